This design comes from an exercise in tuning for small area on the open sky130 flow, not from production work.
RTL that was checked went through simulation tests only; none was proved equivalent to the original.
Runs are listed by start time; runs that overlapped did not see each other's results, and the first one shown may already differ from the original design.
The series may have gaps, and a smaller design here may also do less where the tests do not look.
Function not checked in run 1: the RTL went through the layout flow alone.
Power is estimated from default activity; no workload was simulated. No driver is modelled on the clock port, so clocking that relies on it looks cheaper here than on a real chip.

$ cat flow/config.mk
export PLATFORM = sky130hd
export DESIGN_NAME = scope_top
export DESIGN_NICKNAME = scope_top
export VERILOG_FILES = /design/flow/design.v
export SDC_FILE = /design/flow/constraint.sdc
export NUM_CORES = 4
export LEC_CHECK = 0
export CAP_MARGIN = 20
export CORE_MARGIN = 2
export CORE_UTILIZATION = 45
export SLEW_MARGIN = 20
export SYNTH_MEMORY_MAX_BITS = 8192
$ cat flow/run.sh
#!/bin/bash
# synth_recipe.tcl (not shown) runs the flow's synth.tcl, then flattens the netlist and writes it again
# the make line also repeats each setting of config.mk as NAME=value (left out here)
make -C /OpenROAD-flow-scripts/flow DESIGN_CONFIG=/design/flow/config.mk WORK_HOME=/design/flow/orfs CLKGATE_MAP_FILE= SYNTH_SCRIPT=/design/flow/synth_recipe.tcl finish
$ cat flow/constraint.sdc
create_clock -name core_clock -period 10.0 [get_ports {CLOCK_50}]
set_input_delay 2.0000 -clock core_clock [delete_from_list [all_inputs] [get_ports {CLOCK_50}]]
set_output_delay 2.0000 -clock core_clock [all_outputs]
set_load 0.01 [all_outputs]
$ cat flow/design.v
package scope_cfg_pkg;
  localparam int adc_width       = 12;    
  localparam int host_data_width = 16;    
  localparam int mbox_width      = 32;    
  localparam int period_width    = 18;    
  localparam int capture_depth = 405;
  localparam logic [period_width-1:0] hold_low_cycles = 18'd142;   
  localparam logic [period_width-1:0] convt_start     = 18'd20;    
  localparam logic [period_width-1:0] convt_end       = 18'd162;   
  localparam logic [period_width-1:0] default_period = 18'd199;
  localparam logic [3:0] mbox_addr_period  = 4'd1;   
  localparam logic [3:0] mbox_addr_trigger = 4'd2;   
  localparam logic [15:0] trigger_free_run = 16'hffff;
  localparam int config_refresh = 1024;
endpackage
package scope_types_pkg;
  typedef logic [12-1:0] sample_t;
  typedef logic [$clog2(405)-1:0] buf_addr_t;
  typedef logic [16-1:0] host_word_t;   
  typedef logic [3:0] mbox_addr_t;                                  
  typedef logic [18-1:0] period_t;         
  typedef union packed {
    struct packed {
      logic [32-18-1:0] pad;   
      period_t                                                         period;
    } period_view;
    struct packed {
      logic [32-17:0] pad;       
      logic [15:0]                           trigger;   
    } trigger_view;
  } mbox_word_u;
endpackage
module adc_sampler (
  input  logic                                CLOCK_50,
  input  logic                                hps_fpga_reset_n,
  input  scope_types_pkg::period_t            sample_period,   
  input  logic [scope_cfg_pkg::adc_width-1:0] adc_bus,         
  output logic                                hold_n,
  output logic                                convt,
  output scope_types_pkg::sample_t            sample,
  output logic                                sample_valid
);
  scope_types_pkg::period_t conv_cnt;     
  scope_types_pkg::sample_t bus_rev;      
  logic                     convt_next;   
  logic                     convt_fall;   
  always_comb begin
    for (int i = 0; i < scope_cfg_pkg::adc_width; i++) begin
      bus_rev[i] = adc_bus[scope_cfg_pkg::adc_width-1-i];
    end
  end
  assign convt_next = (conv_cnt > scope_cfg_pkg::convt_start) &&
                      (conv_cnt < scope_cfg_pkg::convt_end);    
  assign convt_fall = convt && !convt_next;
  always_ff @(posedge CLOCK_50 or negedge hps_fpga_reset_n) begin
    if (!hps_fpga_reset_n) begin
      conv_cnt     <= '0;
      hold_n       <= 1'b0;   
      convt        <= 1'b0;
      sample_valid <= 1'b0;
    end else begin
      if (conv_cnt >= sample_period) begin
        conv_cnt <= '0;
      end else begin
        conv_cnt <= conv_cnt + 1'b1;
      end
      hold_n       <= (conv_cnt >= scope_cfg_pkg::hold_low_cycles);   
      convt        <= convt_next;
      sample_valid <= convt_fall;   
    end
  end
  always_ff @(posedge CLOCK_50) begin
    if (convt_fall) begin
      sample <= bus_rev;
    end
  end
endmodule
module config_reader (
  input  logic                        CLOCK_50,
  input  logic                        hps_fpga_reset_n,
  output scope_types_pkg::mbox_addr_t mbox_addr,
  input  scope_types_pkg::mbox_word_u mbox_rdata,
  output scope_types_pkg::period_t    sample_period,
  output logic [15:0]                 trigger_word
);
  logic [$clog2(scope_cfg_pkg::config_refresh)-1:0] refresh_cnt;
  logic                                             refresh_tick;   
  logic [2:0]                                       rd_seq;         
  assign refresh_tick = (int'(refresh_cnt) == scope_cfg_pkg::config_refresh - 1);
  always_ff @(posedge CLOCK_50 or negedge hps_fpga_reset_n) begin
    if (!hps_fpga_reset_n) begin
      refresh_cnt <= '0;
      rd_seq      <= '0;
      mbox_addr   <= scope_cfg_pkg::mbox_addr_period;
    end else begin
      if (refresh_tick) begin
        refresh_cnt <= '0;
      end else begin
        refresh_cnt <= refresh_cnt + 1'b1;
      end
      rd_seq <= {rd_seq[1:0], refresh_tick};
      if (refresh_tick) begin
        mbox_addr <= scope_cfg_pkg::mbox_addr_period;
      end else if (rd_seq[0]) begin
        mbox_addr <= scope_cfg_pkg::mbox_addr_trigger;   
      end
    end
  end
  always_ff @(posedge CLOCK_50 or negedge hps_fpga_reset_n) begin
    if (!hps_fpga_reset_n) begin
      sample_period <= scope_cfg_pkg::default_period;
      trigger_word  <= scope_cfg_pkg::trigger_free_run;   
    end else begin
      if (rd_seq[1]) begin
        sample_period <= mbox_rdata.period_view.period;
      end
      if (rd_seq[2]) begin
        trigger_word <= mbox_rdata.trigger_view.trigger;
      end
    end
  end
endmodule
module trigger_capture (
  input  logic                          CLOCK_50,
  input  logic                          hps_fpga_reset_n,
  input  scope_types_pkg::sample_t      sample,
  input  logic                          sample_valid,
  input  logic [15:0]                   trigger_word,
  output logic                          capture_done,
  input  scope_types_pkg::buf_addr_t    buf_rd_addr,
  output scope_types_pkg::sample_t      buf_rd_data
);
  scope_types_pkg::sample_t   buf_mem [scope_cfg_pkg::capture_depth];   
  scope_types_pkg::sample_t   prev_sample;   
  scope_types_pkg::sample_t   level;         
  scope_types_pkg::buf_addr_t wr_addr;       
  logic                       capturing;     
  logic                       free_run;
  logic                       crossing;
  logic                       start;
  logic                       wr_en;
  assign level    = trigger_word[scope_cfg_pkg::adc_width-1:0];
  assign free_run = (trigger_word == scope_cfg_pkg::trigger_free_run);
  assign crossing = (prev_sample < level) && (sample > level);   
  assign start    = sample_valid && !capturing && (crossing || free_run);
  assign wr_en  = start || (sample_valid && capturing);
  assign capture_done = sample_valid && capturing &&
                        (wr_addr == scope_types_pkg::buf_addr_t'(scope_cfg_pkg::capture_depth - 1));
  always_ff @(posedge CLOCK_50 or negedge hps_fpga_reset_n) begin
    if (!hps_fpga_reset_n) begin
      prev_sample <= '0;
      capturing   <= 1'b0;
      wr_addr     <= '0;
    end else begin
      if (sample_valid) begin
        prev_sample <= sample;
      end
      if (start) begin
        capturing <= 1'b1;
        wr_addr   <= scope_types_pkg::buf_addr_t'(1);
      end else if (capture_done) begin
        capturing <= 1'b0;   
        wr_addr   <= '0;     
      end else if (wr_en) begin
        wr_addr <= wr_addr + 1'b1;
      end
    end
  end
  always_ff @(posedge CLOCK_50) begin
    if (wr_en) begin
      buf_mem[wr_addr] <= sample;
    end
    buf_rd_data <= buf_mem[buf_rd_addr];   
  end
endmodule
module host_copy (
  input  logic                          CLOCK_50,
  input  logic                          hps_fpga_reset_n,
  input  logic                          capture_done,
  input  logic                          host_reading,   
  output scope_types_pkg::buf_addr_t    buf_rd_addr,
  input  scope_types_pkg::sample_t      buf_rd_data,
  output scope_types_pkg::buf_addr_t    host_addr,
  output logic                          host_write,
  output scope_types_pkg::host_word_t   host_wdata,
  output logic                          host_busy
);
  logic fetching;    
  logic start;
  logic last_rd;     
  assign start   = capture_done && !host_reading && !fetching;
  assign last_rd = (buf_rd_addr ==
                    scope_types_pkg::buf_addr_t'(scope_cfg_pkg::capture_depth - 1));
  always_ff @(posedge CLOCK_50 or negedge hps_fpga_reset_n) begin
    if (!hps_fpga_reset_n) begin
      fetching    <= 1'b0;
      buf_rd_addr <= '0;
      host_write  <= 1'b0;
      host_addr   <= '0;
    end else begin
      if (start) begin
        fetching    <= 1'b1;
        buf_rd_addr <= '0;
      end else if (fetching) begin
        if (last_rd) begin
          fetching <= 1'b0;
        end else begin
          buf_rd_addr <= buf_rd_addr + 1'b1;
        end
      end
      host_write <= fetching;      
      host_addr  <= buf_rd_addr;
    end
  end
  assign host_wdata = {{(scope_cfg_pkg::host_data_width - scope_cfg_pkg::adc_width){1'b0}},
                       buf_rd_data};
  assign host_busy  = host_write;
endmodule
module scope_top (
  input  logic                                CLOCK_50,
  input  logic                                hps_fpga_reset_n,
  input  logic [scope_cfg_pkg::adc_width-1:0] adc_bus,
  output logic                                hold_n,
  output logic                                convt,
  output scope_types_pkg::mbox_addr_t         mbox_addr,
  input  scope_types_pkg::mbox_word_u         mbox_rdata,
  input  logic                                host_reading,
  output scope_types_pkg::buf_addr_t          host_addr,
  output logic                                host_write,
  output scope_types_pkg::host_word_t         host_wdata,
  output logic                                host_busy
);
  scope_types_pkg::period_t   sample_period;
  logic [15:0]                trigger_word;
  scope_types_pkg::sample_t   sample;
  logic                       sample_valid;
  logic                       capture_done;
  scope_types_pkg::buf_addr_t buf_rd_addr;
  scope_types_pkg::sample_t   buf_rd_data;
  adc_sampler u_adc_sampler (
    .CLOCK_50         (CLOCK_50),
    .hps_fpga_reset_n (hps_fpga_reset_n),
    .sample_period    (sample_period),
    .adc_bus          (adc_bus),
    .hold_n           (hold_n),
    .convt            (convt),
    .sample           (sample),
    .sample_valid     (sample_valid)
  );
  config_reader u_config_reader (
    .CLOCK_50         (CLOCK_50),
    .hps_fpga_reset_n (hps_fpga_reset_n),
    .mbox_addr        (mbox_addr),
    .mbox_rdata       (mbox_rdata),
    .sample_period    (sample_period),
    .trigger_word     (trigger_word)
  );
  trigger_capture u_trigger_capture (
    .CLOCK_50         (CLOCK_50),
    .hps_fpga_reset_n (hps_fpga_reset_n),
    .sample           (sample),
    .sample_valid     (sample_valid),
    .trigger_word     (trigger_word),
    .capture_done     (capture_done),
    .buf_rd_addr      (buf_rd_addr),
    .buf_rd_data      (buf_rd_data)
  );
  host_copy u_host_copy (
    .CLOCK_50         (CLOCK_50),
    .hps_fpga_reset_n (hps_fpga_reset_n),
    .capture_done     (capture_done),
    .host_reading     (host_reading),
    .buf_rd_addr      (buf_rd_addr),
    .buf_rd_data      (buf_rd_data),
    .host_addr        (host_addr),
    .host_write       (host_write),
    .host_wdata       (host_wdata),
    .host_busy        (host_busy)
  );
endmodule
==> results of run 1 <==
[logic make-up after synthesis]
logic type / Yosys count
flip-flops: 4996
multiplexers: 1479
other: 1
AO/OA/AOI/OAI: 882
XOR/XNOR: 30
buffers and inverters: 580
adder cells (fa/ha/maj): 50
AND/OR/NAND/NOR: 995
[final cells by class]
| type | count | share of cell area |
|---|---|---|
| sequential | 4996 | 0.6830 |
| clock inverter | 269 | 0.01085 |
| tap | 5687 | 0.03253 |
| timing repair buffer | 435 | 0.01817 |
| multi-input combinational | 3442 | 0.1902 |
| clock buffer | 661 | 0.06415 |
| inverter | 46 | 0.0008523 |
| antenna | 17 | 0.0001945 |
[metal layers]
metal / global-route usage / routed length (um) / up-vias
met4: 0.08944 / 22470 / 13
met2: 0.3978 / 263900 / 5496
met1: 0.3528 / 215100 / 52980
li1: - / - / 38770
met5: 0 / 115 / -
met3: 0.05779 / 59280 / 872
[worst max-delay path by stage]
stage | to | startpoint | slack (ns)
6_report | u_trigger_capture.buf_mem[198][1] | u_adc_sampler.sample[7] | 4.29
5_1_grt | u_trigger_capture.buf_mem[198][5] | u_adc_sampler.sample[7] | 4.07
4_1_cts | u_trigger_capture.buf_mem[38][1] | u_adc_sampler.sample[7] | 4.00
3_5_place_dp | u_trigger_capture.buf_mem[38][6] | u_adc_sampler.sample[7] | 3.99
3_3_place_gp | u_trigger_capture.buf_mem[166][0] | u_adc_sampler.sample[7] | 4.13
2_1_floorplan | u_trigger_capture.buf_mem[104][0] | u_adc_sampler.sample[3] | 1.69
[layout by cell type (no fill, tap or decap), drive strengths merged, types with 26 or more instances in the layout]
cell type	n
edfxtp	4872
mux4	1152
clkbuf	661
nor2	527
buf	377
mux2i	293
nand2	202
clkinv	202
a22oi	182
a21oi	174
o21ai	108
dfrtp	90
nand3	78
inv	76
a221oi	66
o22ai	59
clkdlybuf4s50	58
ha	50
a211oi	44
a22o	42
nand4	41
nor3	36
o221ai	35
o211ai	35
mux2	34
a31oi	29
bufinv	29
nor2b	26
[power by group]
part           total, mW  switching [mW]  internal, mW
Combinational       16.7            10.5          6.12
Sequential          23.1           0.382          22.7
Clock               18.8            8.09          10.7
[through the flow]
step	hold slack (ns)	total power, mW	worst slack (ns)	cells
global route	0.4284	59.85	4.074	15540
finish	0.4065	58.57	4.291	15550
global placement	0.3983	39.91	4.129	14570
floorplan	0.3487	33.37	1.694	9018
CTS	0.4033	58.61	4.003	15530
detailed placement	0.3902	39.99	3.992	14600
[flip-flops by register name (all words and copies together) (netlist names), 10 cells and up]
name	flops
u_trigger_capture.prev_sample	12
u_config_reader.trigger_word	16
u_config_reader.refresh_cnt	10
u_config_reader.sample_period	18
u_adc_sampler.sample	12
u_adc_sampler.conv_cnt	18
u_trigger_capture.buf_mem	4860
u_trigger_capture.buf_rd_data	12
==> flow_summary_export.csv, run 1 <==
group,metric,value,unit
critical_path,worst-path-buf-inv,4,
timing,fin_setup_tns,0,ns
pwr,p_leak,68.12,nW
finish,multiInputGateArea,41610,sq um
critical_path,crit_path_cell_trace,"buf_12 > ha_1 > nand4_1 > nor2_1 > a21oi_1 > o211ai_1 > a21oi_1 > a211o_1 > nand4_1 > buf_4 > buf_16 > nor2_1 > buf_4",
finish,final_area,218700,sq um
synth,ys_seq_area_frac,0.7712,
detailed_routing,ant_nets,0,
clock_tree,clkLatencyLatePin,1.07,ns
synth,synth_cells,9013,
global_routing,antenna_found_initial,33,
synth,synth_top_area_share,0.7553,
die,dieArea,435700,sq um
timing,slew_headroom,0.03849,
global_routing,grt.overflow.total,0,
detailed_routing,drt-wirelength-per-cell,36.06,um
timing,hold_viol,0,
critical_path,crit_slowest_cell,"nand4_1",
synth,syn_area_per_cell,21.49,sq um
clock_tree,cts.clk_slew.worst_paths,0.06,ns
global_routing,first_global_vias,96080,
die,ios,80,
synth,synth.area.top_cells,"edfxtp_1 76%, mux4_2 13%, mux2i_1 1.5%",
timing,slew_viol_final,0,
critical_path,worst_setup_path_end_kind,"flop",
synth,synth_edf_count,4872,
timing,post-route-period-util,0.5709,
detailed_routing,drc,0,
synth,ys.warnings.count,4,
die,fp.dieW,660.1,um
critical_path,r2r_slack,4.29,ns
outcome,outcome,"finished clean",
global_routing,grt_max_degree,185,
clock_tree,cts_resized,0,
synth,syn-cell-area,193700,sq um
critical_path,crit_type,"reg -> reg",
die,rows,240,
synth,yosysUniqueCellTypes,87,
finish,syn_to_final_growth,12.92,%
critical_path,crit_cells,13,
critical_path,startpoint_type,"flop",
synth,synth_comb_area_leader,"multiplexers",
placed_design,dpl_cell_area,201800,sq um
detailed_routing,via_per_inst,6.309,
die,core_area,427900,sq um
timing,maxClockFrequency,175.2,MHz
synth,ys_seq_elements,4996,
run,max_cap_violations,0,
finish,utilization,0.5112,
synth,synth_compound_area_frac,0.03176,
synth,async_reset_ff_frac,0.02242,
timing,rsz0062_at_grt,"no",
clock_tree,postCtsHoldBufs,0,
placed_design,dpl.hpwl,332500,um
synth,synth-xor-area-share,0.001357,
critical_path,critPathMaxFanout,171,
critical_path,cp_data_arrival_time,6.47,ns
clock_tree,numCtsBuffers,526,
timing,min_period,5.709,ns
synth,synthTopCellsByCount,"4872 x edfxtp_1, 1140 x mux4_2, 527 x nor2_1",
critical_path,crit_path_max_incr_delay,0.66,ns
pwr,p_per_area,267.8,nW/um^2
synth,synth_ff_type,"edfxtp_1",
clock_tree,clock_sinks,4996,
detailed_routing,drt_iter0_markers,15140,
pwr,ir_worst_vdd,0.2623,mV
hold_path,min-delay-start,"u_config_reader.rd_seq[0]",
timing,worstMarginPinSlew,1.442,ns
hold_path,min_to,"u_config_reader.rd_seq[1]",
synth,synth.largest_area_cell,"edfxtp_1",
hold_path,hold_class,"reg -> reg",
detailed_routing,vias,98130,
clock_tree,cts_root_buf,"clkbuf_16",
placed_design,io_buffers,59,
clock_tree,clk_path_buf_depth,4,
critical_path,r2r-start,"u_adc_sampler.sample[7]",
synth,synthSimpleGateAreaFrac,0.02235,
critical_path,rr_endpoint,"u_trigger_capture.buf_mem[198][1]",
timing,setup_viol,0,
finish,seqCellArea,149400,sq um
die,initial_utilization,0.4527,
clock_tree,htreeDepth,6,
global_routing,grt_usage,0.2541,
hold_path,hold_path_depth,0,
finish,fillerInstances,33300,
finish,drive_gt1_frac,0.2654,
synth,synthMuxAreaShare,0.1513,
critical_path,critPathRequiredTime,10.76,ns
global_routing,grt_pass1_wl,770400,um
die,die_h,660.1,um
detailed_routing,drt_wl_total,560900,um
finish,layout.nets,9544,
detailed_routing,drt_pass1_iterations,6,
clock_tree,post_cts_buffers,0,
synth,synth_most_common_cell,"edfxtp_1",
synth,synthAdderAreaFrac,0.003230,
clock_tree,cts_tree,"built",
critical_path,reg2reg_depth,13,
critical_path,crit_family,"buffers and inverters",
placed_design,place_congestion,0.8648,
timing,fin_worst_skew,0.04462,ns
==> inputs of run 2 (changes only) <==
--- a/flow/design.v
+++ b/flow/design.v
@@ -12,6 +12,8 @@
   localparam logic [3:0] mbox_addr_trigger = 4'd2;   
   localparam logic [15:0] trigger_free_run = 16'hffff;
   localparam int config_refresh = 1024;
+  localparam int ring_len   = 15;
+  localparam int ring_count = 27;
 endpackage
 package scope_types_pkg;
   typedef logic [12-1:0] sample_t;
@@ -19,6 +21,8 @@
   typedef logic [16-1:0] host_word_t;   
   typedef logic [3:0] mbox_addr_t;                                  
   typedef logic [18-1:0] period_t;         
+  typedef logic [3:0] phase_t;      
+  typedef logic [4:0] ring_sel_t;   
   typedef union packed {
     struct packed {
       logic [32-18-1:0] pad;   
@@ -81,17 +85,21 @@
   output scope_types_pkg::mbox_addr_t mbox_addr,
   input  scope_types_pkg::mbox_word_u mbox_rdata,
   output scope_types_pkg::period_t    sample_period,
-  output logic [15:0]                 trigger_word
+  output scope_types_pkg::sample_t    trig_level,    
+  output logic                        trig_free      
 );
   logic [$clog2(scope_cfg_pkg::config_refresh)-1:0] refresh_cnt;
   logic                                             refresh_tick;   
   logic [2:0]                                       rd_seq;         
+  logic                                             addr_trig;      
   assign refresh_tick = (int'(refresh_cnt) == scope_cfg_pkg::config_refresh - 1);
+  assign mbox_addr = addr_trig ? scope_cfg_pkg::mbox_addr_trigger
+                               : scope_cfg_pkg::mbox_addr_period;
   always_ff @(posedge CLOCK_50 or negedge hps_fpga_reset_n) begin
     if (!hps_fpga_reset_n) begin
       refresh_cnt <= '0;
       rd_seq      <= '0;
-      mbox_addr   <= scope_cfg_pkg::mbox_addr_period;
+      addr_trig   <= 1'b0;
     end else begin
       if (refresh_tick) begin
         refresh_cnt <= '0;
@@ -100,22 +108,24 @@
       end
       rd_seq <= {rd_seq[1:0], refresh_tick};
       if (refresh_tick) begin
-        mbox_addr <= scope_cfg_pkg::mbox_addr_period;
+        addr_trig <= 1'b0;
       end else if (rd_seq[0]) begin
-        mbox_addr <= scope_cfg_pkg::mbox_addr_trigger;   
+        addr_trig <= 1'b1;   
       end
     end
   end
   always_ff @(posedge CLOCK_50 or negedge hps_fpga_reset_n) begin
     if (!hps_fpga_reset_n) begin
       sample_period <= scope_cfg_pkg::default_period;
-      trigger_word  <= scope_cfg_pkg::trigger_free_run;   
+      trig_level    <= scope_cfg_pkg::trigger_free_run[scope_cfg_pkg::adc_width-1:0];
+      trig_free     <= 1'b1;   
     end else begin
       if (rd_seq[1]) begin
         sample_period <= mbox_rdata.period_view.period;
       end
       if (rd_seq[2]) begin
-        trigger_word <= mbox_rdata.trigger_view.trigger;
+        trig_level <= mbox_rdata.trigger_view.trigger[scope_cfg_pkg::adc_width-1:0];
+        trig_free  <= (mbox_rdata.trigger_view.trigger == scope_cfg_pkg::trigger_free_run);
       end
     end
   end
@@ -125,52 +135,87 @@
   input  logic                          hps_fpga_reset_n,
   input  scope_types_pkg::sample_t      sample,
   input  logic                          sample_valid,
-  input  logic [15:0]                   trigger_word,
+  input  scope_types_pkg::sample_t      trig_level,
+  input  logic                          trig_free,
   output logic                          capture_done,
-  input  scope_types_pkg::buf_addr_t    buf_rd_addr,
-  output scope_types_pkg::sample_t      buf_rd_data
+  output scope_types_pkg::phase_t       phase,       
+  input  scope_types_pkg::ring_sel_t    rd_ring,
+  output scope_types_pkg::sample_t      rd_data      
 );
-  scope_types_pkg::sample_t   buf_mem [scope_cfg_pkg::capture_depth];   
+  localparam int RL = scope_cfg_pkg::ring_len;
+  localparam int RC = scope_cfg_pkg::ring_count;
   scope_types_pkg::sample_t   prev_sample;   
-  scope_types_pkg::sample_t   level;         
-  scope_types_pkg::buf_addr_t wr_addr;       
+  scope_types_pkg::ring_sel_t wr_ring;       
+  scope_types_pkg::phase_t    wr_slot;       
+  logic                       wr_pend;       
   logic                       capturing;     
-  logic                       free_run;
   logic                       crossing;
   logic                       start;
-  logic                       wr_en;
-  assign level    = trigger_word[scope_cfg_pkg::adc_width-1:0];
-  assign free_run = (trigger_word == scope_cfg_pkg::trigger_free_run);
-  assign crossing = (prev_sample < level) && (sample > level);   
-  assign start    = sample_valid && !capturing && (crossing || free_run);
-  assign wr_en  = start || (sample_valid && capturing);
+  logic                       accept;
+  logic                       wr_now;        
+  assign crossing = (prev_sample < trig_level) && (sample > trig_level);   
+  assign start    = sample_valid && !capturing && (crossing || trig_free);
+  assign accept   = start || (sample_valid && capturing);
   assign capture_done = sample_valid && capturing &&
-                        (wr_addr == scope_types_pkg::buf_addr_t'(scope_cfg_pkg::capture_depth - 1));
+                        (wr_ring == scope_types_pkg::ring_sel_t'(RC - 1)) &&
+                        (wr_slot == scope_types_pkg::phase_t'(RL - 2));
   always_ff @(posedge CLOCK_50 or negedge hps_fpga_reset_n) begin
     if (!hps_fpga_reset_n) begin
       prev_sample <= '0;
       capturing   <= 1'b0;
-      wr_addr     <= '0;
+      wr_pend     <= 1'b0;
     end else begin
       if (sample_valid) begin
         prev_sample <= sample;
       end
       if (start) begin
         capturing <= 1'b1;
-        wr_addr   <= scope_types_pkg::buf_addr_t'(1);
       end else if (capture_done) begin
         capturing <= 1'b0;   
-        wr_addr   <= '0;     
-      end else if (wr_en) begin
-        wr_addr <= wr_addr + 1'b1;
+      end
+      if (accept) begin
+        wr_pend <= 1'b1;
+      end else if (wr_now) begin
+        wr_pend <= 1'b0;
       end
     end
   end
   always_ff @(posedge CLOCK_50) begin
-    if (wr_en) begin
-      buf_mem[wr_addr] <= sample;
+    if (start) begin
+      wr_ring <= '0;
+      wr_slot <= '0;
+    end else if (accept) begin
+      if (wr_slot == scope_types_pkg::phase_t'(RL - 1)) begin
+        wr_ring <= wr_ring + 1'b1;
+        wr_slot <= '0;
+      end else begin
+        wr_slot <= wr_slot + 1'b1;
+      end
+    end
+  end
+  always_ff @(posedge CLOCK_50 or negedge hps_fpga_reset_n) begin
+    if (!hps_fpga_reset_n) begin
+      phase <= '0;
+    end else if (phase == scope_types_pkg::phase_t'(RL - 1)) begin
+      phase <= '0;
+    end else begin
+      phase <= phase + 1'b1;
+    end
+  end
+  assign wr_now = wr_pend && (phase == wr_slot);
+  logic [RC-1:0][RL-1:0][scope_cfg_pkg::adc_width-1:0] ring;
+  logic [RC-1:0]                                        ring_wr;
+  for (genvar r = 0; r < RC; r++) begin : g_ring
+    assign ring_wr[r] = wr_now && (wr_ring == scope_types_pkg::ring_sel_t'(r));
+    always_ff @(posedge CLOCK_50) begin
+      ring[r] <= {ring[r][RL-2:0], (ring_wr[r] ? sample : ring[r][RL-1])};
+    end
+  end
+  always_comb begin
+    rd_data = '0;
+    for (int r = 0; r < RC; r++) begin
+      rd_data |= ring[r][RL-1] & {scope_cfg_pkg::adc_width{rd_ring == scope_types_pkg::ring_sel_t'(r)}};
     end
-    buf_rd_data <= buf_mem[buf_rd_addr];   
   end
 endmodule
 module host_copy (
@@ -178,42 +223,60 @@
   input  logic                          hps_fpga_reset_n,
   input  logic                          capture_done,
   input  logic                          host_reading,   
-  output scope_types_pkg::buf_addr_t    buf_rd_addr,
-  input  scope_types_pkg::sample_t      buf_rd_data,
+  input  scope_types_pkg::phase_t       phase,
+  output scope_types_pkg::ring_sel_t    rd_ring,
+  input  scope_types_pkg::sample_t      rd_data,
   output scope_types_pkg::buf_addr_t    host_addr,
   output logic                          host_write,
   output scope_types_pkg::host_word_t   host_wdata,
   output logic                          host_busy
 );
-  logic fetching;    
-  logic start;
-  logic last_rd;     
-  assign start   = capture_done && !host_reading && !fetching;
-  assign last_rd = (buf_rd_addr ==
-                    scope_types_pkg::buf_addr_t'(scope_cfg_pkg::capture_depth - 1));
+  localparam int RL = scope_cfg_pkg::ring_len;
+  logic                     fetching;    
+  logic                     start;
+  logic                     last_wr;     
+  scope_types_pkg::phase_t  lag;         
+  scope_types_pkg::phase_t  start_lag;   
+  scope_types_pkg::sample_t wdata;
+  logic [RL-2:0][scope_cfg_pkg::adc_width-1:0] dly;   
+  assign start     = capture_done && !host_reading && !fetching;
+  assign last_wr   = host_write &&
+                     (host_addr == scope_types_pkg::buf_addr_t'(scope_cfg_pkg::capture_depth - 2));
+  assign start_lag = (phase >= scope_types_pkg::phase_t'(RL - 2)) ? phase - (RL - 2)
+                                                                  : phase + 2'd2;
   always_ff @(posedge CLOCK_50 or negedge hps_fpga_reset_n) begin
     if (!hps_fpga_reset_n) begin
-      fetching    <= 1'b0;
-      buf_rd_addr <= '0;
-      host_write  <= 1'b0;
-      host_addr   <= '0;
+      fetching   <= 1'b0;
+      host_write <= 1'b0;
     end else begin
       if (start) begin
-        fetching    <= 1'b1;
-        buf_rd_addr <= '0;
-      end else if (fetching) begin
-        if (last_rd) begin
-          fetching <= 1'b0;
-        end else begin
-          buf_rd_addr <= buf_rd_addr + 1'b1;
-        end
+        fetching <= 1'b1;
+      end else if (last_wr) begin
+        fetching <= 1'b0;
       end
-      host_write <= fetching;      
-      host_addr  <= buf_rd_addr;
+      host_write <= fetching;
+    end
+  end
+  always_ff @(posedge CLOCK_50) begin
+    if (start) begin
+      lag <= start_lag;
+    end
+    host_addr <= host_write ? host_addr + 1'b1 : '0;
+    if (!host_write) begin
+      rd_ring <= '0;
+    end else if (phase == scope_types_pkg::phase_t'(RL - 1)) begin
+      rd_ring <= rd_ring + 1'b1;
+    end
+    dly <= {dly[RL-3:0], rd_data};
+  end
+  always_comb begin
+    wdata = rd_data & {scope_cfg_pkg::adc_width{lag == '0}};
+    for (int i = 0; i < RL - 1; i++) begin
+      wdata |= dly[i] & {scope_cfg_pkg::adc_width{lag == scope_types_pkg::phase_t'(i + 1)}};
     end
   end
   assign host_wdata = {{(scope_cfg_pkg::host_data_width - scope_cfg_pkg::adc_width){1'b0}},
-                       buf_rd_data};
+                       wdata};
   assign host_busy  = host_write;
 endmodule
 module scope_top (
@@ -231,12 +294,14 @@
   output logic                                host_busy
 );
   scope_types_pkg::period_t   sample_period;
-  logic [15:0]                trigger_word;
+  scope_types_pkg::sample_t   trig_level;
+  logic                       trig_free;
   scope_types_pkg::sample_t   sample;
   logic                       sample_valid;
   logic                       capture_done;
-  scope_types_pkg::buf_addr_t buf_rd_addr;
-  scope_types_pkg::sample_t   buf_rd_data;
+  scope_types_pkg::phase_t    phase;
+  scope_types_pkg::ring_sel_t rd_ring;
+  scope_types_pkg::sample_t   rd_data;
   adc_sampler u_adc_sampler (
     .CLOCK_50         (CLOCK_50),
     .hps_fpga_reset_n (hps_fpga_reset_n),
@@ -253,25 +318,29 @@
     .mbox_addr        (mbox_addr),
     .mbox_rdata       (mbox_rdata),
     .sample_period    (sample_period),
-    .trigger_word     (trigger_word)
+    .trig_level       (trig_level),
+    .trig_free        (trig_free)
   );
   trigger_capture u_trigger_capture (
     .CLOCK_50         (CLOCK_50),
     .hps_fpga_reset_n (hps_fpga_reset_n),
     .sample           (sample),
     .sample_valid     (sample_valid),
-    .trigger_word     (trigger_word),
+    .trig_level       (trig_level),
+    .trig_free        (trig_free),
     .capture_done     (capture_done),
-    .buf_rd_addr      (buf_rd_addr),
-    .buf_rd_data      (buf_rd_data)
+    .phase            (phase),
+    .rd_ring          (rd_ring),
+    .rd_data          (rd_data)
   );
   host_copy u_host_copy (
     .CLOCK_50         (CLOCK_50),
     .hps_fpga_reset_n (hps_fpga_reset_n),
     .capture_done     (capture_done),
     .host_reading     (host_reading),
-    .buf_rd_addr      (buf_rd_addr),
-    .buf_rd_data      (buf_rd_data),
+    .phase            (phase),
+    .rd_ring          (rd_ring),
+    .rd_data          (rd_data),
     .host_addr        (host_addr),
     .host_write       (host_write),
     .host_wdata       (host_wdata),
==> flow_summary_export.csv, run 2 <==
group,metric,value,unit
critical_path,crit_family,"compound AO/OA/AOI/OAI gates",
timing,hold_viol,0,
timing,rsz0062_at_grt,"no",
die,ios,80,
timing,fin_worst_skew,0.08766,ns
global_routing,antenna_found_initial,14,
clock_tree,post_cts_buffers,0,
critical_path,startpoint_type,"flop",
timing,slew_viol_final,0,
finish,largest_register,"u_trigger_capture.ring",
timing,slew_headroom,0.2425,
global_routing,grt_usage,0.1532,
synth,synth_most_common_cell,"dfxtp_1",
critical_path,cp_data_arrival_time,5.39,ns
finish,multiInputGateArea,10800,sq um
die,die_h,510.4,um
global_routing,grt_max_degree,60,
critical_path,critPathRequiredTime,8.00,ns
clock_tree,clk_path_buf_depth,4,
timing,maxClockFrequency,135.3,MHz
die,fp.dieW,510.4,um
detailed_routing,drt_iter0_markers,3215,
detailed_routing,ant_nets,0,
synth,syn_area_per_cell,17.24,sq um
timing,min_period,7.389,ns
synth,syn-cell-area,115400,sq um
finish,syn_to_final_growth,17.27,%
detailed_routing,drc,0,
global_routing,grt.overflow.total,0,
synth,ys_seq_elements,5153,
die,dieArea,260500,sq um
clock_tree,cts_tree,"built",
detailed_routing,vias,47310,
placed_design,io_buffers,59,
clock_tree,cts.clk_slew.worst_paths,0.07,ns
finish,largest_register_ffs,4860,
timing,fin_setup_tns,0,ns
critical_path,worst-path-buf-inv,3,
run,max_cap_violations,0,
finish,mostFrequentLayoutCells,"5048 x dfxtp_1, 454 x clkbuf_16, 362 x mux2_2",
timing,post-route-period-util,0.7389,
synth,yosysUniqueCellTypes,76,
critical_path,crit_path_max_incr_delay,0.71,ns
die,rows,185,
clock_tree,postCtsHoldBufs,0,
clock_tree,numCtsBuffers,447,
timing,setup_viol,0,
detailed_routing,drt_wl_total,200500,um
detailed_routing,via_per_inst,4.355,
placed_design,place_congestion,0.8350,
global_routing,first_global_vias,46660,
synth,synth_top_area_share,0.8762,
placed_design,dpl.hpwl,124100,um
critical_path,critPathMaxFanout,24,
detailed_routing,drt-wirelength-per-cell,18.46,um
clock_tree,cts_resized,0,
synth,synth_ff_type,"dfxtp_1",
synth,async_reset_ff_frac,0.01669,
finish,layout.nets,7228,
finish,reg_top3,"u_trigger_capture.ring (4860), u_host_copy.dly (168)",
hold_path,hold_class,"reg -> reg",
detailed_routing,drt_pass1_iterations,6,
finish,final_common_cell,"dfxtp_1",
finish,fillerInstances,20080,
synth,synth.area.top_cells,"dfxtp_1 88%, mux2_2 3.5%, dfrtp_1 1.5%",
synth,synth_cells,6694,
critical_path,crit_path_frequent_cell,"buf_4",
synth,ys.warnings.count,4,
finish,seqCellArea,103800,sq um
clock_tree,clock_sinks,5153,
synth,synthTopCellsByCount,"5051 x dfxtp_1, 362 x mux2_2, 114 x nand2_1",
critical_path,crit_path_cell_trace,"buf_4 > nor2_2 > buf_4 > a32oi_1 > o211ai_1 > a2111oi_2 > nand4_1 > a221o_1 > clkdlybuf4s50_1",
clock_tree,cts_root_buf,"clkbuf_16",
critical_path,worst_setup_path_end_kind,"output pin",
die,initial_utilization,0.4532,
die,core_area,254600,sq um
critical_path,crit_slowest_cell,"nand4_1",
synth,synth.largest_area_cell,"dfxtp_1",
timing,worstMarginPinSlew,1.136,ns
finish,drive_gt1_frac,0.1612,
outcome,outcome,"finished clean",
synth,synth_edf_count,16,
global_routing,grt_pass1_wl,293700,um
critical_path,crit_type,"reg -> out",
clock_tree,clkLatencyLatePin,0.99,ns
clock_tree,htreeDepth,5,
synth,ys_seq_area_frac,0.8993,
-- run 2: final timing paths --
check	startpoint	end	slack [ns]	cells past startpoint
setup / recovery	u_host_copy.rd_ring[4]	host_wdata[11]	2.61	9
max in group asynchronous	hps_fpga_reset_n	u_trigger_capture.capturing	7.83	2
min in group asynchronous	hps_fpga_reset_n	u_adc_sampler.convt	0.99	1
setup reg to reg	u_trigger_capture.phase[3]	u_trigger_capture.ring[2171]	6.07	6
hold / removal	u_trigger_capture.ring[4718]	u_trigger_capture.ring[4730]	0.25	0
hold reg to reg	u_trigger_capture.ring[4718]	u_trigger_capture.ring[4730]	0.25	0
-- run 2: per-stage QoR --
stage	cell area, sq um	setup slack [ns]	util	std cells	hold slack, ns
finish	135300	2.611	0.5315	10860	0.2520
global placement	120100	3.586	0.4718	10040	0.3095
floorplan	115400	5.330	-	6699	0.3096
global route	135300	2.569	0.5314	10860	0.2663
CTS	135300	2.529	0.5314	10850	0.2520
detailed placement	120100	3.617	0.4718	10040	0.3121
-- run 2: kinds of logic (layout without fill, tap and decap cells) --
family / after synthesis / after routing / synth area share
buf+inv: 216 / 1005 / 0.008143
simple gates: 453 / 453 / 0.02012
fa+ha+maj: 61 / 61 / 0.006614
xor+xnor: 40 / 40 / 0.003036
compound gates: 361 / 361 / 0.02241
flops: 5153 / 5153 / 0.8993
other cells: 1 / 16 / 0.00003250
mux: 409 / 409 / 0.04039
-- run 2: cell type report --
class / instances / area share
timing repair buffer: 135 / 0.008561
tap: 3366 / 0.03112
antenna: 10 / 0.0001849
inverter: 53 / 0.001470
multi-input combinational: 1330 / 0.07977
clock inverter: 168 / 0.01589
sequential: 5153 / 0.7668
clock buffer: 649 / 0.09616
-- run 2: layer usage --
metal | GRT usage | wire length [um] | vias to the layer above
met5 | 0 | 34 | -
met4 | 0.06936 | 8380 | 4
met3 | 0.03450 | 10870 | 448
met2 | 0.2225 | 83490 | 1166
met1 | 0.2182 | 97750 | 22960
li1 | - | - | 22730
Power of run 2 is not shown: the default activity estimate is doubtful for this run.
==> inputs of run 3 (changes only) <==
--- a/flow/design.v
+++ b/flow/design.v
@@ -117,18 +117,21 @@
   always_ff @(posedge CLOCK_50 or negedge hps_fpga_reset_n) begin
     if (!hps_fpga_reset_n) begin
       sample_period <= scope_cfg_pkg::default_period;
-      trig_level    <= scope_cfg_pkg::trigger_free_run[scope_cfg_pkg::adc_width-1:0];
       trig_free     <= 1'b1;   
     end else begin
       if (rd_seq[1]) begin
         sample_period <= mbox_rdata.period_view.period;
       end
       if (rd_seq[2]) begin
-        trig_level <= mbox_rdata.trigger_view.trigger[scope_cfg_pkg::adc_width-1:0];
-        trig_free  <= (mbox_rdata.trigger_view.trigger == scope_cfg_pkg::trigger_free_run);
+        trig_free <= (mbox_rdata.trigger_view.trigger == scope_cfg_pkg::trigger_free_run);
       end
     end
   end
+  always_ff @(posedge CLOCK_50) begin
+    if (rd_seq[2]) begin
+      trig_level <= mbox_rdata.trigger_view.trigger[scope_cfg_pkg::adc_width-1:0];
+    end
+  end
 endmodule
 module trigger_capture (
   input  logic                          CLOCK_50,
--- a/flow/config.mk
+++ b/flow/config.mk
@@ -5,8 +5,12 @@
 export SDC_FILE = /design/flow/constraint.sdc
 export NUM_CORES = 4
 export LEC_CHECK = 0
+export ABC_AREA = 1
 export CAP_MARGIN = 20
 export CORE_MARGIN = 2
-export CORE_UTILIZATION = 45
+export CORE_UTILIZATION = 65
+export CTS_BUF_LIST = sky130_fd_sc_hd__clkbuf_8
+export CTS_CLUSTER_DIAMETER = 50
+export CTS_CLUSTER_SIZE = 16
 export SLEW_MARGIN = 20
 export SYNTH_MEMORY_MAX_BITS = 8192
==> flow_summary_export.csv, run 3 <==
group,metric,value,unit
global_routing,first_global_vias,45980,
clock_tree,cts_tree,"built",
critical_path,crit_cells,13,
synth,synth.area.top_cells,"dfxtp_1 89%, nand2_1 2.9%, o21ai_0 1.7%",
synth,syn_area_per_cell,15.61,sq um
clock_tree,post_cts_buffers,0,
clock_tree,cts_root_buf,"clkbuf_8",
timing,setup_viol,0,
finish,largest_register,"u_trigger_capture.ring",
critical_path,crit_slowest_cell,"nor3_1",
die,die_h,423.2,um
critical_path,worst-path-buf-inv,4,
critical_path,r2r-start,"u_host_copy.rd_ring[0]",
finish,layout.nets,7775,
finish,final_common_cell,"dfxtp_1",
synth,synth_edf_count,28,
detailed_routing,via_per_inst,4.717,
timing,hold_viol,0,
finish,syn_to_final_growth,7.780,%
global_routing,antenna_found_initial,16,
synth,synth.largest_area_cell,"dfxtp_1",
critical_path,crit_family,"simple AND/OR/NAND/NOR gates",
outcome,outcome,"finished clean",
synth,syn-cell-area,114200,sq um
die,ios,80,
global_routing,grt_max_degree,64,
placed_design,dpl.hpwl,114000,um
global_routing,grt.overflow.total,0,
global_routing,grt_usage,0.2038,
die,fp.dieW,423.2,um
critical_path,cp_data_arrival_time,4.98,ns
run,max_cap_violations,0,
hold_path,hold_class,"reg -> reg",
critical_path,startpoint_type,"flop",
critical_path,critPathRequiredTime,8.00,ns
finish,reg_top3,"u_trigger_capture.ring (4860), u_host_copy.dly (168)",
clock_tree,numCtsBuffers,378,
critical_path,reg2reg_depth,10,
critical_path,crit_path_max_incr_delay,0.74,ns
timing,maxClockFrequency,143.3,MHz
detailed_routing,drt_wl_total,181000,um
critical_path,crit_path_frequent_cell,"nand2_1",
synth,synth_most_common_cell,"dfxtp_1",
die,rows,153,
timing,worstMarginPinSlew,1.090,ns
timing,worst_slack,3.021,ns
finish,drive_gt1_frac,0.06290,
timing,min_period,6.979,ns
detailed_routing,ant_nets,0,
timing,post-route-period-util,0.6979,
critical_path,rr_endpoint,"u_host_copy.dly[6]",
clock_tree,cts.clk_slew.worst_paths,0.10,ns
critical_path,crit_start,"u_host_copy.rd_ring[0]",
hold_path,hold_path_depth,0,
timing,slew_viol_final,0,
detailed_routing,drt_iter0_markers,2889,
timing,fin_setup_tns,0,ns
clock_tree,cts_resized,0,
timing,slew_headroom,0.2672,
critical_path,r2r_slack,6.58,ns
synth,async_reset_ff_frac,0.01436,
global_routing,grt_pass1_wl,271500,um
placed_design,io_buffers,59,
detailed_routing,drt-wirelength-per-cell,18.01,um
finish,mostFrequentLayoutCells,"5051 x dfxtp_1, 885 x nand2_1, 386 x clkbuf_8",
clock_tree,htreeDepth,5,
synth,ys.warnings.count,4,
synth,ys_seq_elements,5153,
synth,yosysUniqueCellTypes,51,
synth,synthTopCellsByCount,"5051 x dfxtp_1, 885 x nand2_1, 384 x o21ai_0",
timing,hold-worst-slack,0.3006,ns
critical_path,crit_path_cell_trace,"inv_1 > ha_1 > inv_1 > nor2_1 > nand2_1 > inv_1 > nand2_1 > o2111ai_1 > nor3_1 > nand4_1 > nand2_1 > nand2_1 > clkdlybuf4s50_1",
timing,rsz0062_at_grt,"no",
synth,synth_top_area_share,0.8854,
critical_path,crit_path_end,"host_wdata[9]",
detailed_routing,vias,47420,
finish,fillerInstances,11790,
clock_tree,clk_path_buf_depth,4,
synth,synth_cells,7316,
die,initial_utilization,0.6556,
die,dieArea,179100,sq um
placed_design,place_congestion,0.8273,
timing,fin_worst_skew,0.04063,ns
critical_path,worst_setup_path_end_kind,"output pin",
clock_tree,postCtsHoldBufs,0,
clock_tree,clkLatencyLatePin,1.07,ns
synth,ys_seq_area_frac,0.9090,
die,core_area,174200,sq um
critical_path,crit_type,"reg -> out",
placed_design,pre_cts_slack,4.105,ns
detailed_routing,drt_pass1_iterations,5,
critical_path,critPathMaxFanout,8,
synth,synth_ff_type,"dfxtp_1",
finish,largest_register_ffs,4860,
clock_tree,clock_sinks,5153,
detailed_routing,drc,0,
run 3: cell count changes in the layout (fill, tap and decap cells not counted), moves of 37 or more:
cell       previous run  this run
a22oi_1              55         0
buf_4                77        39
bufinv_16            43         2
clkbuf_1            103         0
clkbuf_16           454         0
clkbuf_8             92       386
clkinv_2             74         5
inv_1                51       234
mux2_2              362         1
mux2i_1              37         0
nand2_1             114       885
o21ai_0              82       384
run 3: final cells by class:
type,instances,area (sq um),area share
sequential,5153,103800,0.8434
multi-input combinational,1806,8974,0.07290
clock buffer,386,5313,0.04316
tap,2325,2909,0.02363
timing repair buffer,97,873.3,0.007095
inverter,231,867.1,0.007044
clock inverter,38,301.5,0.002450
antenna,15,37.54,0.0003049
run 3: metal layers:
layer	vias to the layer above	routed length, um	global-route usage
met2	887	72540	0.2842
li1	23490	-	-
met4	0	5793	0.07331
met1	22660	94540	0.3193
met5	-	0	0
met3	379	8162	0.03682
run 3: how the worst min path moves through the flow:
| stage | startpoint | endpoint |
|---|---|---|
| after floorplan | u_trigger_capture.ring[988] | u_trigger_capture.ring[1000] |
| after global placement | u_trigger_capture.ring[3100] | u_trigger_capture.ring[3112] |
| after detailed placement | u_trigger_capture.ring[1967] | u_trigger_capture.ring[1979] |
| after CTS | u_trigger_capture.ring[194] | u_trigger_capture.ring[206] |
| after global routing | u_trigger_capture.ring[194] | u_trigger_capture.ring[206] |
| final | u_trigger_capture.ring[194] | u_trigger_capture.ring[206] |
run 3: metrics by stage:
step,cell area (sq um),instances,util
after floorplan,114200,7321,-
after global placement,117400,9611,0.6741
after detailed placement,117400,9611,0.6741
after CTS,123000,10040,0.7063
after global routing,123100,10040,0.7064
final,123100,10050,0.7066
run 3: logic make-up (layout without fill, tap and decap cells):
kind of cell,after synthesis,count (layout),synth area share
other,1,21,0.00003284
adder cells (fa/ha/maj),61,61,0.006683
AO/OA/AOI/OAI,546,546,0.02717
AND/OR/NAND/NOR,1176,1176,0.04285
XOR/XNOR,16,16,0.001227
buffers and inverters,362,752,0.01292
multiplexers,1,1,0.00009859
flip-flops,5153,5153,0.9090
Power of run 3 is not shown: the default activity estimate is doubtful for this run.
==> inputs of run 4 (changes only) <==
--- a/flow/config.mk
+++ b/flow/config.mk
@@ -9,8 +9,8 @@
 export CAP_MARGIN = 20
 export CORE_MARGIN = 2
 export CORE_UTILIZATION = 65
-export CTS_BUF_LIST = sky130_fd_sc_hd__clkbuf_8
-export CTS_CLUSTER_DIAMETER = 50
-export CTS_CLUSTER_SIZE = 16
+export CTS_BUF_LIST = sky130_fd_sc_hd__clkbuf_16
+export CTS_CLUSTER_DIAMETER = 80
+export CTS_CLUSTER_SIZE = 32
 export SLEW_MARGIN = 20
 export SYNTH_MEMORY_MAX_BITS = 8192
==> flow_summary_export.csv, run 4 <==
group,metric,value,unit
clock_tree,cts.clk_slew.worst_paths,0.11,ns
global_routing,grt_usage,0.2005,
finish,fin_cells,9824,
finish,fillerInstances,11820,
timing,maxClockFrequency,146.4,MHz
global_routing,grt_max_degree,64,
critical_path,crit_type,"reg -> out",
timing,post-route-period-util,0.6829,
global_routing,grt.met2_usage,0.2819,
detailed_routing,drt_wl_total,179000,um
timing,worstMarginPinSlew,1.078,ns
timing,setup_viol,0,
critical_path,cp_data_arrival_time,4.83,ns
placed_design,dp_cells,9611,
global_routing,antenna_found_initial,12,
synth,ys_seq_area_frac,0.9090,
run,max_cap_violations,0,
synth,synth_top_area_share,0.8854,
finish,largest_register_ffs,4860,
detailed_routing,drc,0,
critical_path,critPathRequiredTime,8.00,ns
global_routing,grt_util_met3,0.03294,
synth,synthTopCellsByCount,"5051 x dfxtp_1, 885 x nand2_1, 384 x o21ai_0",
placed_design,dpl.hpwl,114000,um
synth,ys_seq_elements,5153,
outcome,outcome,"finished clean",
clock_tree,clock_sinks,5153,
placed_design,io_buffers,59,
die,rows,153,
global_routing,grt.overflow.total,0,
finish,largest_register,"u_trigger_capture.ring",
detailed_routing,drt-wirelength-per-cell,18.22,um
timing,slew_viol_final,0,
clock_tree,cts_root_buf,"clkbuf_16",
synth,synth_edf_count,28,
detailed_routing,via_per_inst,4.721,
synth,yosysUniqueCellTypes,51,
synth,synth_cells,7316,
die,core_area,174200,sq um
detailed_routing,drt_iter0_markers,3103,
finish,syn_to_final_growth,7.142,%
hold_path,min-delay-start,"u_trigger_capture.ring[1374]",
synth,syn-cell-area,114200,sq um
critical_path,r2r_slack,6.53,ns
die,die_h,423.2,um
global_routing,met1_usage,0.3191,
clock_tree,numCtsBuffers,182,
clock_tree,htreeDepth,4,
timing,min_period,6.829,ns
critical_path,crit_start,"u_host_copy.rd_ring[0]",
finish,drive_gt1_frac,0.03656,
die,fp.dieW,423.2,um
global_routing,busiest_layer,"met1",
clock_tree,post_cts_buffers,0,
timing,fin_worst_skew,0.03348,ns
clock_tree,clkLatencyLatePin,0.86,ns
finish,layout.nets,7578,
finish,seqCellArea,103800,sq um
critical_path,crit_path_end,"host_wdata[9]",
critical_path,critPathMaxFanout,8,
placed_design,place_congestion,0.8273,
critical_path,reg2reg_depth,10,
synth,synth_most_common_cell,"dfxtp_1",
clock_tree,cts_tree,"built",
synth,synth_ff_type,"dfxtp_1",
finish,mostFrequentLayoutCells,"5051 x dfxtp_1, 885 x nand2_1, 384 x o21ai_0",
detailed_routing,ant_nets,0,
finish,final_common_cell,"dfxtp_1",
synth,async_reset_ff_frac,0.01436,
timing,fin_setup_tns,0,ns
detailed_routing,drt_pass1_iterations,5,
hold_path,hold_class,"reg -> reg",
clock_tree,clk_path_buf_depth,3,
global_routing,grt_pass1_wl,266700,um
timing,rsz0062_at_grt,"no",
clock_tree,cts_resized,0,
detailed_routing,vias,46380,
placed_design,dpl_cell_area,117400,sq um
synth,synth.area.top_cells,"dfxtp_1 89%, nand2_1 2.9%, o21ai_0 1.7%",
timing,hold-worst-slack,0.3124,ns
timing,slew_headroom,0.2756,
timing,hold_viol,0,
finish,final_area,122400,sq um
synth,synth.largest_area_cell,"dfxtp_1",
finish,reg_top3,"u_trigger_capture.ring (4860), u_host_copy.dly (168)",
critical_path,rr_endpoint,"u_host_copy.dly[9]",
die,dieArea,179100,sq um
synth,syn_area_per_cell,15.61,sq um
die,ios,80,
critical_path,startpoint_type,"flop",
finish,multiInputGateArea,8976,sq um
critical_path,worst_setup_path_end_kind,"output pin",
global_routing,first_global_vias,44310,
synth,ys.warnings.count,4,
die,initial_utilization,0.6556,
critical_path,r2r-start,"u_host_copy.rd_ring[0]",
clock_tree,postCtsHoldBufs,0,
-- run 4: final cells by class --
cell class | count | share of cell area
Antenna cell | 5 | 0.0001023
Sequential cell | 5153 | 0.8484
Tap cell | 2325 | 0.02377
Timing Repair Buffer | 96 | 0.007076
Multi-Input combinational cell | 1806 | 0.07336
Clock inverter | 21 | 0.001933
Clock buffer | 187 | 0.03824
Inverter | 231 | 0.007086
-- run 4: worst min path at each step --
stage	slack (ns)	to	cells past startpoint
floorplan	0.31	u_trigger_capture.ring[1000]	0
global placement	0.31	u_trigger_capture.ring[3112]	0
detailed placement	0.31	u_trigger_capture.ring[1979]	0
CTS	0.32	u_trigger_capture.ring[3565]	0
global route	0.32	u_trigger_capture.ring[3335]	0
finish	0.31	u_trigger_capture.ring[1386]	0
-- run 4: stage by stage --
stage	setup slack, ns	utilization
after global placement	4.142	0.6741
after CTS	3.136	0.7023
final	3.171	0.7024
after global routing	2.891	0.7023
after floorplan	6.233	-
after detailed placement	4.105	0.6741
-- run 4: cell families (layout without fill, tap and decap cells) --
group / count (synthesis) / after routing / share of synthesized area
flip-flops: 5153 / 5153 / 0.9090
AND/OR/NAND/NOR: 1176 / 1176 / 0.04285
AO/OA/AOI/OAI: 546 / 546 / 0.02717
buffers and inverters: 362 / 535 / 0.01292
adder cells (fa/ha/maj): 61 / 61 / 0.006683
XOR/XNOR: 16 / 16 / 0.001227
other: 1 / 11 / 0.00003284
multiplexers: 1 / 1 / 0.00009859
-- run 4: per-layer routing --
layer | part of all wire | wire length [um]
met1 | 0.53 | 94810
met2 | 0.40 | 71980
met3 | 0.041 | 7342
met4 | 0.027 | 4884
met5 | 0.000084 | 15
-- run 4: critical path, cell delays in order, from the launching register on --
cell,delay [ns]
dfxtp_1,0.40
inv_1,0.12
ha_1,0.23
inv_1,0.05
nor2_1,0.17
nand2_1,0.21
inv_1,0.29
nand2_1,0.14
o2111ai_1,0.10
nor3_1,0.82
nand4_1,0.59
nand2_1,0.20
nand2_1,0.13
clkdlybuf4s50_1,0.51
Power of run 4 is not shown: the default activity estimate is doubtful for this run.
==> inputs of run 5 (changes only) <==
==> flow/flow/run.sh (new file) <==
#!/bin/bash
# Standard layout, with two changes: port buffers use the smallest buffer, and clock tree
# synthesis inserts no dummy loads. Each tool's output goes to a log file in this folder.
set -e
cp standard.sh standard_sh.log.txt 2>/dev/null || true
export BUFFER_PORTS_ARGS="-buffer_cell sky130_fd_sc_hd__buf_1"
export CTS_ARGS="-sink_clustering_enable -repair_clock_nets -sink_clustering_size 32 -sink_clustering_max_diameter 80 -buf_list sky130_fd_sc_hd__clkbuf_16 -dont_use_dummy_load"
bash standard.sh > standard.log 2>&1
==> flow/standard.sh (new file) <==
#!/bin/bash
# synth_recipe.tcl (not shown) runs the flow's synth.tcl, then flattens the netlist and writes it again
# the make line also repeats each setting of config.mk as NAME=value (left out here)
make -C /OpenROAD-flow-scripts/flow DESIGN_CONFIG=/design/flow/config.mk WORK_HOME=/design/flow/orfs CLKGATE_MAP_FILE= SYNTH_SCRIPT=/design/flow/synth_recipe.tcl "${@:-finish}"
removed: flow/run.sh
==> flow_summary_export.csv, run 5 <==
group,metric,value,unit
detailed_routing,via_per_inst,4.681,
critical_path,cp_data_arrival_time,4.40,ns
detailed_routing,vias,45880,
clock_tree,clock_sinks,5153,
detailed_routing,drt_iter0_markers,2886,
synth,ys.warnings.count,4,
detailed_routing,drc,0,
critical_path,worst_setup_path_end_kind,"output pin",
timing,slew_headroom,0.3431,
global_routing,grt_usage,0.1987,
die,die_h,423.2,um
detailed_routing,drt-wirelength-per-cell,18.19,um
clock_tree,clkLatencyLatePin,0.85,ns
timing,fin_setup_tns,0,ns
synth,synth_top_area_share,0.8854,
clock_tree,cts_tree,"built",
timing,fin_worst_skew,0.07255,ns
synth,syn_area_per_cell,15.61,sq um
critical_path,critPathMaxFanout,9,
clock_tree,cts.clk_slew.worst_paths,0.11,ns
synth,synth.area.top_cells,"dfxtp_1 89%, nand2_1 2.9%, o21ai_0 1.7%",
clock_tree,clk_path_buf_depth,3,
run,max_cap_violations,0,
synth,synth_ff_type,"dfxtp_1",
timing,post-route-period-util,0.6400,
synth,ys_seq_area_frac,0.9090,
timing,rsz0062_at_grt,"no",
die,dieArea,179100,sq um
timing,slew_viol_final,0,
synth,synth.largest_area_cell,"dfxtp_1",
die,initial_utilization,0.6556,
critical_path,reg2reg_depth,8,
clock_tree,cts_resized,0,
clock_tree,numCtsBuffers,181,
clock_tree,cts_root_buf,"clkbuf_16",
synth,yosysUniqueCellTypes,51,
placed_design,place_congestion,0.8121,
finish,final_common_cell,"dfxtp_1",
die,core_area,174200,sq um
hold_path,hold_class,"reg -> reg",
die,fp.dieW,423.2,um
detailed_routing,drt_wl_total,178300,um
finish,drive_gt1_frac,0.03454,
timing,maxClockFrequency,156.2,MHz
hold_path,hold_path_depth,0,
synth,ys_seq_elements,5153,
detailed_routing,highest_layer,"met4",
synth,synthTopCellsByCount,"5051 x dfxtp_1, 885 x nand2_1, 384 x o21ai_0",
placed_design,io_buffers,59,
placed_design,dpl.hpwl,113100,um
die,ios,80,
clock_tree,post_cts_buffers,0,
critical_path,startpoint_type,"flop",
global_routing,grt.overflow.total,0,
synth,synth_cells,7316,
finish,reg_top3,"u_trigger_capture.ring (4860), u_host_copy.dly (168)",
synth,async_reset_ff_frac,0.01436,
die,rows,153,
clock_tree,postCtsHoldBufs,0,
timing,hold_viol,0,
timing,min_period,6.400,ns
finish,largest_register,"u_trigger_capture.ring",
global_routing,antenna_found_initial,8,
detailed_routing,ant_nets,0,
detailed_routing,dr_wl_met2,72630,um
finish,layout.nets,7580,
global_routing,grt_pass1_wl,263700,um
finish,syn_to_final_growth,6.510,%
critical_path,crit_type,"reg -> out",
synth,synth_most_common_cell,"dfxtp_1",
global_routing,grt_max_degree,63,
timing,setup_viol,0,
synth,syn-cell-area,114200,sq um
critical_path,r2r_slack,6.58,ns
synth,synth_edf_count,28,
detailed_routing,met1_length,96030,um
global_routing,first_global_vias,43510,
detailed_routing,wl_met3,5700,um
clock_tree,htreeDepth,4,
critical_path,critPathRequiredTime,8.00,ns
timing,worstMarginPinSlew,0.9778,ns
finish,mostFrequentLayoutCells,"5051 x dfxtp_1, 885 x nand2_1, 384 x o21ai_0",
detailed_routing,drt_pass1_iterations,5,
finish,largest_register_ffs,4860,
outcome,outcome,"finished clean",
-- run 5: cells by family after synthesis --
group	share of synthesized area
buffers and inverters	0.01292
multiplexers	0.00009859
AND/OR/NAND/NOR	0.04285
adder cells (fa/ha/maj)	0.006683
AO/OA/AOI/OAI	0.02717
other	0.00003284
flip-flops	0.9090
XOR/XNOR	0.001227
-- run 5: layer usage --
metal,track usage,vias up
met1,0.3184,22010
met2,0.2843,554
met5,0,-
li1,-,23080
met4,0.05148,0
met3,0.02816,242
-- run 5: layout make-up --
type,count,area [sq um]
repair buffers,99,525.5
clock buffers,181,4529
inverters,231,867.1
flip-flops and latches,5153,103800
multi-input cells,1806,8979
well taps,2325,2909
diodes,6,15.01
fillers,11860,52560
-- run 5: final timing paths --
path | startpoint | to
max | u_host_copy.rd_ring[0] | host_wdata[6]
min | u_trigger_capture.ring[3012] | u_trigger_capture.ring[3024]
max reg2reg | u_host_copy.rd_ring[0] | u_host_copy.dly[6]
min reg2reg | u_trigger_capture.ring[3012] | u_trigger_capture.ring[3024]
max in group asynchronous | hps_fpga_reset_n | u_adc_sampler.sample_valid
min in group asynchronous | hps_fpga_reset_n | u_config_reader.refresh_cnt[9]
-- run 5: worst max-delay path: stages, from the launching register on --
cell      delay [ns]
dfxtp_1         0.36
ha_1            0.24
inv_1           0.09
nor2_1          0.14
nand2_1         0.23
clkinv_1        0.55
a22o_1          0.41
nor3_1          0.75
nand4_1         0.41
nand2_1         0.17
nand2_1         0.09
buf_1           0.14
-- run 5: stage by stage --
step	setup WS (ns)	hold slack, ns	cells	area, sq um	util
after floorplan	6.233	0.3096	7321	114200	-
after global placement	4.459	0.3095	9614	117100	0.6722
after detailed placement	4.479	0.3121	9614	117100	0.6722
after CTS	3.547	0.2978	9795	121600	0.6982
after global routing	3.459	0.3087	9796	121600	0.6982
final	3.600	0.2932	9801	121600	0.6983
Power of run 5 is not shown: the default activity estimate is doubtful for this run.
==> inputs of run 6 (changes only) <==
--- a/flow/design.v
+++ b/flow/design.v
@@ -41,8 +41,8 @@
   input  logic [scope_cfg_pkg::adc_width-1:0] adc_bus,         
   output logic                                hold_n,
   output logic                                convt,
-  output scope_types_pkg::sample_t            sample,
-  output logic                                sample_valid
+  output scope_types_pkg::sample_t            sample,         
+  output logic                                sample_valid    
 );
   scope_types_pkg::period_t conv_cnt;     
   scope_types_pkg::sample_t bus_rev;      
@@ -61,7 +61,6 @@
       conv_cnt     <= '0;
       hold_n       <= 1'b0;   
       convt        <= 1'b0;
-      sample_valid <= 1'b0;
     end else begin
       if (conv_cnt >= sample_period) begin
         conv_cnt <= '0;
@@ -70,14 +69,10 @@
       end
       hold_n       <= (conv_cnt >= scope_cfg_pkg::hold_low_cycles);   
       convt        <= convt_next;
-      sample_valid <= convt_fall;   
-    end
-  end
-  always_ff @(posedge CLOCK_50) begin
-    if (convt_fall) begin
-      sample <= bus_rev;
     end
   end
+  assign sample       = bus_rev;
+  assign sample_valid = convt_fall;
 endmodule
 module config_reader (
   input  logic                        CLOCK_50,
@@ -92,6 +87,8 @@
   logic                                             refresh_tick;   
   logic [2:0]                                       rd_seq;         
   logic                                             addr_trig;      
+  scope_types_pkg::sample_t                         level_q;
+  logic                                             free_q;
   assign refresh_tick = (int'(refresh_cnt) == scope_cfg_pkg::config_refresh - 1);
   assign mbox_addr = addr_trig ? scope_cfg_pkg::mbox_addr_trigger
                                : scope_cfg_pkg::mbox_addr_period;
@@ -117,21 +114,25 @@
   always_ff @(posedge CLOCK_50 or negedge hps_fpga_reset_n) begin
     if (!hps_fpga_reset_n) begin
       sample_period <= scope_cfg_pkg::default_period;
-      trig_free     <= 1'b1;   
+      free_q        <= 1'b1;   
     end else begin
       if (rd_seq[1]) begin
         sample_period <= mbox_rdata.period_view.period;
       end
       if (rd_seq[2]) begin
-        trig_free <= (mbox_rdata.trigger_view.trigger == scope_cfg_pkg::trigger_free_run);
+        free_q <= (mbox_rdata.trigger_view.trigger == scope_cfg_pkg::trigger_free_run);
       end
     end
   end
   always_ff @(posedge CLOCK_50) begin
     if (rd_seq[2]) begin
-      trig_level <= mbox_rdata.trigger_view.trigger[scope_cfg_pkg::adc_width-1:0];
+      level_q <= mbox_rdata.trigger_view.trigger[scope_cfg_pkg::adc_width-1:0];
     end
   end
+  assign trig_level = rd_seq[2] ? mbox_rdata.trigger_view.trigger[scope_cfg_pkg::adc_width-1:0]
+                               : level_q;
+  assign trig_free  = rd_seq[2] ? (mbox_rdata.trigger_view.trigger == scope_cfg_pkg::trigger_free_run)
+                               : free_q;
 endmodule
 module trigger_capture (
   input  logic                          CLOCK_50,
@@ -140,7 +141,7 @@
   input  logic                          sample_valid,
   input  scope_types_pkg::sample_t      trig_level,
   input  logic                          trig_free,
-  output logic                          capture_done,
+  output logic                          capture_done,   
   output scope_types_pkg::phase_t       phase,       
   input  scope_types_pkg::ring_sel_t    rd_ring,
   output scope_types_pkg::sample_t      rd_data      
@@ -156,24 +157,27 @@
   logic                       start;
   logic                       accept;
   logic                       wr_now;        
+  logic                       last;          
   assign crossing = (prev_sample < trig_level) && (sample > trig_level);   
   assign start    = sample_valid && !capturing && (crossing || trig_free);
   assign accept   = start || (sample_valid && capturing);
-  assign capture_done = sample_valid && capturing &&
+  assign last         = sample_valid && capturing &&
                         (wr_ring == scope_types_pkg::ring_sel_t'(RC - 1)) &&
                         (wr_slot == scope_types_pkg::phase_t'(RL - 2));
   always_ff @(posedge CLOCK_50 or negedge hps_fpga_reset_n) begin
     if (!hps_fpga_reset_n) begin
       prev_sample <= '0;
+      capture_done <= 1'b0;
       capturing   <= 1'b0;
       wr_pend     <= 1'b0;
     end else begin
       if (sample_valid) begin
         prev_sample <= sample;
       end
+      capture_done <= last;
       if (start) begin
         capturing <= 1'b1;
-      end else if (capture_done) begin
+      end else if (last) begin
         capturing <= 1'b0;   
       end
       if (accept) begin
@@ -211,7 +215,7 @@
   for (genvar r = 0; r < RC; r++) begin : g_ring
     assign ring_wr[r] = wr_now && (wr_ring == scope_types_pkg::ring_sel_t'(r));
     always_ff @(posedge CLOCK_50) begin
-      ring[r] <= {ring[r][RL-2:0], (ring_wr[r] ? sample : ring[r][RL-1])};
+      ring[r] <= {ring[r][RL-2:0], (ring_wr[r] ? prev_sample : ring[r][RL-1])};
     end
   end
   always_comb begin
==> flow/run.sh (new file) <==
#!/bin/bash
# synth_recipe.tcl (not shown) runs the flow's synth.tcl, then flattens the netlist and writes it again
# the make line also repeats each setting of config.mk as NAME=value (left out here)
make -C /OpenROAD-flow-scripts/flow DESIGN_CONFIG=/design/flow/config.mk WORK_HOME=/design/flow/orfs CLKGATE_MAP_FILE= SYNTH_SCRIPT=/design/flow/synth_recipe.tcl finish
removed: flow/flow/run.sh
removed: flow/standard.sh
==> flow_summary_export.csv, run 6 <==
group,metric,value,unit
critical_path,crit_path_frequent_cell,"nand2_1",
global_routing,grt_max_degree,70,
die,ios,80,
timing,worstMarginPinSlew,1.223,ns
hold_path,hold_class,"reg -> reg",
synth,ys_seq_elements,5141,
critical_path,critPathMaxFanout,15,
finish,mostFrequentLayoutCells,"5063 x dfxtp_1, 840 x nand2_1, 346 x o21ai_0",
hold_path,hold_path_depth,0,
die,die_h,423.2,um
finish,final_common_cell,"dfxtp_1",
detailed_routing,vias,46280,
synth,synth_most_common_cell,"dfxtp_1",
placed_design,dpl.hpwl,112400,um
timing,fin_setup_tns,0,ns
die,rows,153,
global_routing,grt_usage,0.2015,
critical_path,reg2reg_depth,7,
placed_design,place_congestion,0.8233,
die,initial_utilization,0.6556,
detailed_routing,via_per_inst,4.709,
critical_path,crit_slowest_cell,"a211oi_1",
synth,synth_edf_count,4,
synth,ys_seq_area_frac,0.9048,
hold_path,min_to,"u_trigger_capture.ring[4087]",
run,max_cap_violations,0,
clock_tree,cts_root_buf,"clkbuf_16",
synth,synth_cells,7323,
die,core_area,174200,sq um
critical_path,r2r-start,"u_trigger_capture.phase[0]",
global_routing,grt.overflow.total,0,
hold_path,min-delay-start,"u_trigger_capture.ring[4075]",
timing,worst_slack,3.199,ns
finish,reg_top3,"u_trigger_capture.ring (4860), u_host_copy.dly (168)",
placed_design,pre_cts_slack,4.032,ns
critical_path,critPathRequiredTime,8.00,ns
clock_tree,clock_sinks,5141,
timing,hold_viol,0,
synth,yosysUniqueCellTypes,56,
global_routing,antenna_found_initial,8,
timing,min_period,6.801,ns
critical_path,rr_endpoint,"u_trigger_capture.ring[1980]",
die,fp.dieW,423.2,um
synth,synth_top_area_share,0.8874,
finish,utilization,0.7007,
synth,synth.largest_area_cell,"dfxtp_1",
timing,slew_headroom,0.1816,
critical_path,crit_type,"reg -> out",
finish,fin_cells,9828,
synth,async_reset_ff_frac,0.01439,
timing,slew_viol_final,0,
synth,synthTopCellsByCount,"5063 x dfxtp_1, 840 x nand2_1, 346 x o21ai_0",
synth,synth.area.top_cells,"dfxtp_1 89%, nand2_1 2.8%, o21ai_0 1.5%",
synth,syn_area_per_cell,15.60,sq um
placed_design,dp_cells,9617,
synth,synth_ff_type,"dfxtp_1",
clock_tree,htreeDepth,4,
global_routing,first_global_vias,44280,
critical_path,cp_data_arrival_time,4.80,ns
clock_tree,cts_tree,"built",
critical_path,worst-path-buf-inv,6,
critical_path,r2r_slack,6.57,ns
detailed_routing,drt_wl_total,180400,um
die,dieArea,179100,sq um
critical_path,crit_family,"buffers and inverters",
critical_path,crit_path_max_incr_delay,0.66,ns
clock_tree,post_cts_buffers,0,
critical_path,startpoint_type,"flop",
clock_tree,clkLatencyLatePin,0.86,ns
clock_tree,postCtsHoldBufs,0,
clock_tree,clk_path_buf_depth,3,
timing,setup_viol,0,
global_routing,grt_pass1_wl,267500,um
clock_tree,cts.clk_slew.worst_paths,0.12,ns
finish,largest_register,"u_trigger_capture.ring",
detailed_routing,drt_pass1_iterations,6,
critical_path,crit_path_cell_trace,"inv_1 > ha_1 > inv_1 > nor2_1 > buf_4 > nand2_1 > inv_1 > buf_4 > nand2_1 > nand4_1 > a211oi_1 > nand4_1 > nand2_1 > nand2_1 > clkdlybuf4s50_1",
detailed_routing,drt_iter0_markers,3097,
finish,syn_to_final_growth,6.875,%
synth,ys.warnings.count,4,
detailed_routing,ant_nets,0,
clock_tree,numCtsBuffers,179,
clock_tree,cts_resized,0,
detailed_routing,drt-wirelength-per-cell,18.36,um
synth,syn-cell-area,114200,sq um
finish,layout.nets,7581,
outcome,outcome,"finished clean",
timing,rsz0062_at_grt,"no",
finish,largest_register_ffs,4860,
critical_path,worst_setup_path_end_kind,"output pin",
finish,drive_gt1_frac,0.04121,
timing,post-route-period-util,0.6801,
timing,maxClockFrequency,147.0,MHz
placed_design,io_buffers,59,
detailed_routing,drc,0,
timing,fin_worst_skew,0.03201,ns
[run 6: cell count changes after synthesis, sizes merged, moves of 24 or more]
cell and change:
inv -24, nand2 -29, nor2 +26, clkbuf -24, buf +34, edfxtp -24
[run 6: area by class of cell]
class | count | area, sq um
multi-input cells | 1843 | 9283
diodes | 4 | 10.01
repair buffers | 105 | 933.4
flip-flops and latches | 5141 | 103300
inverters | 203 | 763.2
fillers | 11870 | 52140
clock buffers | 185 | 4629
clock inverters | 22 | 200.2
well taps | 2325 | 2909
[run 6: per-stage QoR]
stage,hold slack (ns),area [sq um]
final,0.3126,122100
after global routing,0.3234,122100
after CTS,0.3146,122100
after detailed placement,0.3121,117200
after global placement,0.3095,117200
after floorplan,0.3096,114200
[run 6: worst max path at each step]
| stage | from | end | cells past startpoint |
|---|---|---|---|
| final | u_host_copy.rd_ring[0] | host_wdata[0] | 15 |
| after CTS | u_host_copy.rd_ring[0] | host_wdata[4] | 17 |
| after detailed placement | u_host_copy.rd_ring[0] | host_wdata[4] | 17 |
| after floorplan | u_host_copy.rd_ring[0] | host_wdata[1] | 13 |
| after global placement | u_host_copy.rd_ring[0] | host_wdata[3] | 15 |
| after global routing | u_host_copy.rd_ring[0] | host_wdata[4] | 17 |
[run 6: cell families (layout without fill, tap and decap cells)]
group / after synthesis / after routing / share of synthesized area
and+or+nand+nor: 1190 / 1190 / 0.04389
AOI/OAI and AO/OA: 565 / 565 / 0.02847
other: 1 / 10 / 0.00003283
buffers and inverters: 344 / 515 / 0.01455
adders and majority gates: 61 / 61 / 0.006682
xor gates and xnor gates: 21 / 21 / 0.001610
DFF: 5141 / 5141 / 0.9048
[run 6: layer usage]
metal  global-route usage  vias to the layer above  share of wire
met4              0.05599                        2          0.024
met5                    0                        -       0.000061
met2               0.2990                      623           0.42
met3              0.02633                      261          0.036
li1                     -                    23120              -
met1               0.3132                    22270           0.52
Power of run 6 is not shown: the default activity estimate is doubtful for this run.
==> inputs of run 7 (changes only) <==
==> flow/flow/run.sh (new file) <==
#!/bin/bash
# Standard layout, with two changes: port buffers use the smallest buffer, and clock tree
# synthesis inserts no dummy loads. Each tool's output goes to a log file in this folder.
set -e

export BUFFER_PORTS_ARGS="-buffer_cell sky130_fd_sc_hd__buf_1"
export CTS_ARGS="-sink_clustering_enable -repair_clock_nets -sink_clustering_size 32 -sink_clustering_max_diameter 80 -buf_list sky130_fd_sc_hd__clkbuf_16 -dont_use_dummy_load"
bash standard.sh > standard.log 2>&1
==> flow/standard.sh (new file) <==
#!/bin/bash
# synth_recipe.tcl (not shown) runs the flow's synth.tcl, then flattens the netlist and writes it again
# the make line also repeats each setting of config.mk as NAME=value (left out here)
make -C /OpenROAD-flow-scripts/flow DESIGN_CONFIG=/design/flow/config.mk WORK_HOME=/design/flow/orfs CLKGATE_MAP_FILE= SYNTH_SCRIPT=/design/flow/synth_recipe.tcl "${@:-finish}"
removed: flow/run.sh
==> flow_summary_export.csv, run 7 <==
group,metric,value,unit
timing,worstMarginPinSlew,1.132,ns
finish,largest_register_ffs,4860,
critical_path,crit_path_cell_trace,"inv_1 > ha_1 > nand2_1 > inv_1 > nand2_1 > inv_1 > buf_4 > nand2_1 > nand2_1 > a21oi_1 > nand4_1 > nor3_1 > nand3_1 > nand2_1 > nand2_1 > buf_1",
detailed_routing,via_per_inst,4.696,
run,max_cap_violations,0,
timing,fin_worst_skew,0.07669,ns
clock_tree,clkLatencyLatePin,0.85,ns
finish,reg_top3,"u_trigger_capture.ring (4860), u_host_copy.dly (168)",
clock_tree,cts.clk_slew.worst_paths,0.10,ns
outcome,outcome,"finished clean",
synth,yosysUniqueCellTypes,56,
synth,synthTopCellsByCount,"5063 x dfxtp_1, 840 x nand2_1, 346 x o21ai_0",
synth,syn-cell-area,114200,sq um
synth,ys_seq_area_frac,0.9048,
timing,rsz0062_at_grt,"no",
critical_path,worst-path-buf-inv,5,
finish,mostFrequentLayoutCells,"5063 x dfxtp_1, 840 x nand2_1, 346 x o21ai_0",
finish,fillerInstances,11880,
detailed_routing,drc,0,
die,core_area,174200,sq um
clock_tree,htreeDepth,4,
hold_path,hold_class,"reg -> reg",
timing,fin_setup_tns,0,ns
timing,min_period,6.564,ns
synth,synth_edf_count,4,
placed_design,dpl.hpwl,111600,um
clock_tree,postCtsHoldBufs,0,
timing,slew_viol_final,0,
clock_tree,cts_tree,"built",
finish,largest_register,"u_trigger_capture.ring",
critical_path,worst_setup_path_end_kind,"output pin",
die,ios,80,
critical_path,crit_slowest_cell,"nor3_1",
critical_path,critPathRequiredTime,8.00,ns
clock_tree,numCtsBuffers,180,
detailed_routing,drt_wl_total,179800,um
clock_tree,clk_path_buf_depth,3,
synth,synth_most_common_cell,"dfxtp_1",
synth,synth.area.top_cells,"dfxtp_1 89%, nand2_1 2.8%, o21ai_0 1.5%",
synth,synth_ff_type,"dfxtp_1",
critical_path,crit_path_max_incr_delay,1.01,ns
global_routing,first_global_vias,43990,
global_routing,antenna_found_initial,12,
timing,post-route-period-util,0.6564,
synth,async_reset_ff_frac,0.01439,
die,initial_utilization,0.6556,
clock_tree,cts_root_buf,"clkbuf_16",
finish,syn_to_final_growth,6.266,%
finish,final_area,121400,sq um
clock_tree,clock_sinks,5141,
detailed_routing,drt-wirelength-per-cell,18.34,um
timing,hold_viol,0,
finish,layout.nets,7580,
global_routing,grt_usage,0.2010,
finish,drive_gt1_frac,0.03896,
die,die_h,423.2,um
detailed_routing,ant_nets,0,
die,rows,153,
critical_path,crit_family,"simple AND/OR/NAND/NOR gates",
global_routing,grt_pass1_wl,265700,um
global_routing,grt_max_degree,70,
placed_design,place_congestion,0.8182,
critical_path,critPathMaxFanout,12,
placed_design,dpl_cell_area,116800,sq um
detailed_routing,drt_pass1_iterations,6,
timing,setup_viol,0,
timing,slew_headroom,0.2396,
timing,hold-worst-slack,0.2875,ns
critical_path,startpoint_type,"flop",
placed_design,io_buffers,59,
timing,maxClockFrequency,152.3,MHz
synth,ys_seq_elements,5141,
clock_tree,cts_resized,0,
global_routing,grt.overflow.total,0,
finish,final_common_cell,"dfxtp_1",
synth,synth_cells,7323,
synth,ys.warnings.count,4,
clock_tree,post_cts_buffers,0,
critical_path,crit_type,"reg -> out",
synth,synth_top_area_share,0.8874,
synth,syn_area_per_cell,15.60,sq um
detailed_routing,vias,46040,
detailed_routing,drt_iter0_markers,3238,
critical_path,crit_path_frequent_cell,"nand2_1",
synth,synth.largest_area_cell,"dfxtp_1",
die,fp.dieW,423.2,um
critical_path,cp_data_arrival_time,4.56,ns
die,dieArea,179100,sq um
==> run 7: through the flow <==
| step | std cells | util | setup WS, ns |
|---|---|---|---|
| 2_1_floorplan | 7328 | - | 6.217 |
| 3_3_place_gp | 9615 | 0.6707 | 4.362 |
| 3_5_place_dp | 9615 | 0.6707 | 4.384 |
| 4_1_cts | 9795 | 0.6966 | 3.444 |
| 5_1_grt | 9795 | 0.6966 | 3.354 |
| 6_report | 9802 | 0.6967 | 3.436 |
==> run 7: layer usage <==
| metal | part of all wire | up-vias | GRT usage |
|---|---|---|---|
| met5 | 0.00019 | - | 0 |
| met4 | 0.030 | 4 | 0.06489 |
| met3 | 0.047 | 272 | 0.03520 |
| met2 | 0.41 | 689 | 0.2916 |
| li1 | - | 23090 | - |
| met1 | 0.51 | 21980 | 0.3085 |
==> run 7: area by class of cell <==
class / instances / area (sq um) / area share
Sequential cell: 5141 / 103300 / 0.8514
Multi-Input combinational cell: 1843 / 9284 / 0.07649
Clock buffer: 180 / 4504 / 0.03711
Tap cell: 2325 / 2909 / 0.02397
Inverter: 203 / 763.2 / 0.006288
Timing Repair Buffer: 103 / 555.5 / 0.004577
Antenna cell: 7 / 17.52 / 0.0001443
==> run 7: cell families (layout without fill, tap and decap cells) <==
logic type / count (synthesis) / in the layout / share of synthesized area
other cells: 1 / 13 / 0.00003283
buf+inv: 344 / 486 / 0.01455
xor+xnor: 21 / 21 / 0.001610
flops: 5141 / 5141 / 0.9048
simple gates: 1190 / 1190 / 0.04389
compound gates: 565 / 565 / 0.02847
fa+ha+maj: 61 / 61 / 0.006682
==> run 7: path summary, 6_finish.rpt <==
kind | from | endpoint | slack, ns | cells past startpoint
max | u_host_copy.rd_ring[0] | host_wdata[4] | 3.44 | 16
min | u_trigger_capture.ring[3811] | u_trigger_capture.ring[3823] | 0.29 | 0
max in group asynchronous | hps_fpga_reset_n | u_config_reader.refresh_cnt[2] | 7.70 | 2
min in group asynchronous | hps_fpga_reset_n | u_trigger_capture.phase[1] | 1.02 | 1
max reg2reg | u_host_copy.rd_ring[0] | u_host_copy.dly[4] | 6.50 | 13
min reg2reg | u_trigger_capture.ring[3811] | u_trigger_capture.ring[3823] | 0.29 | 0
==> run 7: worst reg2reg max path, stage by stage, from the launching register on <==
cell     delay [ns]
dfxtp_1        0.40
inv_1          0.12
ha_1           0.24
nand2_1        0.07
inv_1          0.08
nand2_1        0.11
inv_1          0.06
buf_4          0.23
nand2_1        0.11
nand2_1        0.05
a21oi_1        0.24
nand4_1        0.36
nor3_1         1.01
nand3_1        0.26
Power of run 7 is not shown: the default activity estimate is doubtful for this run.
==> inputs of run 8 (changes only) <==
==> flow/flow/run.sh (replaced) <==
#!/bin/bash
# Standard layout, with two changes: port buffers use the smallest buffer, and clock tree
# synthesis inserts no dummy loads. Each tool's output goes to a log file in this folder.
set -e

export BUFFER_PORTS_ARGS="-buffer_cell sky130_fd_sc_hd__buf_1"
export CTS_ARGS="-sink_clustering_enable -repair_clock_nets -sink_clustering_size 38 -sink_clustering_max_diameter 50 -buf_list sky130_fd_sc_hd__clkbuf_16 -dont_use_dummy_load"
bash standard.sh > standard.log 2>&1
==> flow_summary_export.csv, run 8 <==
group,metric,value,unit
outcome,outcome,"finished clean",
timing,hold_viol,0,
critical_path,crit_family,"simple AND/OR/NAND/NOR gates",
synth,syn-cell-area,114200,sq um
synth,synth_ff_type,"dfxtp_1",
finish,largest_register_ffs,4860,
placed_design,dp_cells,9615,
clock_tree,clk_path_buf_depth,3,
timing,rsz0062_at_grt,"no",
clock_tree,cts_resized,0,
critical_path,crit_path_frequent_cell,"nand2_1",
critical_path,r2r-start,"u_trigger_capture.phase[3]",
placed_design,dpl.hpwl,111600,um
synth,ys.warnings.count,4,
detailed_routing,via_per_inst,4.697,
clock_tree,cts_tree,"built",
global_routing,grt_pass1_wl,267900,um
critical_path,critPathRequiredTime,8.00,ns
clock_tree,clkLatencyLatePin,0.90,ns
synth,synth_top_area_share,0.8874,
critical_path,cp_data_arrival_time,4.50,ns
clock_tree,numCtsBuffers,227,
synth,synth_cells,7323,
synth,ys_seq_area_frac,0.9048,
clock_tree,postCtsHoldBufs,0,
synth,synth.largest_area_cell,"dfxtp_1",
run,max_cap_violations,0,
clock_tree,htreeDepth,4,
die,dieArea,179100,sq um
critical_path,worst_setup_path_end_kind,"output pin",
detailed_routing,ant_nets,0,
clock_tree,cts_root_buf,"clkbuf_16",
die,core_area,174200,sq um
placed_design,place_congestion,0.8182,
placed_design,dpl_cell_area,116800,sq um
detailed_routing,drt_iter0_markers,3098,
critical_path,r2r_slack,6.51,ns
critical_path,crit_slowest_cell,"nor3_1",
hold_path,hold_class,"reg -> reg",
finish,reg_top3,"u_trigger_capture.ring (4860), u_host_copy.dly (168)",
clock_tree,clock_sinks,5141,
global_routing,grt.overflow.total,0,
critical_path,worst-path-buf-inv,5,
finish,syn_to_final_growth,7.320,%
timing,setup_viol,0,
finish,final_area,122600,sq um
synth,synth.area.top_cells,"dfxtp_1 89%, nand2_1 2.8%, o21ai_0 1.5%",
global_routing,grt_max_degree,70,
critical_path,reg2reg_depth,6,
die,fp.dieW,423.2,um
finish,final_common_cell,"dfxtp_1",
finish,largest_register,"u_trigger_capture.ring",
synth,synth_edf_count,4,
critical_path,critPathMaxFanout,12,
detailed_routing,drt_pass1_iterations,8,
finish,mostFrequentLayoutCells,"5063 x dfxtp_1, 840 x nand2_1, 346 x o21ai_0",
die,die_h,423.2,um
synth,ys_seq_elements,5141,
hold_path,min-delay-start,"u_trigger_capture.ring[368]",
clock_tree,cts.clk_slew.worst_paths,0.12,ns
finish,layout.nets,7628,
placed_design,pre_cts_slack,4.384,ns
critical_path,rr_endpoint,"u_trigger_capture.ring[1989]",
die,initial_utilization,0.6556,
timing,maxClockFrequency,153.9,MHz
finish,fin_cells,9850,
timing,slew_headroom,0.2345,
critical_path,crit_path_cell_trace,"inv_1 > ha_1 > nand2_1 > inv_1 > nand2_1 > inv_1 > buf_4 > nand2_1 > nand2_1 > a21oi_1 > nand4_1 > nor3_1 > nand3_1 > nand2_1 > nand2_1 > buf_1",
global_routing,first_global_vias,44560,
timing,slew_viol_final,0,
timing,worst_slack,3.501,ns
detailed_routing,drc,0,
synth,synthTopCellsByCount,"5063 x dfxtp_1, 840 x nand2_1, 346 x o21ai_0",
detailed_routing,vias,46270,
die,rows,153,
hold_path,hold_path_depth,0,
hold_path,min_to,"u_trigger_capture.ring[380]",
placed_design,io_buffers,59,
synth,synth_most_common_cell,"dfxtp_1",
global_routing,antenna_found_initial,12,
timing,post-route-period-util,0.6499,
global_routing,grt_usage,0.2024,
die,ios,80,
timing,min_period,6.499,ns
critical_path,crit_type,"reg -> out",
detailed_routing,drt-wirelength-per-cell,18.38,um
timing,fin_worst_skew,0.09175,ns
detailed_routing,drt_wl_total,181000,um
timing,worstMarginPinSlew,1.148,ns
critical_path,startpoint_type,"flop",
synth,syn_area_per_cell,15.60,sq um
synth,yosysUniqueCellTypes,56,
critical_path,crit_path_max_incr_delay,0.94,ns
timing,fin_setup_tns,0,ns
synth,async_reset_ff_frac,0.01439,
clock_tree,post_cts_buffers,0,
finish,drive_gt1_frac,0.04509,
run 8: changes by cell type in the layout (fill, tap and decap cells not counted):
cell / before / now
buf_16: 0 / 1
clkbuf_16: 180 / 227
run 8: worst max path at each step:
stage / to / cells past startpoint / startpoint
after detailed placement: host_wdata[4] / 16 / u_host_copy.rd_ring[0]
after floorplan: host_wdata[1] / 13 / u_host_copy.rd_ring[0]
after CTS: host_wdata[4] / 16 / u_host_copy.rd_ring[0]
final: host_wdata[4] / 16 / u_host_copy.rd_ring[0]
after global routing: host_wdata[4] / 16 / u_host_copy.rd_ring[0]
after global placement: host_wdata[4] / 16 / u_host_copy.rd_ring[0]
run 8: cells by family after synthesis:
family                   share of synthesized area
adder cells (fa/ha/maj)                   0.006682
AO/OA/AOI/OAI                              0.02847
other                                   0.00003283
flip-flops                                  0.9048
AND/OR/NAND/NOR                            0.04389
buffers and inverters                      0.01455
XOR/XNOR                                  0.001610
run 8: per-stage QoR:
stage | hold WS, ns | utilization
4_1_cts | 0.2557 | 0.7033
6_report | 0.2561 | 0.7036
3_3_place_gp | 0.3095 | 0.6707
5_1_grt | 0.2588 | 0.7035
3_5_place_dp | 0.3121 | 0.6707
2_1_floorplan | 0.3096 | -
run 8: worst register-to-register path: stages (launching register included):
cell and delay, ns:
dfrtp_1 0.48, xor2_1 0.18, a2111oi_2 0.33, nand2_1 0.16, clkinv_2 0.60, nand3_2 0.96
o21ai_0 0.61
run 8: routing by layer:
layer  wire length (um)  vias up  global-route usage  part of all wire
li1                   -    23210                   -                 -
met5                 30        -                   0           0.00017
met4               6400        4             0.07479             0.035
met2              74610      751              0.2917              0.41
met3               8245      325             0.03610             0.046
met1              91750    21980              0.3081              0.51
run 8: final cells by class:
class,instances,area (sq um)
diodes,7,17.52
clock buffers,227,5680
fillers,11740,51630
inverters,203,763.2
multi-input cells,1843,9284
flip-flops and latches,5141,103300
well taps,2325,2909
repair buffers,104,583.1
Power of run 8 is not shown: the default activity estimate is doubtful for this run.
==> inputs of run 9 (changes only) <==
==> flow/flow/run.sh (replaced) <==
#!/bin/bash
# Standard layout, with two changes: port buffers use the smallest buffer, and clock tree
# synthesis inserts no dummy loads. Each tool's output goes to a log file in this folder.
set -e

export BUFFER_PORTS_ARGS="-buffer_cell sky130_fd_sc_hd__buf_1"
export CTS_ARGS="-sink_clustering_enable -repair_clock_nets -sink_clustering_size 35 -sink_clustering_max_diameter 70 -buf_list sky130_fd_sc_hd__clkbuf_16 -dont_use_dummy_load"
bash standard.sh > standard.log 2>&1
==> flow/config.mk (replaced) <==
export PLATFORM = sky130hd
export DESIGN_NAME = scope_top
export DESIGN_NICKNAME = scope_top
export VERILOG_FILES = /design/flow/design.v
export SDC_FILE = /design/flow/constraint.sdc
export NUM_CORES = 4
export LEC_CHECK = 0
export ABC_AREA = 1
export CAP_MARGIN = 0
export CORE_MARGIN = 2
export CORE_UTILIZATION = 65
export SLEW_MARGIN = 0
export SYNTH_MEMORY_MAX_BITS = 8192
==> flow_summary_export.csv, run 9 <==
group,metric,value,unit
placed_design,io_buffers,59,
timing,min_period,6.403,ns
synth,synth_edf_count,4,
global_routing,first_global_vias,43880,
synth,syn-cell-area,114200,sq um
die,rows,153,
die,fp.dieW,423.2,um
global_routing,grt.overflow.total,0,
global_routing,grt_usage,0.2013,
synth,yosysUniqueCellTypes,56,
global_routing,grt_max_degree,70,
clock_tree,clkLatencyLatePin,0.85,ns
timing,maxClockFrequency,156.2,MHz
timing,slew_headroom,0.1183,
global_routing,antenna_found_initial,11,
critical_path,crit_path_frequent_cell,"nand2_1",
clock_tree,cts_root_buf,"clkbuf_16",
finish,syn_to_final_growth,6.060,%
outcome,outcome,"finished clean",
synth,synth_ff_type,"dfxtp_1",
finish,fillerInstances,11900,
timing,rsz0062_at_grt,"no",
critical_path,cp_data_arrival_time,4.40,ns
finish,final_common_cell,"dfxtp_1",
synth,synth.largest_area_cell,"dfxtp_1",
timing,worst_slack,3.597,ns
finish,largest_register,"u_trigger_capture.ring",
critical_path,critPathMaxFanout,12,
hold_path,hold_class,"reg -> reg",
detailed_routing,vias,45880,
critical_path,startpoint_type,"flop",
timing,fin_setup_tns,0,ns
detailed_routing,drt-wirelength-per-cell,18.38,um
critical_path,crit_slowest_cell,"a31oi_1",
timing,setup_viol,0,
timing,hold-worst-slack,0.2659,ns
clock_tree,postCtsHoldBufs,0,
die,core_area,174200,sq um
placed_design,pre_cts_slack,4.398,ns
detailed_routing,drt_iter0_markers,3174,
clock_tree,cts_tree,"built",
synth,ys.warnings.count,4,
critical_path,worst_setup_path_end_kind,"output pin",
synth,ys_seq_area_frac,0.9048,
timing,hold_viol,0,
critical_path,critPathRequiredTime,8.00,ns
detailed_routing,drt_wl_total,180000,um
clock_tree,htreeDepth,4,
detailed_routing,via_per_inst,4.685,
clock_tree,clock_sinks,5141,
finish,fin_cells,9792,
clock_tree,clk_path_buf_depth,3,
timing,fin_worst_skew,0.07569,ns
clock_tree,cts_resized,0,
synth,synth.area.top_cells,"dfxtp_1 89%, nand2_1 2.8%, o21ai_0 1.5%",
synth,synth_most_common_cell,"dfxtp_1",
finish,layout.nets,7571,
timing,post-route-period-util,0.6403,
detailed_routing,ant_nets,0,
synth,synth_cells,7323,
hold_path,hold_path_depth,0,
synth,synth_top_area_share,0.8874,
die,dieArea,179100,sq um
synth,ys_seq_elements,5141,
finish,largest_register_ffs,4860,
critical_path,reg2reg_depth,7,
synth,async_reset_ff_frac,0.01439,
detailed_routing,drt_pass1_iterations,5,
placed_design,place_congestion,0.8182,
placed_design,dpl.hpwl,111600,um
timing,slew_viol_final,0,
critical_path,crit_type,"reg -> out",
global_routing,grt_pass1_wl,267000,um
synth,syn_area_per_cell,15.60,sq um
finish,reg_top3,"u_trigger_capture.ring (4860), u_host_copy.dly (168)",
critical_path,crit_path_cell_trace,"inv_1 > ha_1 > inv_1 > nor2_1 > buf_4 > nand2_1 > inv_1 > buf_4 > nand2_1 > nand4_1 > a31oi_1 > nand4_1 > nand2_1 > nand2_1 > buf_1",
die,ios,80,
clock_tree,numCtsBuffers,171,
finish,drive_gt1_frac,0.03726,
die,initial_utilization,0.6556,
clock_tree,cts.clk_slew.worst_paths,0.12,ns
placed_design,dp_cells,9615,
die,die_h,423.2,um
detailed_routing,drc,0,
finish,mostFrequentLayoutCells,"5063 x dfxtp_1, 840 x nand2_1, 346 x o21ai_0",
synth,synthTopCellsByCount,"5063 x dfxtp_1, 840 x nand2_1, 346 x o21ai_0",
critical_path,crit_path_max_incr_delay,0.81,ns
clock_tree,post_cts_buffers,0,
timing,worstMarginPinSlew,1.322,ns
run,max_cap_violations,0,
[run 9: cell count changes in the layout (fill, tap and decap cells not counted), sizes merged]
cell | previous run | this run
diode | 7 | 6
buf | 103 | 102
clkbuf | 228 | 172
[run 9: worst max-delay path: cells and delay by family (launching register included)]
family,cells,cell delay [ns]
and+or+nand+nor,7,1.04
buffers and inverters,6,1.11
DFF,1,0.39
AOI/OAI and AO/OA,1,0.81
adders and majority gates,1,0.23
[run 9: path summary, 6_finish.rpt]
| kind | from | slack, ns | to |
|---|---|---|---|
| setup / recovery | u_host_copy.rd_ring[0] | 3.60 | host_wdata[3] |
| hold / removal | u_trigger_capture.ring[190] | 0.27 | u_trigger_capture.ring[202] |
| setup reg to reg | u_trigger_capture.phase[0] | 6.57 | u_trigger_capture.ring[1989] |
| hold reg to reg | u_trigger_capture.ring[190] | 0.27 | u_trigger_capture.ring[202] |
| max in group asynchronous | hps_fpga_reset_n | 7.68 | u_adc_sampler.conv_cnt[10] |
| min in group asynchronous | hps_fpga_reset_n | 1.02 | u_trigger_capture.phase[3] |
[run 9: cell type report]
class                   count  area (sq um)  area share
diodes                      6         15.01   0.0001239
clock buffers             171          4279     0.03533
inverters                 203         763.2    0.006301
multi-input cells        1843          9276     0.07658
flip-flops and latches   5141        103300      0.8531
well taps                2325          2909     0.02401
repair buffers            103         555.5    0.004586
[run 9: metrics by stage]
step | instance area (sq um) | util
finish | 121100 | 0.6954
floorplan | 114200 | -
global placement | 116800 | 0.6707
CTS | 121100 | 0.6953
global route | 121100 | 0.6953
detailed placement | 116800 | 0.6707
[run 9: logic make-up (layout without fill, tap and decap cells)]
logic type | Yosys count | after routing | share of synthesized area
other | 1 | 12 | 0.00003283
flip-flops | 5141 | 5141 | 0.9048
AO/OA/AOI/OAI | 565 | 565 | 0.02847
adder cells (fa/ha/maj) | 61 | 61 | 0.006682
AND/OR/NAND/NOR | 1190 | 1190 | 0.04389
XOR/XNOR | 21 | 21 | 0.001610
buffers and inverters | 344 | 477 | 0.01455
[run 9: per-layer routing]
layer | vias up | GRT usage | routed length [um]
li1 | 23080 | - | -
met1 | 21940 | 0.3143 | 93640
met2 | 617 | 0.2925 | 74860
met3 | 233 | 0.02888 | 6683
met4 | 4 | 0.06145 | 4775
met5 | - | 0 | 28
Power of run 9 is not shown: the default activity estimate is doubtful for this run.
==> inputs of run 10 (changes only) <==
--- a/flow/config.mk
+++ b/flow/config.mk
@@ -6,8 +6,11 @@
 export NUM_CORES = 4
 export LEC_CHECK = 0
 export ABC_AREA = 1
-export CAP_MARGIN = 0
+export CAP_MARGIN = 20
 export CORE_MARGIN = 2
 export CORE_UTILIZATION = 65
-export SLEW_MARGIN = 0
+export CTS_BUF_LIST = sky130_fd_sc_hd__clkbuf_16
+export CTS_CLUSTER_DIAMETER = 80
+export CTS_CLUSTER_SIZE = 32
+export SLEW_MARGIN = 20
 export SYNTH_MEMORY_MAX_BITS = 8192
==> flow_summary_export.csv, run 10 <==
group,metric,value,unit
outcome,outcome,"finished clean",
global_routing,first_global_vias,43780,
critical_path,startpoint_type,"flop",
detailed_routing,drt-wirelength-per-cell,18.37,um
timing,fin_setup_tns,0,ns
timing,rsz0062_at_grt,"no",
run,max_cap_violations,0,
finish,fillerInstances,11910,
synth,synth_cells,7323,
synth,syn-cell-area,114200,sq um
critical_path,crit_path_cell_trace,"inv_1 > ha_1 > nand2_1 > inv_1 > nand2_1 > inv_1 > nand2_1 > nand2_1 > a21oi_1 > nand3_1 > nor3_1 > nand3_1 > nand2_1 > nand2_1 > buf_1",
hold_path,min-delay-start,"u_trigger_capture.ring[190]",
synth,synthTopCellsByCount,"5063 x dfxtp_1, 840 x nand2_1, 346 x o21ai_0",
synth,synthMuxAreaShare,0,
detailed_routing,vias,45960,
clock_tree,cts.clk_slew.worst_paths,0.12,ns
placed_design,io_buffers,59,
die,die_h,423.2,um
timing,slew_headroom,0.2055,
die,initial_utilization,0.6556,
synth,ys_seq_elements,5141,
synth,synth_edf_count,4,
detailed_routing,drt_wl_total,179900,um
die,core_area,174200,sq um
synth,async_reset_ff_frac,0.01439,
clock_tree,numCtsBuffers,171,
synth,synth_most_common_cell,"dfxtp_1",
clock_tree,post_cts_buffers,0,
die,fp.dieW,423.2,um
clock_tree,cts_resized,0,
finish,largest_register_ffs,4860,
critical_path,crit_path_frequent_cell,"nand2_1",
synth,synthSimpleGateAreaFrac,0.04389,
clock_tree,htreeDepth,4,
finish,utilization,0.6954,
global_routing,busiest_layer,"met1",
timing,hold_viol,0,
finish,layout.nets,7571,
finish,final_common_cell,"dfxtp_1",
synth,synth.largest_area_cell,"dfxtp_1",
synth,synth-xor-area-share,0.001610,
synth,synth_top_area_share,0.8874,
timing,min_period,6.586,ns
critical_path,crit_type,"reg -> out",
global_routing,grt_usage,0.2008,
global_routing,grt.met2_usage,0.2883,
timing,worstMarginPinSlew,1.183,ns
critical_path,critPathMaxFanout,7,
timing,fin_worst_skew,0.08293,ns
synth,synth_ff_type,"dfxtp_1",
timing,slew_viol_final,0,
die,ios,80,
detailed_routing,via_per_inst,4.695,
synth,synthAdderAreaFrac,0.006683,
synth,synth_comb_area_leader,"simple AND/OR/NAND/NOR gates",
critical_path,crit_slowest_cell,"nor3_1",
global_routing,grt_max_degree,70,
finish,drive_gt1_frac,0.03780,
finish,reg_top3,"u_trigger_capture.ring (4860), u_host_copy.dly (168)",
clock_tree,cts_root_buf,"clkbuf_16",
critical_path,worst_setup_path_end_kind,"output pin",
clock_tree,clock_sinks,5141,
global_routing,grt.overflow.total,0,
clock_tree,clk_path_buf_depth,3,
clock_tree,postCtsHoldBufs,0,
critical_path,crit_path_max_incr_delay,1.00,ns
detailed_routing,drt_iter0_markers,3333,
detailed_routing,drt_pass1_iterations,5,
timing,post-route-period-util,0.6586,
clock_tree,cts_tree,"built",
global_routing,antenna_found_initial,15,
synth,ys.warnings.count,4,
critical_path,cp_data_arrival_time,4.59,ns
critical_path,r2r-start,"u_host_copy.rd_ring[1]",
clock_tree,clkLatencyLatePin,0.85,ns
placed_design,place_congestion,0.8182,
synth,yosysUniqueCellTypes,56,
synth,synth.area.top_cells,"dfxtp_1 89%, nand2_1 2.8%, o21ai_0 1.5%",
finish,largest_register,"u_trigger_capture.ring",
synth,synth_compound_area_frac,0.02847,
die,dieArea,179100,sq um
placed_design,dpl.hpwl,111600,um
global_routing,grt_pass1_wl,265000,um
finish,mostFrequentLayoutCells,"5063 x dfxtp_1, 840 x nand2_1, 346 x o21ai_0",
synth,ys_seq_area_frac,0.9048,
timing,maxClockFrequency,151.8,MHz
synth,syn_area_per_cell,15.60,sq um
timing,setup_viol,0,
global_routing,grt_util_met3,0.03509,
die,rows,153,
critical_path,crit_start,"u_host_copy.rd_ring[1]",
critical_path,critPathRequiredTime,8.00,ns
detailed_routing,drc,0,
detailed_routing,ant_nets,0,
finish,syn_to_final_growth,6.065,%
hold_path,hold_class,"reg -> reg",
global_routing,met1_usage,0.3090,
## run 10: changes by cell type in the layout (fill, tap and decap cells not counted), sizes merged
cell and delta:
diode -1
## run 10: logic make-up after synthesis
| group | after synthesis |
|---|---|
| XOR/XNOR | 21 |
| AND/OR/NAND/NOR | 1190 |
| other | 1 |
| flip-flops | 5141 |
| AO/OA/AOI/OAI | 565 |
| buffers and inverters | 344 |
| adder cells (fa/ha/maj) | 61 |
## run 10: per-stage QoR
stage	setup slack, ns	cells	cell area, sq um	hold WS [ns]
after floorplan	6.217	7328	114200	0.3096
after global placement	4.362	9615	116800	0.3095
after detailed placement	4.384	9615	116800	0.3121
after CTS	3.498	9786	121100	0.2730
after global routing	3.399	9786	121100	0.2735
final	3.414	9791	121100	0.2724
## run 10: routing by layer
| layer | part of all wire | routed length, um |
|---|---|---|
| met2 | 0.41 | 73860 |
| met3 | 0.046 | 8285 |
| met5 | 0.00021 | 37 |
| met1 | 0.51 | 91710 |
| met4 | 0.033 | 5985 |
## run 10: worst max-delay path: cells and delay by family, from the launching register on
family,cells,cell delay [ns]
flip-flops,1,0.40
AND/OR/NAND/NOR,9,2.13
buffers and inverters,4,0.57
AO/OA/AOI/OAI,1,0.45
adder cells (fa/ha/maj),1,0.21
## run 10: worst paths after layout
kind,to,slack [ns],cells past startpoint
setup reg to reg,u_host_copy.dly[4],6.48,12
hold reg to reg,u_trigger_capture.ring[202],0.27,0
min in group asynchronous,u_trigger_capture.wr_pend,1.03,1
max in group asynchronous,u_adc_sampler.conv_cnt[8],7.69,2
setup / recovery,host_wdata[4],3.41,15
hold / removal,u_trigger_capture.ring[202],0.27,0
## run 10: layout make-up
class | instances | area (sq um) | share of cell area
antenna | 5 | 12.51 | 0.0001033
inverter | 203 | 763.2 | 0.006300
clock buffer | 171 | 4279 | 0.03532
sequential | 5141 | 103300 | 0.8530
multi-input combinational | 1843 | 9284 | 0.07664
timing repair buffer | 103 | 555.5 | 0.004586
tap | 2325 | 2909 | 0.02401
Power of run 10 is not shown: the default activity estimate is doubtful for this run.
==> inputs of run 11 (changes only) <==
--- a/flow/config.mk
+++ b/flow/config.mk
@@ -9,8 +9,7 @@
 export CAP_MARGIN = 20
 export CORE_MARGIN = 2
 export CORE_UTILIZATION = 65
-export CTS_BUF_LIST = sky130_fd_sc_hd__clkbuf_16
-export CTS_CLUSTER_DIAMETER = 80
-export CTS_CLUSTER_SIZE = 32
+export GPL_TIMING_DRIVEN = 0
 export SLEW_MARGIN = 20
 export SYNTH_MEMORY_MAX_BITS = 8192
+export TNS_END_PERCENT = 0
==> flow_summary_export.csv, run 11 <==
group,metric,value,unit
outcome,outcome,"finished clean",
global_routing,grt.met2_usage,0.3063,
global_routing,grt_max_degree,36,
synth,synth_top_area_share,0.8874,
synth,async_reset_ff_frac,0.01439,
global_routing,grt.overflow.total,0,
critical_path,critPathRequiredTime,8.00,ns
detailed_routing,ant_nets,0,
global_routing,antenna_found_initial,9,
detailed_routing,drt-wirelength-per-cell,18.94,um
timing,slew_headroom,0.2253,
placed_design,dpl.hpwl,129900,um
synth,synth_most_common_cell,"dfxtp_1",
finish,seqCellArea,103300,sq um
critical_path,crit_type,"reg -> out",
global_routing,first_global_vias,44600,
synth,synth.largest_area_cell,"dfxtp_1",
die,dieArea,179100,sq um
synth,synth.area.top_cells,"dfxtp_1 89%, nand2_1 2.8%, o21ai_0 1.5%",
finish,layout.nets,7680,
clock_tree,cts.clk_slew.worst_paths,0.11,ns
clock_tree,numCtsBuffers,174,
hold_path,min-delay-start,"u_trigger_capture.ring[2761]",
global_routing,met1_usage,0.3218,
finish,multiInputGateArea,9273,sq um
timing,post-route-period-util,0.7134,
synth,synth_cells,7323,
synth,ys.warnings.count,4,
detailed_routing,vias,46850,
die,ios,80,
synth,syn-cell-area,114200,sq um
detailed_routing,drt_pass1_iterations,5,
finish,mostFrequentLayoutCells,"5063 x dfxtp_1, 840 x nand2_1, 346 x o21ai_0",
hold_path,hold_path_depth,0,
detailed_routing,drt_iter0_markers,3234,
run,max_cap_violations,0,
synth,synthTopCellsByCount,"5063 x dfxtp_1, 840 x nand2_1, 346 x o21ai_0",
detailed_routing,drc,0,
critical_path,cp_data_arrival_time,5.13,ns
detailed_routing,via_per_inst,4.732,
global_routing,grt_util_met3,0.02827,
die,fp.dieW,423.2,um
die,rows,153,
die,core_area,174200,sq um
clock_tree,cts_root_buf,"clkbuf_16",
finish,largest_register_ffs,4860,
die,initial_utilization,0.6556,
detailed_routing,drt_wl_total,187600,um
timing,fin_setup_tns,0,ns
clock_tree,post_cts_buffers,0,
critical_path,worst_setup_path_end_kind,"output pin",
timing,worstMarginPinSlew,1.158,ns
clock_tree,clkLatencyLatePin,0.86,ns
timing,slew_viol_final,0,
synth,ys_seq_elements,5141,
placed_design,place_congestion,0.8609,
critical_path,r2r-start,"u_host_copy.rd_ring[0]",
clock_tree,cts_resized,0,
global_routing,busiest_layer,"met1",
clock_tree,htreeDepth,4,
clock_tree,clk_path_buf_depth,3,
timing,rsz0062_at_grt,"no",
clock_tree,clock_sinks,5141,
critical_path,critPathMaxFanout,10,
critical_path,reg2reg_depth,9,
synth,syn_area_per_cell,15.60,sq um
hold_path,hold_class,"reg -> reg",
synth,synth_ff_type,"dfxtp_1",
global_routing,grt_pass1_wl,274400,um
synth,yosysUniqueCellTypes,56,
placed_design,io_buffers,59,
clock_tree,cts_tree,"built",
die,die_h,423.2,um
finish,drive_gt1_frac,0.04439,
clock_tree,postCtsHoldBufs,0,
finish,final_common_cell,"dfxtp_1",
global_routing,grt_usage,0.2093,
timing,min_period,7.134,ns
critical_path,startpoint_type,"flop",
finish,fillerInstances,11900,
synth,synth_edf_count,4,
timing,setup_viol,0,
timing,maxClockFrequency,140.2,MHz
synth,ys_seq_area_frac,0.9048,
finish,reg_top3,"u_trigger_capture.ring (4860), u_host_copy.dly (168)",
critical_path,crit_start,"u_host_copy.rd_ring[0]",
finish,largest_register,"u_trigger_capture.ring",
timing,fin_worst_skew,0.07269,ns
timing,hold_viol,0,
finish,syn_to_final_growth,6.729,%
-- run 11: changes by cell type in the layout (fill, tap and decap cells not counted), moves of 3 or more --
cell	change
clkbuf_2	+9
nand3_1	+4
inv_1	+3
clkbuf_16	+3
buf_12	+4
buf_6	+34
buf_4	-31
nand3_2	-4
clkbuf_1	+49
buf_2	+39
-- run 11: final cells by class --
cell class	instances	area share
sequential	5141	0.8477
tap	2325	0.02386
buffer	141	0.007452
inverter	203	0.006261
multi-input combinational	1843	0.07607
antenna	6	0.0001232
timing repair buffer	68	0.002792
clock buffer	174	0.03572
-- run 11: kinds of logic (layout without fill, tap and decap cells) --
kind of cell,count (synthesis),in the layout,share of synthesized area
xor gates and xnor gates,21,21,0.001610
adders and majority gates,61,61,0.006682
and+or+nand+nor,1190,1190,0.04389
DFF,5141,5141,0.9048
other,1,12,0.00003283
AOI/OAI and AO/OA,565,565,0.02847
buffers and inverters,344,586,0.01455
-- run 11: metal layers --
metal  vias to the layer above  share of wire
li1                      23320              -
met1                     22550           0.51
met2                       719           0.42
met3                       259          0.039
met4                         2          0.035
met5                         -       0.000064
-- run 11: worst paths after layout --
check                                               endpoint  slack [ns]
worst max-delay path                           host_wdata[8]        2.87
worst min-delay path            u_trigger_capture.ring[2773]        0.28
worst max register to register            u_host_copy.dly[8]        5.98
worst min register to register  u_trigger_capture.ring[2773]        0.28
max in group asynchronous          u_adc_sampler.conv_cnt[6]        8.12
min in group asynchronous          u_config_reader.rd_seq[2]        1.18
-- run 11: worst max-delay path: stages (launching register included) --
cell	delay (ns)
dfxtp_1	0.35
inv_1	0.15
ha_1	0.20
inv_1	0.04
nor2_1	0.86
clkbuf_1	0.80
nand2_1	0.27
o22ai_1	0.64
nor4_1	0.29
nand4_1	0.31
nand2_1	0.09
nand2_1	0.14
buf_1	0.17
-- run 11: through the flow --
stage	hold slack, ns	instances	setup slack (ns)	utilization	area [sq um]
final	0.2814	9901	2.866	0.6997	121900
after global routing	0.2813	9895	2.783	0.6997	121900
after CTS	0.2742	9895	2.825	0.6997	121900
after detailed placement	0.3121	9721	3.712	0.6747	117500
after global placement	0.3095	9712	3.289	0.6737	117400
after floorplan	0.3096	7328	6.217	-	114200
Power of run 11 is not shown: the default activity estimate is doubtful for this run.
==> inputs of run 12 (changes only) <==
--- a/flow/design.v
+++ b/flow/design.v
@@ -220,9 +220,36 @@
   end
   always_comb begin
     rd_data = '0;
-    for (int r = 0; r < RC; r++) begin
-      rd_data |= ring[r][RL-1] & {scope_cfg_pkg::adc_width{rd_ring == scope_types_pkg::ring_sel_t'(r)}};
-    end
+    case (rd_ring)
+      5'd0: rd_data = ring[0][RL-1];
+      5'd1: rd_data = ring[1][RL-1];
+      5'd2: rd_data = ring[2][RL-1];
+      5'd3: rd_data = ring[3][RL-1];
+      5'd4: rd_data = ring[4][RL-1];
+      5'd5: rd_data = ring[5][RL-1];
+      5'd6: rd_data = ring[6][RL-1];
+      5'd7: rd_data = ring[7][RL-1];
+      5'd8: rd_data = ring[8][RL-1];
+      5'd9: rd_data = ring[9][RL-1];
+      5'd10: rd_data = ring[10][RL-1];
+      5'd11: rd_data = ring[11][RL-1];
+      5'd12: rd_data = ring[12][RL-1];
+      5'd13: rd_data = ring[13][RL-1];
+      5'd14: rd_data = ring[14][RL-1];
+      5'd15: rd_data = ring[15][RL-1];
+      5'd16: rd_data = ring[16][RL-1];
+      5'd17: rd_data = ring[17][RL-1];
+      5'd18: rd_data = ring[18][RL-1];
+      5'd19: rd_data = ring[19][RL-1];
+      5'd20: rd_data = ring[20][RL-1];
+      5'd21: rd_data = ring[21][RL-1];
+      5'd22: rd_data = ring[22][RL-1];
+      5'd23: rd_data = ring[23][RL-1];
+      5'd24: rd_data = ring[24][RL-1];
+      5'd25: rd_data = ring[25][RL-1];
+      5'd26: rd_data = ring[26][RL-1];
+      default: rd_data = '0;
+    endcase
   end
 endmodule
 module host_copy (
@@ -277,10 +304,24 @@
     dly <= {dly[RL-3:0], rd_data};
   end
   always_comb begin
-    wdata = rd_data & {scope_cfg_pkg::adc_width{lag == '0}};
-    for (int i = 0; i < RL - 1; i++) begin
-      wdata |= dly[i] & {scope_cfg_pkg::adc_width{lag == scope_types_pkg::phase_t'(i + 1)}};
-    end
+    case (lag)
+      4'd0:    wdata = rd_data;
+      4'd1:    wdata = dly[0];
+      4'd2:    wdata = dly[1];
+      4'd3:    wdata = dly[2];
+      4'd4:    wdata = dly[3];
+      4'd5:    wdata = dly[4];
+      4'd6:    wdata = dly[5];
+      4'd7:    wdata = dly[6];
+      4'd8:    wdata = dly[7];
+      4'd9:    wdata = dly[8];
+      4'd10:    wdata = dly[9];
+      4'd11:    wdata = dly[10];
+      4'd12:    wdata = dly[11];
+      4'd13:    wdata = dly[12];
+      4'd14:    wdata = dly[13];
+      default: wdata = dly[RL-2];
+    endcase
   end
   assign host_wdata = {{(scope_cfg_pkg::host_data_width - scope_cfg_pkg::adc_width){1'b0}},
                        wdata};
--- a/flow/config.mk
+++ b/flow/config.mk
@@ -9,7 +9,8 @@
 export CAP_MARGIN = 20
 export CORE_MARGIN = 2
 export CORE_UTILIZATION = 65
-export GPL_TIMING_DRIVEN = 0
+export CTS_BUF_LIST = sky130_fd_sc_hd__clkbuf_16
+export CTS_CLUSTER_DIAMETER = 80
+export CTS_CLUSTER_SIZE = 32
 export SLEW_MARGIN = 20
 export SYNTH_MEMORY_MAX_BITS = 8192
-export TNS_END_PERCENT = 0
==> flow_summary_export.csv, run 12 <==
group,metric,value,unit
timing,fin_setup_tns,0,ns
critical_path,critPathRequiredTime,8.00,ns
timing,min_period,6.245,ns
detailed_routing,vias,46150,
timing,hold-worst-slack,0.2835,ns
timing,hold_viol,0,
synth,ys_seq_area_frac,0.9080,
finish,final_common_cell,"dfxtp_1",
clock_tree,numCtsBuffers,174,
critical_path,critPathMaxFanout,9,
die,rows,153,
detailed_routing,via_per_inst,4.677,
timing,maxClockFrequency,160.1,MHz
global_routing,antenna_found_initial,10,
hold_path,hold_path_depth,0,
synth,synth_edf_count,4,
finish,mostFrequentLayoutCells,"5063 x dfxtp_1, 931 x nand2_1, 377 x o21ai_0",
synth,syn-cell-area,113800,sq um
detailed_routing,drc,0,
detailed_routing,drt-wirelength-per-cell,17.95,um
clock_tree,cts_root_buf,"clkbuf_16",
synth,synth.largest_area_cell,"dfxtp_1",
critical_path,r2r_slack,6.61,ns
finish,largest_register,"u_trigger_capture.ring",
hold_path,hold_class,"reg -> reg",
placed_design,dpl.hpwl,107500,um
clock_tree,cts_tree,"built",
global_routing,grt_pass1_wl,264400,um
timing,worstMarginPinSlew,1.117,ns
finish,syn_to_final_growth,6.583,%
die,initial_utilization,0.6540,
detailed_routing,drt_iter0_markers,3219,
synth,synthTopCellsByCount,"5063 x dfxtp_1, 931 x nand2_1, 377 x o21ai_0",
finish,drive_gt1_frac,0.03861,
synth,ys_seq_elements,5141,
timing,post-route-period-util,0.6245,
clock_tree,postCtsHoldBufs,0,
clock_tree,htreeDepth,4,
timing,slew_viol_final,0,
clock_tree,clkLatencyLatePin,0.83,ns
die,core_area,174000,sq um
detailed_routing,drt_wl_total,177100,um
critical_path,crit_type,"reg -> out",
critical_path,reg2reg_depth,6,
die,ios,80,
timing,setup_viol,0,
detailed_routing,drt_pass1_iterations,6,
finish,largest_register_ffs,4860,
critical_path,crit_start,"u_host_copy.rd_ring[3]",
die,die_h,422.4,um
detailed_routing,ant_nets,0,
critical_path,crit_path_end,"host_wdata[6]",
placed_design,place_congestion,0.8179,
finish,layout.nets,7647,
synth,synth_top_area_share,0.8906,
synth,synth_ff_type,"dfxtp_1",
critical_path,cp_data_arrival_time,4.25,ns
die,fp.dieW,422.4,um
synth,synth_cells,7383,
clock_tree,cts_resized,0,
critical_path,rr_endpoint,"u_trigger_capture.ring[1980]",
critical_path,worst_setup_path_end_kind,"output pin",
clock_tree,clk_path_buf_depth,3,
synth,synth.area.top_cells,"dfxtp_1 89%, nand2_1 3.1%, o21ai_0 1.7%",
global_routing,grt_max_degree,50,
finish,final_area,121300,sq um
run,max_cap_violations,0,
global_routing,grt_usage,0.1983,
clock_tree,clock_sinks,5141,
placed_design,io_buffers,59,
synth,yosysUniqueCellTypes,45,
synth,ys.warnings.count,4,
timing,fin_worst_skew,0.06271,ns
global_routing,grt.overflow.total,0,
outcome,outcome,"finished clean",
synth,syn_area_per_cell,15.42,sq um
placed_design,dpl_cell_area,116900,sq um
clock_tree,post_cts_buffers,0,
critical_path,startpoint_type,"flop",
clock_tree,cts.clk_slew.worst_paths,0.11,ns
die,dieArea,178500,sq um
timing,rsz0062_at_grt,"no",
synth,synth_most_common_cell,"dfxtp_1",
synth,async_reset_ff_frac,0.01439,
timing,slew_headroom,0.2543,
global_routing,first_global_vias,44120,
finish,reg_top3,"u_trigger_capture.ring (4860), u_host_copy.dly (168)",
critical_path,r2r-start,"u_trigger_capture.phase[1]",
run 12: critical path: stages, from the launching register on:
cell and delay [ns]:
dfxtp_1 0.38, nor2_1 0.41, inv_1 0.25, nor2_2 0.78
buf_4 0.30, nand2_1 0.07, nand4_1 0.22, nor3_1 0.15
nand3_1 0.28, nand2_1 0.12, a21oi_1 0.28, buf_1 0.18
run 12: worst min path at each step:
stage	startpoint	endpoint	slack [ns]
floorplan	u_trigger_capture.ring[988]	u_trigger_capture.ring[1000]	0.31
global placement	u_trigger_capture.ring[226]	u_trigger_capture.ring[238]	0.31
detailed placement	u_trigger_capture.ring[1086]	u_trigger_capture.ring[1098]	0.31
CTS	u_trigger_capture.ring[6]	u_trigger_capture.ring[18]	0.28
global route	u_trigger_capture.ring[6]	u_trigger_capture.ring[18]	0.29
finish	u_trigger_capture.ring[6]	u_trigger_capture.ring[18]	0.28
run 12: cell type report:
| cell class | instances | area, sq um |
|---|---|---|
| diodes | 5 | 12.51 |
| multi-input cells | 1921 | 9306 |
| well taps | 2325 | 2909 |
| inverters | 184 | 690.7 |
| clock buffers | 174 | 4354 |
| repair buffers | 117 | 695.7 |
| fillers | 11790 | 52710 |
| flip-flops and latches | 5141 | 103300 |
run 12: per-stage QoR:
stage | utilization | worst slack, ns | cells
floorplan | - | 6.254 | 7388
global placement | 0.6717 | 4.777 | 9685
detailed placement | 0.6717 | 4.699 | 9685
CTS | 0.6967 | 3.794 | 9859
global route | 0.6970 | 3.510 | 9862
finish | 0.6971 | 3.755 | 9867
run 12: kinds of logic (layout without fill, tap and decap cells):
group	Yosys count	after routing	synth area share
flip-flops	5141	5141	0.9080
AO/OA/AOI/OAI	495	495	0.02332
adder cells (fa/ha/maj)	61	61	0.006706
XOR/XNOR	17	17	0.001308
buffers and inverters	326	475	0.01113
other	1	11	0.00003295
AND/OR/NAND/NOR	1342	1342	0.04956
run 12: metal layers:
metal / wire length, um / vias to the layer above / global-route usage
met1: 91360 / 21950 / 0.3047
met2: 73230 / 698 / 0.2900
met5: 9 / - / 0
met3: 7325 / 275 / 0.03225
li1: - / 23230 / -
met4: 5167 / 2 / 0.06167
Power of run 12 is not shown: the default activity estimate is doubtful for this run.
==> inputs of run 13 (changes only) <==
--- a/flow/design.v
+++ b/flow/design.v
@@ -304,24 +304,10 @@
     dly <= {dly[RL-3:0], rd_data};
   end
   always_comb begin
-    case (lag)
-      4'd0:    wdata = rd_data;
-      4'd1:    wdata = dly[0];
-      4'd2:    wdata = dly[1];
-      4'd3:    wdata = dly[2];
-      4'd4:    wdata = dly[3];
-      4'd5:    wdata = dly[4];
-      4'd6:    wdata = dly[5];
-      4'd7:    wdata = dly[6];
-      4'd8:    wdata = dly[7];
-      4'd9:    wdata = dly[8];
-      4'd10:    wdata = dly[9];
-      4'd11:    wdata = dly[10];
-      4'd12:    wdata = dly[11];
-      4'd13:    wdata = dly[12];
-      4'd14:    wdata = dly[13];
-      default: wdata = dly[RL-2];
-    endcase
+    wdata = rd_data & {scope_cfg_pkg::adc_width{lag == '0}};
+    for (int i = 0; i < RL - 1; i++) begin
+      wdata |= dly[i] & {scope_cfg_pkg::adc_width{lag == scope_types_pkg::phase_t'(i + 1)}};
+    end
   end
   assign host_wdata = {{(scope_cfg_pkg::host_data_width - scope_cfg_pkg::adc_width){1'b0}},
                        wdata};
==> flow_summary_export.csv, run 13 <==
group,metric,value,unit
hold_path,min-delay-start,"u_trigger_capture.ring[2178]",
synth,synth_edf_count,4,
critical_path,startpoint_type,"flop",
finish,seqCellArea,103300,sq um
clock_tree,cts_resized,0,
finish,final_common_cell,"dfxtp_1",
timing,worstMarginPinSlew,1.090,ns
clock_tree,post_cts_buffers,0,
synth,synth_top_area_share,0.8892,
finish,mostFrequentLayoutCells,"5063 x dfxtp_1, 847 x nand2_1, 236 x o21ai_1",
synth,synth_most_common_cell,"dfxtp_1",
global_routing,grt_pass1_wl,259000,um
placed_design,io_buffers,59,
clock_tree,cts_root_buf,"clkbuf_16",
critical_path,crit_type,"reg -> out",
global_routing,grt_max_degree,62,
timing,hold_viol,0,
die,dieArea,178700,sq um
detailed_routing,drt_wl_total,172200,um
global_routing,antenna_found_initial,7,
placed_design,dp_cells,9578,
clock_tree,cts_tree,"built",
synth,synth_ff_type,"dfxtp_1",
critical_path,critPathMaxFanout,10,
timing,slew_viol_final,0,
detailed_routing,drt-wirelength-per-cell,17.66,um
die,fp.dieW,422.8,um
placed_design,dpl.hpwl,105600,um
finish,largest_register,"u_trigger_capture.ring",
detailed_routing,ant_nets,0,
detailed_routing,drc,0,
timing,post-route-period-util,0.6542,
timing,slew_headroom,0.2674,
critical_path,critPathRequiredTime,8.00,ns
timing,setup_viol,0,
finish,drive_gt1_frac,0.03595,
synth,synth.largest_area_cell,"dfxtp_1",
die,ios,80,
critical_path,crit_path_cell_trace,"inv_1 > ha_1 > inv_1 > nor2_1 > buf_4 > nand2_1 > clkinv_1 > nand2_1 > nand4_1 > nor3_1 > nand4_1 > nand2_1 > nand4_1 > buf_1",
clock_tree,htreeDepth,4,
finish,layout.nets,7537,
critical_path,crit_family,"simple AND/OR/NAND/NOR gates",
synth,syn_area_per_cell,15.61,sq um
finish,multiInputGateArea,9198,sq um
finish,fillerInstances,11830,
detailed_routing,drt_iter0_markers,3084,
die,rows,153,
clock_tree,cts.clk_slew.worst_paths,0.11,ns
timing,min_period,6.542,ns
finish,reg_top3,"u_trigger_capture.ring (4860), u_host_copy.dly (168)",
global_routing,grt.met2_usage,0.2770,
critical_path,cp_data_arrival_time,4.54,ns
synth,synth.area.top_cells,"dfxtp_1 89%, nand2_1 2.8%, dfrtp_1 1.5%",
detailed_routing,vias,45600,
synth,ys.warnings.count,4,
global_routing,first_global_vias,43730,
timing,fin_worst_skew,0.07185,ns
global_routing,met1_usage,0.3077,
global_routing,grt.overflow.total,0,
global_routing,grt_util_met3,0.02851,
detailed_routing,via_per_inst,4.675,
critical_path,worst-path-buf-inv,5,
timing,rsz0062_at_grt,"no",
critical_path,crit_path_max_incr_delay,0.55,ns
critical_path,crit_start,"u_host_copy.rd_ring[0]",
synth,async_reset_ff_frac,0.01439,
global_routing,grt_usage,0.1932,
run,max_cap_violations,0,
synth,synthTopCellsByCount,"5063 x dfxtp_1, 847 x nand2_1, 236 x o21ai_1",
finish,syn_to_final_growth,6.171,%
timing,fin_setup_tns,0,ns
clock_tree,numCtsBuffers,174,
clock_tree,clk_path_buf_depth,3,
synth,ys_seq_area_frac,0.9066,
global_routing,busiest_layer,"met1",
die,core_area,174000,sq um
timing,maxClockFrequency,152.9,MHz
finish,largest_register_ffs,4860,
finish,fin_cells,9754,
hold_path,hold_class,"reg -> reg",
synth,syn-cell-area,114000,sq um
detailed_routing,drt_pass1_iterations,5,
placed_design,place_congestion,0.8043,
synth,ys_seq_elements,5141,
die,initial_utilization,0.6550,
synth,synth_cells,7301,
synth,yosysUniqueCellTypes,57,
critical_path,r2r-start,"u_host_copy.rd_ring[0]",
die,die_h,422.8,um
clock_tree,clkLatencyLatePin,0.83,ns
clock_tree,clock_sinks,5141,
critical_path,crit_slowest_cell,"nor3_1",
outcome,outcome,"finished clean",
critical_path,worst_setup_path_end_kind,"output pin",
clock_tree,postCtsHoldBufs,0,
==> run 13: cell count changes after synthesis, sizes merged, moves of 24 or more <==
cell,before,now
nand4,114,76
clkbuf,127,63
a221oi,4,28
buf,15,76
nor2,170,114
nand2,931,862
==> run 13: final cells by class <==
cell class,instances,share of cell area
flip-flops and latches,5141,0.8539
multi-input cells,1817,0.07600
clock buffers,174,0.03598
well taps,2325,0.02404
inverters,209,0.006524
repair buffers,86,0.003536
diodes,2,0.00004136
==> run 13: per-stage QoR <==
step | hold WS [ns] | worst slack [ns] | cell area (sq um) | utilization
floorplan | 0.3096 | 6.228 | 114000 | -
global placement | 0.3095 | 4.191 | 116600 | 0.6703
detailed placement | 0.3121 | 4.200 | 116600 | 0.6703
CTS | 0.2727 | 3.294 | 121000 | 0.6954
global route | 0.2769 | 3.311 | 121000 | 0.6954
finish | 0.2703 | 3.458 | 121000 | 0.6955
==> run 13: cell families (layout without fill, tap and decap cells) <==
group,after synthesis,after routing,share of synthesized area
other,1,8,0.00003290
and+or+nand+nor,1186,1186,0.04466
DFF,5141,5141,0.9066
adders and majority gates,61,61,0.006696
buffers and inverters,348,469,0.01336
AOI/OAI and AO/OA,548,548,0.02744
xor gates and xnor gates,16,16,0.001229
==> run 13: final timing paths <==
path	endpoint	slack, ns	cells past startpoint
worst max-delay path	host_wdata[6]	3.46	14
worst min-delay path	u_trigger_capture.ring[2190]	0.27	0
worst max register to register	u_host_copy.dly[6]	6.40	11
worst min register to register	u_trigger_capture.ring[2190]	0.27	0
max in group asynchronous	u_adc_sampler.conv_cnt[1]	7.73	2
min in group asynchronous	u_config_reader.refresh_cnt[3]	1.02	1
==> run 13: routing by layer <==
metal,wire length [um],part of all wire
met2,70790,0.41
met3,6575,0.038
met1,91220,0.53
met5,0,0
met4,3663,0.021
Power of run 13 is not shown: the default activity estimate is doubtful for this run.

## re-timing with driven ports
The flow's constraints put no driver on any port. The routed layouts listed below were extracted and timed again, unchanged, in two steps.
Step 1: set_driving_cell puts a clkbuf_16 on CLOCK_50 and a buf_2 on each other input, an assumption about the parent block.
Step 2 times the ports against the registers' clock, not the clock port: input delays grow and output delays shrink by t, the midpoint of the rising clock arrivals with the driver on.
Slacks: ideal ports / drivers / drivers and shift; pairs: ideal ports / drivers.
run	t, ns	setup WS [ns]	worst setup path after step 2	slew at the worst register clock pin (ns)	worst slew at a driven data input, ns
run 1	1.155	4.291 / 4.291 / 4.291	register to register	0.06 / 0.06	0.06
run 2	1.033	2.611 / 2.521 / 3.554	register to output	0.07 / 0.07	0.06
run 3	1.120	3.021 / 2.947 / 4.067	register to output	0.10 / 0.10	0.05
run 4	0.925	3.171 / 3.082 / 4.007	register to output	0.11 / 0.11	0.05
run 5	0.893	3.600 / 3.517 / 4.411	register to output	0.12 / 0.12	0.04
run 6	0.923	3.199 / 3.115 / 4.038	register to output	0.12 / 0.12	0.06
run 7	0.896	3.436 / 3.354 / 4.250	register to output	0.12 / 0.12	0.09
run 8	0.930	3.501 / 3.416 / 4.347	register to output	0.12 / 0.12	0.09
run 9	0.892	3.597 / 3.514 / 4.406	register to output	0.12 / 0.12	0.08
run 10	0.892	3.414 / 3.334 / 4.226	register to output	0.12 / 0.12	0.09
run 11	0.905	2.866 / 2.774 / 3.679	register to output	0.12 / 0.12	0.07
run 12	0.883	3.755 / 3.669 / 4.553	register to output	0.12 / 0.12	0.07
run 13	0.894	3.458 / 3.370 / 4.264	register to output	0.12 / 0.12	0.04
After both steps every run listed still meets setup and hold.
